This is an optimization exercise on Yosys and OpenROAD, whose aim is small area and a short achievable clock period, not a production implementation. RTL that was checked went through simulation tests only; none was proved equivalent to the original. Order is by start time. A run may have started before the one above it ended, and the first run may already hold edits. The series may have gaps, and a smaller design here may also do less where the tests do not look. No functional check of the RTL was part of runs 1 to 6.

==> flow/design.v <==
module param_router #(
  parameter int N_IN      = 17,
  parameter int N_OUT     = 3,
  parameter int DATA_W    = 16,
  parameter int DEPTH     = 4,
  parameter int PARITY_EN = 1
) (
  input  logic                    clk,
  input  logic                    reset,
  input  logic [N_IN*DATA_W-1:0]  in_data,
  input  logic [N_IN-1:0]         in_valid,
  output logic [N_IN-1:0]         in_ready,
  output logic [N_OUT*DATA_W-1:0] out_data,
  output logic [N_OUT-1:0]        out_valid,
  input  logic [N_OUT-1:0]        out_ready,
  output logic [N_IN-1:0]         fifo_full,
  output logic [15:0]             drop_count
);
  localparam int IW = 5;
  localparam int SW = DATA_W - 1;    
  logic [SW-1:0]   mem    [N_IN][4];
  logic [1:0]      rd_ptr [N_IN];
  logic [2:0]      cnt    [N_IN];
  logic [N_IN-1:0] push, pop, drop, nonempty;
  logic [SW-1:0]   head   [N_IN];
  logic [1:0]      hdest  [N_IN];
  logic [N_IN-1:0] req    [N_OUT];
  logic [N_IN-1:0] gnt    [N_OUT];
  logic [N_OUT-1:0] gnt_valid, load_en;
  logic [IW-1:0]   gnt_idx    [N_OUT];
  logic [IW-1:0]   last_grant [N_OUT];
  logic [SW-1:0]   slot       [N_OUT];
  logic [4:0]      n_drop, n_reg;
  logic [15:0]     acc;
  logic [16:0]     dsum;
  always_comb begin
    logic [DATA_W-1:0] word;
    logic bad;
    for (int i = 0; i < N_IN; i++) begin
      word        = in_data[i*DATA_W +: DATA_W];
      bad         = (&word[15:14]) | (^word);
      fifo_full[i] = cnt[i][2];
      in_ready[i]  = ~cnt[i][2];
      nonempty[i]  = |cnt[i];
      push[i]      = in_valid[i] & ~cnt[i][2] & ~bad;
      drop[i]      = in_valid[i] & ~cnt[i][2] & bad;
      head[i]      = mem[i][rd_ptr[i]];
      hdest[i]     = head[i][SW-1 -: 2];
    end
  end
  function automatic logic [1:0] fa(input logic a, input logic b, input logic c);
    fa = {(a & b) | (a & c) | (b & c), a ^ b ^ c};
  endfunction
  always_comb begin
    logic [1:0] A0, A1, A2, A3, A4, B0, B1, B2, C0, C1, C2, D0, D1, D2, D3;
    logic [1:0] H0;
    A0 = fa(drop[0],  drop[1],  drop[2]);
    A1 = fa(drop[3],  drop[4],  drop[5]);
    A2 = fa(drop[6],  drop[7],  drop[8]);
    A3 = fa(drop[9],  drop[10], drop[11]);
    A4 = fa(drop[12], drop[13], drop[14]);
    B0 = fa(A0[0], A1[0], A2[0]);
    B1 = fa(A3[0], A4[0], drop[15]);
    C0 = fa(B0[0], B1[0], drop[16]);         
    B2 = fa(A0[1], A1[1], A2[1]);
    C1 = fa(A3[1], A4[1], B0[1]);
    C2 = fa(B1[1], C0[1], B2[0]);
    H0 = {C1[0] & C2[0], C1[0] ^ C2[0]};    
    D0 = fa(B2[1], C1[1], C2[1]);
    D1 = {D0[0] & H0[1], D0[0] ^ H0[1]};    
    D2 = {D0[1] & D1[1], D0[1] ^ D1[1]};    
    n_drop = {D2[1], D2[0], D1[0], H0[0], C0[0]};
  end
  assign dsum       = {1'b0, acc} + {12'd0, n_reg};
  assign drop_count = dsum[16] ? 16'hFFFF : dsum[15:0];
  always_comb begin
    logic [N_IN-1:0] mask, rh, pre_h, pre_a;
    logic any_h;
    for (int o = 0; o < N_OUT; o++) begin
      load_en[o] = ~out_valid[o] | out_ready[o];
      for (int i = 0; i < N_IN; i++) begin
        req[o][i] = nonempty[i] & (hdest[i] == 2'(o));
        mask[i]   = (IW'(i) > last_grant[o]);
      end
      rh    = req[o] & mask;
      any_h = |rh;
      pre_h[0] = 1'b0;
      pre_a[0] = 1'b0;
      for (int i = 1; i < N_IN; i++) begin
        pre_h[i] = pre_h[i-1] | rh[i-1];
        pre_a[i] = pre_a[i-1] | req[o][i-1];
      end
      gnt[o]       = any_h ? (rh & ~pre_h) : (req[o] & ~pre_a);
      gnt_valid[o] = |req[o];
      gnt_idx[o]   = '0;
      for (int i = 0; i < N_IN; i++) begin
        if (gnt[o][i]) gnt_idx[o] = gnt_idx[o] | IW'(i);
      end
    end
  end
  always_comb begin
    pop = '0;
    for (int o = 0; o < N_OUT; o++) begin
      pop = pop | (gnt[o] & {N_IN{load_en[o]}});
    end
  end
  always_ff @(posedge clk) begin
    for (int i = 0; i < N_IN; i++) begin
      for (int k = 0; k < 4; k++) begin
        if (!cnt[i][2] && (2'(rd_ptr[i] + cnt[i][1:0]) == 2'(k)))
          mem[i][k] <= in_data[i*DATA_W + 1 +: SW];
      end
    end
  end
  always_ff @(posedge clk or negedge reset) begin
    if (!reset) begin
      for (int i = 0; i < N_IN; i++) begin
        rd_ptr[i] <= '0;
        cnt[i]    <= '0;
      end
    end else begin
      for (int i = 0; i < N_IN; i++) begin
        if (pop[i]) rd_ptr[i] <= rd_ptr[i] + 2'd1;
        case ({push[i], pop[i]})
          2'b10:   cnt[i] <= cnt[i] + 3'd1;
          2'b01:   cnt[i] <= cnt[i] - 3'd1;
          default: cnt[i] <= cnt[i];
        endcase
      end
    end
  end
  always_comb begin
    logic [SW-1:0] d;
    for (int o = 0; o < N_OUT; o++) begin
      out_data[o*DATA_W +: DATA_W] = {slot[o], ^slot[o]};
    end
  end
  always_ff @(posedge clk) begin
    logic [SW-1:0] d;
    for (int o = 0; o < N_OUT; o++) begin
      if (load_en[o]) begin
        d = '0;
        for (int i = 0; i < N_IN; i++) d = d | (head[i] & {SW{gnt[o][i]}});
        slot[o] <= d;
      end
    end
  end
  always_ff @(posedge clk or negedge reset) begin
    if (!reset) begin
      out_valid <= '0;
      acc       <= '0;
      n_reg     <= '0;
      for (int o = 0; o < N_OUT; o++) last_grant[o] <= IW'(N_IN - 1);
    end else begin
      acc   <= drop_count;
      n_reg <= n_drop;
      for (int o = 0; o < N_OUT; o++) begin
        if (load_en[o]) begin
          out_valid[o] <= gnt_valid[o];
          if (gnt_valid[o]) last_grant[o] <= gnt_idx[o];
        end
      end
    end
  end
endmodule
==> flow/run.sh <==
#!/bin/bash
# synth_recipe.tcl (not shown) runs the flow's synth.tcl, then flattens the netlist and writes it again
# the make line also repeats each setting of config.mk as NAME=value (left out here)
make -C /OpenROAD-flow-scripts/flow DESIGN_CONFIG=/design/flow/config.mk WORK_HOME=/design/flow/orfs CLKGATE_MAP_FILE= SYNTH_SCRIPT=/design/flow/synth_recipe.tcl finish
==> flow/config.mk <==
export PLATFORM = sky130hd
export DESIGN_NAME = param_router
export DESIGN_NICKNAME = param_router
export VERILOG_FILES = /design/flow/design.v
export SDC_FILE = /design/flow/constraint.sdc
export NUM_CORES = 4
export LEC_CHECK = 0
export CAP_MARGIN = 20
export CORE_MARGIN = 2
export CORE_UTILIZATION = 40
export SLEW_MARGIN = 20
==> flow/constraint.sdc <==
create_clock -name core_clock -period 11.0 [get_ports {clk}]
set_input_delay 2.2000 -clock core_clock [delete_from_list [all_inputs] [get_ports {clk}]]
set_output_delay 2.2000 -clock core_clock [all_outputs]
set_load 0.01 [all_outputs]
==> impl_metrics.py, run 1 <==
metrics = {
    "worst_setup_path": {
        "end_kind": "flop",
        "critPathRequiredTime_ns": 11.52,
        "cp.arrival_ns": 8.09,
        "rr_worst_depth": 15,
        "crit_type": "flop to flop",
        "cp-start-kind": "flop",
        "worst-path-max-fanout": 17,
    },
    "clock_network": {
        "cts_resized": 0,
        "clock_latency_ns": 0.81,
        "cts_buffer_depth": 3,
        "post_cts_buffers": 0,
        "cts_tree": "built",
        "htreeDepth": 4,
        "path_clk_slew_ns": 0.06,
        "cts_made_buffers": 132,
        "hold_buffers": 0,
        "clockRootBuffer": "clkbuf_16",
        "cts_sinks": 1189,
    },
    "timing": {
        "setup_violations": 0,
        "period_share_pct": 68.89,
        "tightestPinTransition_ns": 1.361,
        "final.setup_skew_ns": 0.04724,
        "fmax_mhz": 132.0,
        "final-hold-violation-count": 0,
        "timing.slew.headroom_pct": 8.312,
        "rsz0062_at_grt": "false",
        "fin_crit_ns": 7.578,
        "final_max_slew_viol_count": 0,
        "tns_ns": 0,
    },
    "grt": {
        "grt_first_pass_wirelength_um": 359800,
        "grt_remaining_overflow": 0,
        "grt_max_degree": 54,
        "grt_pass1_vias": 43482,
        "antenna_found_initial": 22,
        "track_usage_pct": 35.29,
    },
    "synth": {
        "synth_top_area_cell": "edfxtp_1",
        "syn_area_per_cell_um2": 12.40,
        "ys.warnings.count": 11,
        "synth_edf_count": 1065,
        "async_flop_share_pct": 10.43,
        "seq_area_frac_synth_pct": 60.13,
        "synth_top_area_share_pct": 54.81,
        "syn_inst": 4707,
        "synth_area_um2": 58350,
        "synth.area.top_cells": "edfxtp_1, a22oi_1, xnor2_1",
        "ys.flop_type": "edfxtp_1",
        "yosysMostFrequentCell": "edfxtp_1",
        "yosys_register_bits": 1189,
        "synth_common_cells": "edfxtp_1, a22oi_1, xnor2_1",
        "synth_cell_types": 116,
    },
    "floorplan": {
        "fp.coreArea_um2": 145200,
        "die_w_um": 385.9,
        "die-area_um2": 148900,
        "floorplan.rows": 140,
        "start_util_pct": 40.18,
        "io_pins": 395,
        "die_h_um": 385.9,
    },
    "placement": {
        "place.gp.congestion": 1.100,
        "numPortBuffers": 394,
        "dp.final_hpwl_um": 196200,
    },
    "layout": {
        "largest_register_ffs": 1020,
        "syn_to_final_growth_pct": 20.89,
        "fin_nets": 5691,
        "largest_register": "mem",
        "layout-drive-gt1-share_pct": 12.11,
        "largestRegisters": "mem: 1020 flops, cnt: 51 flops, slot: 45 flops",
    },
    "outcome": {
        "outcome": "complete, no violations",
    },
    "min_path": {
        "holdPathStages": 1,
        "hp-class": "flop to flop",
    },
    "routing": {
        "ant_nets": 0,
        "drcViolationCount": 0,
        "vias_per_cell": 6.305,
        "vias": 45878,
        "dr.pass1.iters": 9,
        "routedWlPerCell_um": 36.59,
        "drtIter0Drc": 5415,
        "wirelength_um": 266300,
    },
    "flow_run": {
        "max-cap-violations": 0,
    },
}
[metal layers]
| metal | GRT usage (%) | wire (um) | up-vias |
|---|---|---|---|
| met5 | 0 | 61 | - |
| li1 | - | - | 19367 |
| met3 | 9.305 | 26020 | 569 |
| met2 | 53.10 | 117500 | 2604 |
| met4 | 17.38 | 14950 | 10 |
| met1 | 47.18 | 107700 | 23328 |
[cell usage in the layout, fill, tap and decap left out, drive strengths merged, types with 19 or more instances in the layout]
cell type,netlist,layout
edfxtp,1065,1065
a222oi,56,56
nand3,195,195
o21ai,201,201
nor4,22,22
dfrtp,121,121
nand4,30,30
nand2b,26,26
a2111oi,26,26
o221ai,31,31
a221oi,22,22
a211oi,19,19
mux2,19,19
fa,30,30
a22o,26,26
o211ai,37,37
a22oi,548,548
clkinv,1,36
nor2,343,343
nor3,107,107
a21oi,60,60
nand2,220,220
and3,39,39
o22ai,63,63
nor2b,24,24
ha,127,127
or4,27,27
xnor2,346,346
or3,29,29
clkbuf,192,185
inv,196,207
a31oi,134,134
xor2,62,62
buf,61,256
clkdlybuf4s50,0,393
[final timing paths]
kind / startpoint / end / slack (ns)
setup / recovery: rd_ptr[15][1] / slot[2][7] / 3.42
hold / removal: cnt[2][0] / cnt[2][0] / 0.51
setup reg to reg: rd_ptr[15][1] / slot[2][7] / 3.42
hold reg to reg: cnt[2][0] / cnt[2][0] / 0.51
max in group asynchronous: reset / cnt[9][0] / 7.66
min in group asynchronous: reset / cnt[2][0] / 1.32
[logic make-up after synthesis]
kind of cell / after synthesis / share of synthesized area (%)
xor+xnor: 408 / 6.124
mux: 37 / 0.6754
compound gates: 1329 / 16.60
simple gates: 1136 / 9.570
flops: 1189 / 60.13
fa+ha+maj: 157 / 3.753
other cells: 1 / 0.006427
buf+inv: 450 / 3.141
[metrics by stage]
| stage | setup slack [ns] | utilization [%] | hold WS (ns) | cell area, um2 | instances |
|---|---|---|---|---|---|
| floorplan | 4.829 | - | 0.4711 | 58360 | 4710 |
| global placement | 3.468 | 45.42 | 0.5008 | 65960 | 7019 |
| detailed placement | 3.477 | 45.44 | 0.4956 | 65990 | 7020 |
| CTS | 3.868 | 48.51 | 0.5076 | 70440 | 7263 |
| global route | 3.663 | 48.56 | 0.5348 | 70510 | 7266 |
| finish | 3.422 | 48.57 | 0.5089 | 70540 | 7276 |
[worst max-delay path, cell delays in order, from the launching register on]
cell and delay (ns):
dfrtp_1 0.43, inv_1 0.09, ha_1 0.18, buf_4 0.21, a22o_1 0.30, a211oi_1 0.98
o21ai_0 0.73, o31a_1 0.42, o22ai_1 0.38, or2_1 0.54, or2_0 0.36, o21a_1 0.91
o22ai_1 0.32, a2111oi_0 1.05, buf_4 0.26, nand3_1 0.09
[final cells by class]
| type | instances | area (um2) |
|---|---|---|
| inverter | 197 | 739.5 |
| multi-input combinational | 3071 | 21970 |
| clock inverter | 58 | 666.9 |
| antenna | 10 | 25.02 |
| timing repair buffer | 649 | 5861 |
| fill | 12862 | 74680 |
| sequential | 1189 | 35090 |
| clock buffer | 185 | 3787 |
| tap | 1917 | 2399 |
Power of run 1 is not shown: default switching activity piles up to over one toggle a cycle in this logic, so the estimate is an artifact.
==> run 2: changes to the inputs <==
--- a/flow/design.v
+++ b/flow/design.v
@@ -30,8 +30,8 @@
   logic [IW-1:0]   gnt_idx    [N_OUT];
   logic [IW-1:0]   last_grant [N_OUT];
-  logic [SW-1:0]   slot       [N_OUT];
-  logic [4:0]      n_drop, n_reg;
-  logic [15:0]     acc;
-  logic [16:0]     dsum;
+  logic [DATA_W-1:0] slot     [N_OUT];
+  logic [4:0]      n_drop, n_reg, dc_l, dc_lo;
+  logic [10:0]     dc_h, dc_h1, dc_up;
+  logic            dc_sat, dc_h_ones, dc_cy, dc_now;
   always_comb begin
     logic [DATA_W-1:0] word;
@@ -49,29 +49,60 @@
     end
   end
-  function automatic logic [1:0] fa(input logic a, input logic b, input logic c);
-    fa = {(a & b) | (a & c) | (b & c), a ^ b ^ c};
+  function automatic logic [15:0] tmerge(input logic [7:0] a, input logic [7:0] b,
+                                         input int na, input int nb);
+    logic [15:0] r;
+    int y;
+    r = '0;
+    for (int k = 1; k <= na + nb; k++) begin
+      for (int x = 0; x <= na; x++) begin
+        y = k - x;
+        if (y >= 0 && y <= nb)
+          r[k-1] = r[k-1] | ((x == 0 ? 1'b1 : a[x-1]) & (y == 0 ? 1'b1 : b[y-1]));
+      end
+    end
+    tmerge = r;
   endfunction
   always_comb begin
-    logic [1:0] A0, A1, A2, A3, A4, B0, B1, B2, C0, C1, C2, D0, D1, D2, D3;
-    logic [1:0] H0;
-    A0 = fa(drop[0],  drop[1],  drop[2]);
-    A1 = fa(drop[3],  drop[4],  drop[5]);
-    A2 = fa(drop[6],  drop[7],  drop[8]);
-    A3 = fa(drop[9],  drop[10], drop[11]);
-    A4 = fa(drop[12], drop[13], drop[14]);
-    B0 = fa(A0[0], A1[0], A2[0]);
-    B1 = fa(A3[0], A4[0], drop[15]);
-    C0 = fa(B0[0], B1[0], drop[16]);         
-    B2 = fa(A0[1], A1[1], A2[1]);
-    C1 = fa(A3[1], A4[1], B0[1]);
-    C2 = fa(B1[1], C0[1], B2[0]);
-    H0 = {C1[0] & C2[0], C1[0] ^ C2[0]};    
-    D0 = fa(B2[1], C1[1], C2[1]);
-    D1 = {D0[0] & H0[1], D0[0] ^ H0[1]};    
-    D2 = {D0[1] & D1[1], D0[1] ^ D1[1]};    
-    n_drop = {D2[1], D2[0], D1[0], H0[0], C0[0]};
-  end
-  assign dsum       = {1'b0, acc} + {12'd0, n_reg};
-  assign drop_count = dsum[16] ? 16'hFFFF : dsum[15:0];
+    logic [1:0]  t2 [8];
+    logic [3:0]  t4 [4];
+    logic [7:0]  t8 [2];
+    logic [15:0] r, t16;
+    logic [16:0] t17;
+    logic        oh;
+    for (int g = 0; g < 8; g++) begin
+      r = tmerge({7'b0, drop[2*g]}, {7'b0, drop[2*g+1]}, 1, 1);
+      t2[g] = r[1:0];
+    end
+    for (int g = 0; g < 4; g++) begin
+      r = tmerge({6'b0, t2[2*g]}, {6'b0, t2[2*g+1]}, 2, 2);
+      t4[g] = r[3:0];
+    end
+    for (int g = 0; g < 2; g++) begin
+      r = tmerge({4'b0, t4[2*g]}, {4'b0, t4[2*g+1]}, 4, 4);
+      t8[g] = r[7:0];
+    end
+    t16 = tmerge(t8[0], t8[1], 8, 8);
+    t17[0] = t16[0] | drop[16];
+    for (int k = 1; k < 16; k++) t17[k] = t16[k] | (t16[k-1] & drop[16]);
+    t17[16] = t16[15] & drop[16];
+    n_drop = '0;
+    for (int k = 0; k <= 17; k++) begin
+      oh = (k == 0 ? 1'b1 : t17[k-1]) & (k == 17 ? 1'b1 : !t17[k]);
+      if (oh) n_drop = n_drop | 5'(k);
+    end
+  end
+  always_comb begin
+    logic [4:0] g, p;
+    logic [5:0] c;
+    g = dc_l & n_reg;
+    p = dc_l ^ n_reg;
+    c[0] = 1'b0;
+    for (int j = 0; j < 5; j++) c[j+1] = g[j] | (p[j] & c[j]);
+    dc_lo  = p ^ c[4:0];
+    dc_cy  = c[5];
+    dc_up  = dc_cy ? dc_h1 : dc_h;
+    dc_now = dc_sat | (dc_cy & dc_h_ones);
+  end
+  assign drop_count = {dc_up | {11{dc_now}}, dc_lo | {5{dc_now}}};
   always_comb begin
     logic [N_IN-1:0] mask, rh, pre_h, pre_a;
@@ -131,8 +162,10 @@
   end
   always_comb begin
-    logic [SW-1:0] d;
-    for (int o = 0; o < N_OUT; o++) begin
-      out_data[o*DATA_W +: DATA_W] = {slot[o], ^slot[o]};
-    end
+    for (int o = 0; o < N_OUT; o++) begin
+      out_data[o*DATA_W +: DATA_W] = slot[o];
+    end
+  end
+  always_ff @(posedge clk) begin
+    dc_h1 <= dc_up + 11'd1;
   end
   always_ff @(posedge clk) begin
@@ -142,5 +175,5 @@
         d = '0;
         for (int i = 0; i < N_IN; i++) d = d | (head[i] & {SW{gnt[o][i]}});
-        slot[o] <= d;
+        slot[o] <= {d, ^d};
       end
     end
@@ -149,10 +182,16 @@
     if (!reset) begin
       out_valid <= '0;
-      acc       <= '0;
       n_reg     <= '0;
+      dc_l      <= '0;
+      dc_h      <= '0;
+      dc_sat    <= 1'b0;
+      dc_h_ones <= 1'b0;
       for (int o = 0; o < N_OUT; o++) last_grant[o] <= IW'(N_IN - 1);
     end else begin
-      acc   <= drop_count;
-      n_reg <= n_drop;
+      n_reg     <= n_drop;
+      dc_l      <= dc_lo;
+      dc_h      <= dc_up;
+      dc_sat    <= dc_now;
+      dc_h_ones <= &dc_up;
       for (int o = 0; o < N_OUT; o++) begin
         if (load_en[o]) begin
--- a/flow/config.mk
+++ b/flow/config.mk
@@ -9,3 +9,4 @@
 export CORE_MARGIN = 2
 export CORE_UTILIZATION = 40
+export SETUP_SLACK_MARGIN = 5
 export SLEW_MARGIN = 20
==> run 2 against run 1 <==
Against the previous run:
- still clean
- utilization up 3.0 points
- sequential share of layout area decreased by 4.0 points
- via count rose by 14%
- non-clock buffer count is 223 higher
- sequential cell count increased by 16
- critical path depth up 4
- first-iteration DRC count grew 32%
- global-route usage grew 3.5 points
- worst hold slack better by 0.0032 ns
- critical endpoint is now slot[0][0]
==> impl_metrics.py, run 2 <==
metrics = {
    "outcome": {
        "outcome": "complete, no violations",
    },
    "min_path": {
        "hp-class": "flop to flop",
    },
    "placement": {
        "dp.final_hpwl_um": 230200,
        "dp_cells": 7487,
        "place.gp.congestion": 1.151,
        "numPortBuffers": 394,
        "placed_area_um2": 69240,
    },
    "floorplan": {
        "die_h_um": 393.7,
        "die-area_um2": 155000,
        "die_w_um": 393.7,
        "start_util_pct": 40.40,
        "io_pins": 395,
        "fp.coreArea_um2": 150300,
        "floorplan.rows": 142,
    },
    "layout": {
        "final_cell_mix": "edfxtp_1, a22oi_1, buf_4",
        "n_fill_cell": 13224,
        "largest_register": "mem",
        "largest_register_ffs": 1020,
        "final_cells": 7930,
        "final_common_cell": "edfxtp_1",
        "syn_to_final_growth_pct": 27.66,
        "fin_nets": 6220,
        "largestRegisters": "mem: 1020 flops, cnt: 51 flops, slot: 48 flops",
        "fin_area_um2": 77530,
        "layout-drive-gt1-share_pct": 21.05,
    },
    "grt": {
        "grt_max_degree": 46,
        "grt_use_met3_pct": 13.34,
        "antenna_found_initial": 29,
        "track_usage_pct": 38.78,
        "grt_use_met2_pct": 56.82,
        "grt_first_pass_wirelength_um": 416400,
        "grt_use_met1_pct": 49.98,
        "grt_remaining_overflow": 0,
        "top_usage_layer": "met2",
        "grt_pass1_vias": 49787,
    },
    "synth": {
        "async_flop_share_pct": 10.46,
        "synth_fa_ha_area_share_pct": 3.185,
        "synth_edf_count": 1068,
        "syn_area_per_cell_um2": 12.10,
        "synth_xor_area_share_pct": 6.310,
        "synth-compound-area-share_pct": 17.54,
        "yosysMostFrequentCell": "edfxtp_1",
        "seq_area_frac_synth_pct": 58.37,
        "yosys_register_bits": 1205,
        "syn_inst": 5018,
        "synth-simple-area-share_pct": 11.17,
        "synth_area_um2": 60730,
        "synth_common_cells": "edfxtp_1, a22oi_1, nor2_1",
        "synth_cell_types": 113,
        "ys.flop_type": "edfxtp_1",
        "synth_top_area_share_pct": 52.81,
        "synth_top_area_cell": "edfxtp_1",
        "synthMuxAreaShare_pct": 0.5727,
        "ys.warnings.count": 14,
        "synth_comb_area_leader": "compound AO/OA/AOI/OAI gates",
        "synth.area.top_cells": "edfxtp_1, a22oi_1, dfrtp_1",
    },
    "worst_setup_path": {
        "cp.arrival_ns": 6.76,
        "worst-path-max-fanout": 20,
        "crit_type": "flop to flop",
        "cpMostUsedCell": "nand4_1",
        "crit_chain": "inv_1 > ha_1 > buf_4 > or4_4 > buf_6 > o21a_1 > or3_1 > and3_2 > nand4_1 > buf_6 > buf_4 > a21oi_1 > a2111oi_0 > nand4_1 > a211oi_1 > nand4_1 > xor2_1 > xnor3_1 > xnor3_1",
        "critPathRequiredTime_ns": 11.54,
        "crit_slowest_cell": "or3_1",
        "cp-start-kind": "flop",
        "slowest_delay_ns": 0.55,
        "end_kind": "flop",
    },
    "clock_network": {
        "path_clk_slew_ns": 0.06,
        "cts_buffer_depth": 3,
        "clock_latency_ns": 0.80,
        "cts_tree": "built",
        "cts_sinks": 1205,
        "htreeDepth": 4,
        "clockRootBuffer": "clkbuf_16",
        "cts_made_buffers": 133,
    },
    "routing": {
        "drtIter0Drc": 7172,
        "wirelength_um": 309800,
        "vias_per_cell": 6.569,
        "dr.pass1.iters": 9,
        "vias": 52095,
        "routedWlPerCell_um": 39.07,
        "drcViolationCount": 0,
        "ant_nets": 0,
    },
    "timing": {
        "final.setup_skew_ns": 0.03111,
        "rsz0062_at_grt": "true",
        "final-hold-violation-count": 0,
        "setup_violations": 0,
        "fin_crit_ns": 6.215,
        "tightestPinTransition_ns": 1.374,
        "timing.slew.headroom_pct": 7.407,
        "period_share_pct": 56.50,
        "fmax_mhz": 160.9,
        "final_max_slew_viol_count": 0,
        "tns_ns": 0,
    },
    "flow_run": {
        "max-cap-violations": 0,
    },
}
==> run 2: cell types whose count changed after synthesis, sizes merged, moves of 20 or more <==
| cell | before | now |
|---|---|---|
| inv | 196 | 176 |
| or2 | 18 | 43 |
| nand2 | 220 | 281 |
| a21oi | 60 | 85 |
| xnor2 | 346 | 243 |
| nand4 | 30 | 62 |
| a221oi | 22 | 53 |
| nor2 | 343 | 430 |
| xnor3 | 0 | 55 |
==> run 2: final cells by class <==
type                       count  area (um2)  area share, %
tap                         2016        2522          3.253
inverter                     178       670.6         0.8650
sequential                  1205       35460          45.74
clock inverter                74       728.2         0.9392
antenna                       22       55.05        0.07101
multi-input combinational   3394       26480          34.15
clock buffer                 169        3557          4.588
timing repair buffer         872        8056          10.39
==> run 2: worst max-delay path: cells and delay by family, from the launching register on <==
family | cells | cell delay [ns]
AOI/OAI and AO/OA | 4 | 1.24
xor gates and xnor gates | 3 | 0.92
adders and majority gates | 1 | 0.19
buffers and inverters | 5 | 0.77
DFF | 1 | 0.40
and+or+nand+nor | 6 | 2.43
==> run 2: cells by family after synthesis <==
logic type,after synthesis
buffers and inverters,428
xor gates and xnor gates,346
and+or+nand+nor,1385
muxes,33
other,1
AOI/OAI and AO/OA,1478
adders and majority gates,142
DFF,1205
==> run 2: repair_timing <==
| action | CTS | global route |
|---|---|---|
| resized for setup | 362 | 175 |
| gates cloned | 7 | 3 |
| hold endpoints to repair | 0 | 0 |
| setup endpoints to repair | 130 | 46 |
| pin swaps | 48 | 84 |
| hold buffers | 0 | 0 |
| setup buffers | 90 | 74 |
==> run 2: worst paths after layout <==
path,startpoint,to,slack (ns),depth (start not counted)
worst min-delay path,cnt[0][0],cnt[0][0],0.51,1
worst min register to register,cnt[0][0],cnt[0][0],0.51,1
worst max register to register,rd_ptr[14][0],slot[0][0],4.79,19
min in group asynchronous,reset,cnt[4][1],1.36,1
worst max-delay path,rd_ptr[14][0],slot[0][0],4.79,19
max in group asynchronous,reset,rd_ptr[1][0],8.37,2
==> run 2: per-stage QoR <==
step	utilization, %	hold slack (ns)	worst slack, ns
after floorplan	-	0.4530	5.006
after global routing	51.55	0.5277	4.798
after detailed placement	46.06	0.4965	3.191
after CTS	50.53	0.5084	4.952
after global placement	46.01	0.4840	3.240
final	51.58	0.5121	4.785
==> run 2: routing by layer <==
| layer | wire length [um] | share of wire (%) |
|---|---|---|
| met3 | 35080 | 11 |
| met2 | 132500 | 43 |
| met1 | 120700 | 39 |
| met4 | 21300 | 6.9 |
| met5 | 185 | 0.060 |
Power of run 2 is left out for the same reason.
==> run 3: changes to the inputs <==
==> flow/flow/run.sh (new file) <==
#!/bin/bash
# Standard ORFS layout (standard.sh, standard synthesis unchanged) with
# a tighter setup repair target and single-drive port buffers.
# ORFS writes each step's full log under orfs/logs/; make's own output goes to
# flow_make.log in the work folder.
set -euo pipefail
MARGIN=${MARGIN:-6.6}
bash standard.sh \
  SETUP_SLACK_MARGIN=$MARGIN \
  "BUFFER_PORTS_ARGS=-buffer_cell sky130_fd_sc_hd__buf_1" \
  finish > flow_make.log 2>&1
==> flow/standard.sh (new file) <==
#!/bin/bash
# synth_recipe.tcl (not shown) runs the flow's synth.tcl, then flattens the netlist and writes it again
# the make line also repeats each setting of config.mk as NAME=value (left out here)
make -C /OpenROAD-flow-scripts/flow DESIGN_CONFIG=/design/flow/config.mk WORK_HOME=/design/flow/orfs CLKGATE_MAP_FILE= SYNTH_SCRIPT=/design/flow/synth_recipe.tcl "${@:-finish}"
--- a/flow/config.mk
+++ b/flow/config.mk
@@ -9,4 +9,4 @@
 export CORE_MARGIN = 2
 export CORE_UTILIZATION = 40
-export SETUP_SLACK_MARGIN = 5
+export CTS_BUF_LIST = sky130_fd_sc_hd__clkbuf_8 sky130_fd_sc_hd__clkbuf_4
 export SLEW_MARGIN = 20
removed: flow/run.sh
==> run 3 against run 2 <==
Against the previous run:
- global-route usage grew 2.7 points
- die area is the same
- sequential share of layout area shrank 3.6 points
- largest cell class unchanged
- synthesized area is the same
- via count grew 6.2%
- register-to-register slack gained 0.32 ns
- clock-buffer cell count grew 102
- setup slack gained 0.32 ns
==> impl_metrics.py, run 3 <==
metrics = {
    "worst_setup_path": {
        "critPathBufInv": 4,
        "end_kind": "flop",
        "crit_chain": "buf_6 > ha_4 > or4_4 > and3_4 > or2_4 > or3b_4 > o221ai_4 > nand4b_4 > buf_12 > buf_4 > nor3_4 > buf_4 > a22oi_1 > nand4_1 > nand3b_1 > xor2_1 > xor3_1 > xor3_1",
        "cp-start-kind": "flop",
        "r2r_setup_slack_ns": 5.11,
        "cp_top_family": "simple AND/OR/NAND/NOR gates",
        "worst-path-max-fanout": 6,
        "crit_type": "flop to flop",
        "crit_slowest_cell": "a22oi_1",
        "critPathRequiredTime_ns": 11.72,
        "cp.arrival_ns": 6.61,
        "slowest_delay_ns": 0.66,
    },
    "floorplan": {
        "die-area_um2": 155000,
        "fp.coreArea_um2": 150300,
        "die_h_um": 393.7,
        "die_w_um": 393.7,
        "floorplan.rows": 142,
        "start_util_pct": 40.40,
        "io_pins": 395,
    },
    "grt": {
        "grt_max_degree": 50,
        "grt_first_pass_wirelength_um": 443000,
        "grt_remaining_overflow": 0,
        "antenna_found_initial": 42,
        "track_usage_pct": 41.45,
        "grt_pass1_vias": 52746,
    },
    "synth": {
        "async_flop_share_pct": 10.46,
        "syn_inst": 5018,
        "synth_top_area_cell": "edfxtp_1",
        "synth.area.top_cells": "edfxtp_1, a22oi_1, dfrtp_1",
        "synth_area_um2": 60730,
        "ys.warnings.count": 14,
        "yosys_register_bits": 1205,
        "synth_cell_types": 113,
        "yosysMostFrequentCell": "edfxtp_1",
        "ys.flop_type": "edfxtp_1",
        "synth_top_area_share_pct": 52.81,
        "seq_area_frac_synth_pct": 58.37,
        "synth_edf_count": 1068,
        "synth_common_cells": "edfxtp_1, a22oi_1, nor2_1",
        "syn_area_per_cell_um2": 12.10,
    },
    "timing": {
        "fmax_mhz": 169.7,
        "timing.final.ws_setup_ns": 5.108,
        "timing.slew.headroom_pct": 7.204,
        "tns_ns": 0,
        "fin_crit_ns": 5.892,
        "setup_violations": 0,
        "final.setup_skew_ns": 0.08677,
        "period_share_pct": 53.56,
        "rsz0062_at_grt": "true",
        "final-hold-violation-count": 0,
        "final_max_slew_viol_count": 0,
        "tightestPinTransition_ns": 1.388,
    },
    "clock_network": {
        "cts_made_buffers": 197,
        "cts_sinks": 1205,
        "clockRootBuffer": "clkbuf_8",
        "path_clk_slew_ns": 0.07,
        "cts_tree": "built",
        "htreeDepth": 4,
        "clock_latency_ns": 0.97,
        "cts_buffer_depth": 3,
    },
    "placement": {
        "numPortBuffers": 394,
        "placed_area_um2": 67760,
        "dp_cells": 7450,
        "dp.final_hpwl_um": 238000,
        "place.gp.congestion": 1.125,
        "dp_slack_ns": 3.141,
    },
    "routing": {
        "vias_per_cell": 6.458,
        "routedWlPerCell_um": 38.66,
        "wirelength_um": 331300,
        "drtIter0Drc": 7230,
        "drcViolationCount": 0,
        "vias": 55335,
        "dr.pass1.iters": 9,
        "ant_nets": 0,
    },
    "layout": {
        "syn_to_final_growth_pct": 38.81,
        "final_common_cell": "edfxtp_1",
        "final_cells": 8568,
        "n_fill_cell": 12512,
        "final_cell_mix": "edfxtp_1, buf_4, a22oi_1",
        "fin_nets": 6789,
        "largest_register_ffs": 1020,
        "largest_register": "mem",
        "largestRegisters": "mem: 1020 flops, cnt: 51 flops, slot: 48 flops",
        "fin_area_um2": 84300,
        "layout-drive-gt1-share_pct": 37.91,
    },
    "outcome": {
        "outcome": "complete, no violations",
    },
    "min_path": {
        "hp-class": "flop to flop",
    },
    "flow_run": {
        "max-cap-violations": 0,
    },
}
[run 3: stage by stage]
stage,utilization (%),hold slack (ns)
2_1_floorplan,-,0.4704
3_3_place_gp,45.04,0.4927
3_5_place_dp,45.08,0.4976
4_1_cts,54.27,0.5059
5_1_grt,56.06,0.5178
6_report,56.09,0.5034
[run 3: area by class of cell]
cell class              count  area [um2]  share of cell area [%]
diodes                     24       60.06                 0.07124
clock buffers             271        3323                   3.942
clock inverters           103       993.5                   1.178
inverters                 178       711.9                  0.8445
multi-input cells        3402       30450                   36.11
flip-flops and latches   1205       35490                   42.10
well taps                2016        2522                   2.992
repair buffers           1369       10760                   12.76
[run 3: path summary, 6_finish.rpt]
| path | startpoint | end | cells after the start |
|---|---|---|---|
| worst min-delay path | dc_h1[0] | dc_h1[0] | 1 |
| min in group asynchronous | reset | cnt[2][0] | 1 |
| max in group asynchronous | reset | rd_ptr[7][0] | 2 |
| worst max-delay path | rd_ptr[16][0] | slot[2][0] | 18 |
| worst min register to register | dc_h1[0] | dc_h1[0] | 1 |
| worst max register to register | rd_ptr[16][0] | slot[2][0] | 18 |
[run 3: logic make-up (layout without fill, tap and decap cells)]
kind of cell	Yosys count	after routing	synth area share [%]
AOI/OAI and AO/OA	1478	1480	17.54
and+or+nand+nor	1385	1397	11.17
DFF	1205	1205	58.37
buffers and inverters	428	1921	2.855
xor gates and xnor gates	346	346	6.310
adders and majority gates	142	142	3.185
muxes	33	33	0.5727
other	1	28	0.006175
[run 3: what timing repair did]
action                                  in CTS  in global routing
gates cloned                                23                  0
setup buffers                              536                160
gates resized for setup                    993                331
endpoints found under the setup margin     167                156
pin swaps                                  313                203
hold buffers                                 0                  0
[run 3: metal layers]
metal / part of all wire [%] / vias to the layer above / GRT usage [%]
met4: 7.4 / 20 / 23.70
met1: 38 / 28098 / 53.37
met3: 11 / 926 / 13.20
met5: 0.079 / - / 0.4002
met2: 43 / 3729 / 61.52
li1: - / 22562 / -
Power of run 3 is left out for the same reason.
==> run 4: changes to the inputs <==
--- a/flow/design.v
+++ b/flow/design.v
@@ -22,7 +22,7 @@
   logic [1:0]      rd_ptr [N_IN];
   logic [2:0]      cnt    [N_IN];
-  logic [N_IN-1:0] push, pop, drop, nonempty;
+  logic [1:0]      hcode  [N_IN];
+  logic [N_IN-1:0] push, pop, drop;
   logic [SW-1:0]   head   [N_IN];
-  logic [1:0]      hdest  [N_IN];
   logic [N_IN-1:0] req    [N_OUT];
   logic [N_IN-1:0] gnt    [N_OUT];
@@ -30,21 +30,20 @@
   logic [IW-1:0]   gnt_idx    [N_OUT];
   logic [IW-1:0]   last_grant [N_OUT];
-  logic [DATA_W-1:0] slot     [N_OUT];
-  logic [4:0]      n_drop, n_reg, dc_l, dc_lo;
-  logic [10:0]     dc_h, dc_h1, dc_up;
-  logic            dc_sat, dc_h_ones, dc_cy, dc_now;
+  logic [SW-1:0]   slot       [N_OUT];
+  logic [17:0]     n_oh;
+  logic [4:0]      dc_l, dc_l_nx;
+  logic [10:0]     dc_h, dc_h1, dc_u;
+  logic            dc_c, dc_c_nx, dc_sat;
   always_comb begin
     logic [DATA_W-1:0] word;
     logic bad;
     for (int i = 0; i < N_IN; i++) begin
-      word        = in_data[i*DATA_W +: DATA_W];
-      bad         = (&word[15:14]) | (^word);
+      word         = in_data[i*DATA_W +: DATA_W];
+      bad          = (&word[15:14]) | (^word);
       fifo_full[i] = cnt[i][2];
       in_ready[i]  = ~cnt[i][2];
-      nonempty[i]  = |cnt[i];
       push[i]      = in_valid[i] & ~cnt[i][2] & ~bad;
       drop[i]      = in_valid[i] & ~cnt[i][2] & bad;
       head[i]      = mem[i][rd_ptr[i]];
-      hdest[i]     = head[i][SW-1 -: 2];
     end
   end
@@ -69,5 +68,4 @@
     logic [15:0] r, t16;
     logic [16:0] t17;
-    logic        oh;
     for (int g = 0; g < 8; g++) begin
       r = tmerge({7'b0, drop[2*g]}, {7'b0, drop[2*g+1]}, 1, 1);
@@ -86,23 +84,21 @@
     for (int k = 1; k < 16; k++) t17[k] = t16[k] | (t16[k-1] & drop[16]);
     t17[16] = t16[15] & drop[16];
-    n_drop = '0;
+    for (int k = 0; k <= 17; k++)
+      n_oh[k] = (k == 0 ? 1'b1 : t17[k-1]) & (k == 17 ? 1'b1 : !t17[k]);
+  end
+  always_comb begin
+    logic [5:0] s;
+    dc_l_nx = '0;
+    dc_c_nx = 1'b0;
     for (int k = 0; k <= 17; k++) begin
-      oh = (k == 0 ? 1'b1 : t17[k-1]) & (k == 17 ? 1'b1 : !t17[k]);
-      if (oh) n_drop = n_drop | 5'(k);
-    end
-  end
-  always_comb begin
-    logic [4:0] g, p;
-    logic [5:0] c;
-    g = dc_l & n_reg;
-    p = dc_l ^ n_reg;
-    c[0] = 1'b0;
-    for (int j = 0; j < 5; j++) c[j+1] = g[j] | (p[j] & c[j]);
-    dc_lo  = p ^ c[4:0];
-    dc_cy  = c[5];
-    dc_up  = dc_cy ? dc_h1 : dc_h;
-    dc_now = dc_sat | (dc_cy & dc_h_ones);
-  end
-  assign drop_count = {dc_up | {11{dc_now}}, dc_lo | {5{dc_now}}};
+      s = {1'b0, dc_l} + 6'(k);
+      if (n_oh[k]) begin
+        dc_l_nx = dc_l_nx | s[4:0];
+        dc_c_nx = dc_c_nx | s[5];
+      end
+    end
+  end
+  assign dc_u       = dc_c ? dc_h1 : dc_h;
+  assign drop_count = {dc_u | {11{dc_sat}}, dc_l | {5{dc_sat}}};
   always_comb begin
     logic [N_IN-1:0] mask, rh, pre_h, pre_a;
@@ -111,14 +107,14 @@
       load_en[o] = ~out_valid[o] | out_ready[o];
       for (int i = 0; i < N_IN; i++) begin
-        req[o][i] = nonempty[i] & (hdest[i] == 2'(o));
+        req[o][i] = (hcode[i] == 2'(o));
         mask[i]   = (IW'(i) > last_grant[o]);
       end
       rh    = req[o] & mask;
       any_h = |rh;
-      pre_h[0] = 1'b0;
-      pre_a[0] = 1'b0;
-      for (int i = 1; i < N_IN; i++) begin
-        pre_h[i] = pre_h[i-1] | rh[i-1];
-        pre_a[i] = pre_a[i-1] | req[o][i-1];
+      pre_h = rh << 1;
+      pre_a = req[o] << 1;
+      for (int d = 1; d < N_IN; d = d * 2) begin
+        pre_h = pre_h | (pre_h << d);
+        pre_a = pre_a | (pre_a << d);
       end
       gnt[o]       = any_h ? (rh & ~pre_h) : (req[o] & ~pre_a);
@@ -145,35 +141,41 @@
   end
   always_ff @(posedge clk or negedge reset) begin
+    logic [1:0] pin, nxt;
+    logic [2:0] cinc, cdec;
     if (!reset) begin
       for (int i = 0; i < N_IN; i++) begin
         rd_ptr[i] <= '0;
         cnt[i]    <= '0;
+        hcode[i]  <= 2'b11;
       end
     end else begin
       for (int i = 0; i < N_IN; i++) begin
         if (pop[i]) rd_ptr[i] <= rd_ptr[i] + 2'd1;
-        case ({push[i], pop[i]})
-          2'b10:   cnt[i] <= cnt[i] + 3'd1;
-          2'b01:   cnt[i] <= cnt[i] - 3'd1;
-          default: cnt[i] <= cnt[i];
-        endcase
-      end
-    end
-  end
-  always_comb begin
-    for (int o = 0; o < N_OUT; o++) begin
-      out_data[o*DATA_W +: DATA_W] = slot[o];
-    end
-  end
-  always_ff @(posedge clk) begin
-    dc_h1 <= dc_up + 11'd1;
+        cinc = {cnt[i][2] | (cnt[i][1] & cnt[i][0]), cnt[i][1] ^ cnt[i][0], ~cnt[i][0]};
+        cdec = {1'b0, cnt[i][2] | (cnt[i][1] & cnt[i][0]), ~cnt[i][0] & (cnt[i][2] | cnt[i][1])};
+        if (push[i] && !pop[i])      cnt[i] <= cinc;
+        else if (pop[i] && !push[i]) cnt[i] <= cdec;
+        pin = push[i] ? in_data[i*DATA_W + 14 +: 2] : 2'b11;
+        nxt = mem[i][2'(rd_ptr[i] + 2'd1)][SW-1 -: 2];
+        if (pop[i])
+          hcode[i] <= (cnt[i][2] | cnt[i][1]) ? nxt : pin;
+        else if (hcode[i] == 2'b11)
+          hcode[i] <= pin;
+      end
+    end
+  end
+  always_comb begin
+    for (int o = 0; o < N_OUT; o++) begin
+      out_data[o*DATA_W +: DATA_W] = {slot[o], ^slot[o]};
+    end
   end
   always_ff @(posedge clk) begin
     logic [SW-1:0] d;
+    dc_h1 <= dc_u + 11'd1;
     for (int o = 0; o < N_OUT; o++) begin
       if (load_en[o]) begin
         d = '0;
         for (int i = 0; i < N_IN; i++) d = d | (head[i] & {SW{gnt[o][i]}});
-        slot[o] <= {d, ^d};
+        slot[o] <= d;
       end
     end
@@ -182,16 +184,14 @@
     if (!reset) begin
       out_valid <= '0;
-      n_reg     <= '0;
       dc_l      <= '0;
       dc_h      <= '0;
+      dc_c      <= 1'b0;
       dc_sat    <= 1'b0;
-      dc_h_ones <= 1'b0;
       for (int o = 0; o < N_OUT; o++) last_grant[o] <= IW'(N_IN - 1);
     end else begin
-      n_reg     <= n_drop;
-      dc_l      <= dc_lo;
-      dc_h      <= dc_up;
-      dc_sat    <= dc_now;
-      dc_h_ones <= &dc_up;
+      dc_l   <= dc_l_nx;
+      dc_c   <= dc_c_nx;
+      dc_h   <= dc_u;
+      dc_sat <= dc_sat | (dc_c_nx & (&dc_u));
       for (int o = 0; o < N_OUT; o++) begin
         if (load_en[o]) begin
==> flow/run.sh (new file) <==
#!/bin/bash
# synth_recipe.tcl (not shown) runs the flow's synth.tcl, then flattens the netlist and writes it again
# the make line also repeats each setting of config.mk as NAME=value (left out here)
make -C /OpenROAD-flow-scripts/flow DESIGN_CONFIG=/design/flow/config.mk WORK_HOME=/design/flow/orfs CLKGATE_MAP_FILE= SYNTH_SCRIPT=/design/flow/synth_recipe.tcl finish
--- a/flow/config.mk
+++ b/flow/config.mk
@@ -9,4 +9,4 @@
 export CORE_MARGIN = 2
 export CORE_UTILIZATION = 40
-export CTS_BUF_LIST = sky130_fd_sc_hd__clkbuf_8 sky130_fd_sc_hd__clkbuf_4
+export SETUP_SLACK_MARGIN = 5
 export SLEW_MARGIN = 20
removed: flow/flow/run.sh
removed: flow/standard.sh
==> run 4 against run 3 <==
Against the previous run:
- still clean on timing, DRC and antenna
- non-clock buffer count down 667
- via count down 8.0%
- setup slack worse by 0.036 ns
- final cell count down 6.9%
- clock-buffer cell count down 78
- clock skew down 0.055 ns
- critical path type is now input pin to flop
- critical endpoint is now dc_sat
- highest routed layer unchanged
==> impl_metrics.py, run 4 <==
metrics = {
    "outcome": {
        "outcome": "complete, no violations",
    },
    "routing": {
        "vias": 50917,
        "routedWlPerCell_um": 34.15,
        "drcViolationCount": 0,
        "dr.pass1.iters": 7,
        "ant_nets": 0,
        "vias_per_cell": 6.381,
        "wirelength_um": 272500,
        "drtIter0Drc": 6693,
    },
    "clock_network": {
        "cts_sinks": 1231,
        "cts_buffer_depth": 3,
        "path_clk_slew_ns": 0.06,
        "cts_tree": "built",
        "clockRootBuffer": "clkbuf_16",
        "cts_made_buffers": 138,
        "clock_latency_ns": 0.81,
        "htreeDepth": 4,
        "hold_buffers": 0,
    },
    "synth": {
        "ys.warnings.count": 14,
        "synth_area_um2": 62460,
        "synth_top_area_share_pct": 51.20,
        "ys.flop_type": "edfxtp_1",
        "synth.area.top_cells": "edfxtp_1, a22oi_1, dfrtp_1",
        "synth_cell_types": 115,
        "syn_inst": 5231,
        "yosysMostFrequentCell": "edfxtp_1",
        "synth_top_area_cell": "edfxtp_1",
        "yosys_register_bits": 1231,
        "syn_area_per_cell_um2": 11.94,
        "synth_common_cells": "edfxtp_1, a22oi_1, nor2_1",
        "async_flop_share_pct": 12.59,
        "seq_area_frac_synth_pct": 57.84,
        "synth_edf_count": 1065,
    },
    "placement": {
        "dp.final_hpwl_um": 199400,
        "place.gp.congestion": 1.076,
        "numPortBuffers": 394,
        "dp_slack_ns": 3.264,
        "dp_cells": 7640,
        "placed_area_um2": 70080,
    },
    "grt": {
        "grt_first_pass_wirelength_um": 373200,
        "antenna_found_initial": 25,
        "grt_max_degree": 68,
        "grt_use_met2_pct": 51.86,
        "grt_pass1_vias": 48400,
        "grt_remaining_overflow": 0,
        "grt_use_met3_pct": 7.216,
        "grt_use_met1_pct": 44.12,
        "track_usage_pct": 33.33,
        "top_usage_layer": "met2",
    },
    "timing": {
        "tns_ns": 0,
        "tightestPinTransition_ns": 1.355,
        "timing.slew.headroom_pct": 8.731,
        "setup_violations": 0,
        "final_max_slew_viol_count": 0,
        "fmax_mhz": 168.7,
        "fin_crit_ns": 5.928,
        "timing.final.ws_setup_ns": 5.072,
        "rsz0062_at_grt": "true",
        "final.setup_skew_ns": 0.03197,
        "period_share_pct": 53.89,
        "final-hold-violation-count": 0,
    },
    "floorplan": {
        "die_w_um": 399.2,
        "start_util_pct": 40.13,
        "io_pins": 395,
        "floorplan.rows": 145,
        "die-area_um2": 159300,
        "die_h_um": 399.2,
        "fp.coreArea_um2": 155700,
    },
    "layout": {
        "fin_area_um2": 76540,
        "layout-drive-gt1-share_pct": 14.60,
        "syn_to_final_growth_pct": 22.55,
        "final_cell_mix": "edfxtp_1, a22oi_1, nor2_1",
        "largest_register_ffs": 1020,
        "largestRegisters": "mem: 1020 flops, cnt: 51 flops, slot: 45 flops",
        "largest_register": "mem",
        "final_common_cell": "edfxtp_1",
        "fin_nets": 6286,
        "final_cells": 7980,
    },
    "worst_setup_path": {
        "slowest_delay_ns": 0.59,
        "critPathBufInv": 3,
        "end_kind": "flop",
        "worst-path-max-fanout": 5,
        "cp.arrival_ns": 6.65,
        "cp-start-kind": "input pin",
        "crit_type": "input pin to flop",
        "crit_slowest_cell": "or4_4",
        "critPathRequiredTime_ns": 11.72,
        "cp_top_family": "compound AO/OA/AOI/OAI gates",
        "cpMostUsedCell": "nand2_1",
        "crit_chain": "clkdlybuf4s50_1 > xnor2_1 > xnor2_2 > xnor3_2 > o21ai_4 > buf_12 > nand2_2 > a22oi_4 > o211ai_1 > buf_4 > o21ai_0 > nand2_1 > or4_4 > a21oi_4 > nand2_1 > a41oi_2 > nand4b_4 > a41o_1",
    },
    "min_path": {
        "hp-class": "flop to flop",
    },
    "flow_run": {
        "max-cap-violations": 0,
    },
}
[run 4: cells by family after synthesis]
kind of cell,after synthesis,share of synthesized area [%]
muxes,36,0.6069
xor gates and xnor gates,314,5.461
DFF,1231,57.84
AOI/OAI and AO/OA,1680,19.27
buffers and inverters,446,2.826
adders and majority gates,201,4.026
and+or+nand+nor,1323,9.970
[run 4: final cells by class]
type                    instances  area, um2
repair buffers                702       6718
flip-flops and latches       1231      36130
inverters                     163      611.8
clock buffers                 193       3874
diodes                         13      32.53
multi-input cells            3555      25810
clock inverters                65      794.5
well taps                    2058       2575
fillers                     13833      79120
[run 4: path summary, 6_finish.rpt]
kind / startpoint / endpoint / slack [ns] / cells past startpoint
max: in_data[242] / dc_sat / 5.07 / 18
min: dc_h1[0] / dc_h1[0] / 0.50 / 1
max reg2reg: hcode[4][1] / slot[2][13] / 5.20 / 14
min reg2reg: dc_h1[0] / dc_h1[0] / 0.50 / 1
max in group asynchronous: reset / cnt[7][1] / 7.47 / 3
min in group asynchronous: reset / cnt[11][1] / 1.35 / 1
[run 4: stage by stage]
stage / hold WS [ns] / utilization (%)
2_1_floorplan: 0.4542 / -
3_3_place_gp: 0.4898 / 44.99
3_5_place_dp: 0.4961 / 45.02
4_1_cts: 0.5052 / 48.54
5_1_grt: 0.5381 / 49.16
6_report: 0.5009 / 49.17
[run 4: timing repair]
action / in CTS / in global routing
gates cloned: 1 / 0
resized for setup: 112 / 249
setup buffers: 47 / 20
pin swaps: 51 / 69
endpoints found under the setup margin: 7 / 12
hold endpoints to repair: 0 / 0
[run 4: worst reg2reg max path, cell delays in order (launching register included)]
cell	delay (ns)
dfstp_2	0.56
inv_1	0.06
nor2_1	0.86
o21ba_2	0.33
a31oi_1	0.08
nor2b_1	0.19
nor3b_2	0.15
buf_4	0.19
and3_1	0.30
nand2_1	0.17
nor3_1	0.08
o21bai_2	0.85
o22ai_1	0.16
a2111oi_0	0.87
nand3_1	0.54
[run 4: routing by layer]
layer / share of wire, % / up-vias
li1: - / 21670
met1: 40 / 25745
met2: 45 / 2845
met3: 9.1 / 645
met4: 5.6 / 12
met5: 0.028 / -
Power of run 4 is not shown: the default activity estimate is doubtful for this run.
==> run 5: changes to the inputs <==
==> flow/flow/run.sh (new file) <==
#!/bin/bash
# Standard ORFS layout (standard.sh, standard synthesis unchanged) with
# a tighter setup repair target and single-drive port buffers.
# ORFS writes each step's full log under orfs/logs/; make's own output goes to
# flow_make.log in the work folder.
set -euo pipefail
MARGIN=${MARGIN:-6.2}
bash standard.sh \
  SETUP_SLACK_MARGIN=$MARGIN \
  "BUFFER_PORTS_ARGS=-buffer_cell sky130_fd_sc_hd__buf_1" \
  finish > flow_make.log 2>&1
==> flow/standard.sh (new file) <==
#!/bin/bash
# synth_recipe.tcl (not shown) runs the flow's synth.tcl, then flattens the netlist and writes it again
# the make line also repeats each setting of config.mk as NAME=value (left out here)
make -C /OpenROAD-flow-scripts/flow DESIGN_CONFIG=/design/flow/config.mk WORK_HOME=/design/flow/orfs CLKGATE_MAP_FILE= SYNTH_SCRIPT=/design/flow/synth_recipe.tcl "${@:-finish}"
--- a/flow/config.mk
+++ b/flow/config.mk
@@ -9,4 +9,3 @@
 export CORE_MARGIN = 2
 export CORE_UTILIZATION = 40
-export SETUP_SLACK_MARGIN = 5
 export SLEW_MARGIN = 20
removed: flow/run.sh
==> run 5 against run 4 <==
Against the previous run:
- via count increased by 0.67%
- sequential cell count unchanged
- final cell count increased by 0.90%
- synthesized area unchanged
- register-to-register slack improved by 0.99 ns
- still clean on timing, DRC and antenna
- maximum frequency increased by 1.3%
- non-clock buffer count increased by 82
- design area decreased by 2.0%
- first-iteration DRC count increased by 4.0%
- clock-buffer cell count decreased by 17
- worst hold slack got worse by 0.017 ns
==> impl_metrics.py, run 5 <==
metrics = {
    "routing": {
        "dr.pass1.iters": 8,
        "vias": 51259,
        "drtIter0Drc": 6960,
        "drcViolationCount": 0,
        "vias_per_cell": 6.366,
        "ant_nets": 0,
        "routedWlPerCell_um": 34.88,
        "wirelength_um": 280900,
    },
    "flow_run": {
        "max-cap-violations": 0,
    },
    "clock_network": {
        "htreeDepth": 4,
        "hold_buffers": 0,
        "cts_made_buffers": 137,
        "path_clk_slew_ns": 0.06,
        "cts_buffer_depth": 3,
        "clock_latency_ns": 0.79,
        "clockRootBuffer": "clkbuf_16",
        "cts_sinks": 1231,
        "cts_tree": "built",
    },
    "worst_setup_path": {
        "r2r-start": "hcode[1][0]",
        "r2r-end": "slot[1][0]",
        "rr_worst_depth": 14,
        "r2r_setup_slack_ns": 6.19,
        "end_kind": "flop",
        "cp-start-kind": "input pin",
        "worst-path-max-fanout": 5,
        "critPathRequiredTime_ns": 11.67,
        "cp.arrival_ns": 6.52,
        "crit_type": "input pin to flop",
    },
    "timing": {
        "final.setup_skew_ns": 0.03966,
        "setup_violations": 0,
        "fmax_mhz": 170.9,
        "period_share_pct": 53.20,
        "fin_crit_ns": 5.852,
        "rsz0062_at_grt": "true",
        "tns_ns": 0,
        "final_max_slew_viol_count": 0,
        "tightestPinTransition_ns": 1.420,
        "final-hold-violation-count": 0,
        "timing.slew.headroom_pct": 4.882,
        "whs_ns": 0.4844,
    },
    "outcome": {
        "outcome": "complete, no violations",
    },
    "layout": {
        "syn_to_final_growth_pct": 20.08,
        "final_cell_mix": "edfxtp_1, a22oi_1, nor2_1",
        "fin_nets": 6368,
        "final_common_cell": "edfxtp_1",
        "largestRegisters": "mem: 1020 flops, cnt: 51 flops, slot: 45 flops",
        "largest_register": "mem",
        "largest_register_ffs": 1020,
        "layout-drive-gt1-share_pct": 18.34,
        "fin_area_um2": 75010,
    },
    "floorplan": {
        "fp.coreArea_um2": 155700,
        "die-area_um2": 159300,
        "start_util_pct": 40.13,
        "die_h_um": 399.2,
        "floorplan.rows": 145,
        "die_w_um": 399.2,
        "io_pins": 395,
    },
    "synth": {
        "syn_area_per_cell_um2": 11.94,
        "synth_area_um2": 62460,
        "ys.flop_type": "edfxtp_1",
        "synth_common_cells": "edfxtp_1, a22oi_1, nor2_1",
        "yosysMostFrequentCell": "edfxtp_1",
        "synth.area.top_cells": "edfxtp_1, a22oi_1, dfrtp_1",
        "synth_top_area_share_pct": 51.20,
        "synth_top_area_cell": "edfxtp_1",
        "yosys_register_bits": 1231,
        "synth_cell_types": 115,
        "async_flop_share_pct": 12.59,
        "seq_area_frac_synth_pct": 57.84,
        "synth_edf_count": 1065,
        "ys.warnings.count": 14,
        "syn_inst": 5231,
    },
    "min_path": {
        "min_to": "dc_h1[0]",
        "hp-class": "flop to flop",
        "holdPathStages": 1,
        "hp-start": "dc_h1[0]",
    },
    "grt": {
        "grt_first_pass_wirelength_um": 383100,
        "grt_max_degree": 55,
        "antenna_found_initial": 23,
        "grt_remaining_overflow": 0,
        "track_usage_pct": 34.28,
        "grt_pass1_vias": 48563,
    },
    "placement": {
        "place.gp.congestion": 1.066,
        "placed_area_um2": 67660,
        "dp.final_hpwl_um": 203700,
        "numPortBuffers": 394,
    },
}
## run 5: cell counts after synthesis
No cell type changed its count.
## run 5: how the worst max path moves through the flow
stage	from	end	slack, ns	cells past startpoint
floorplan	in_data[107]	dc_l[4]	5.16	15
global placement	in_data[223]	dc_sat	3.84	17
detailed placement	in_data[222]	dc_sat	3.81	17
CTS	in_data[79]	dc_l[4]	5.48	20
global route	in_data[219]	dc_sat	5.05	18
finish	in_data[219]	dc_sat	5.15	18
## run 5: area by class of cell
class                   instances  area (um2)
diodes                          8       20.02
flip-flops and latches       1231       36140
well taps                    2058        2575
repair buffers                784        4922
inverters                     163       623.1
clock buffers                 176        3741
multi-input cells            3556       26250
clock inverters                76       738.2
fillers                     14001       80650
## run 5: repair_timing
action / CTS / global route
endpoints found under the setup margin: 153 / 99
resized for setup: 248 / 151
pin swaps: 110 / 73
cloned: 2 / 1
setup buffers: 82 / 66
## run 5: worst max-delay path, stage by stage
cell       delay (ns)
buf_4            0.10
xnor3_1          0.40
xnor3_1          0.26
xnor3_2          0.47
o21ai_4          0.16
buf_12           0.17
nand4_1          0.26
a32oi_2          0.40
o221ai_4         0.18
buf_6            0.16
a211oi_4         0.25
and4_4           0.29
a2111oi_4        0.10
and2b_2          0.25
nor4b_4          0.22
a41oi_2          0.14
nand4b_4         0.21
a41o_1           0.26
## run 5: through the flow
stage	worst slack, ns	cells	utilization, %
floorplan	5.157	5231	-
global placement	3.844	7638	43.44
detailed placement	3.809	7641	43.47
CTS	5.479	7977	47.44
global route	5.053	8045	48.17
finish	5.148	8052	48.19
## run 5: logic make-up (layout without fill, tap and decap cells)
logic type	count (synthesis)	after routing	synth area share [%]
AO/OA/AOI/OAI	1680	1682	19.27
XOR/XNOR	314	314	5.461
adder cells (fa/ha/maj)	201	201	4.026
buffers and inverters	446	1199	2.826
flip-flops	1231	1231	57.84
multiplexers	36	36	0.6069
other	0	8	0
AND/OR/NAND/NOR	1323	1323	9.970
## run 5: metal layers
metal  up-vias  track usage, %  part of all wire [%]  routed length, um
li1      21824               -                     -                  -
met1     26005           46.00                    40             112000
met2      2813           53.20                    45             127400
met3       605           6.833                   9.2              25760
met4        12           16.53                   5.6              15690
met5         -               0                 0.024                 68
Power of run 5 is not shown: the default activity estimate is doubtful for this run.
==> run 6: changes to the inputs <==
--- a/flow/design.v
+++ b/flow/design.v
@@ -21,5 +21,6 @@
   logic [SW-1:0]   mem    [N_IN][4];
   logic [1:0]      rd_ptr [N_IN];
-  logic [2:0]      cnt    [N_IN];
+  logic [1:0]      wr_ptr [N_IN];
+  logic [N_IN-1:0] full;
   logic [1:0]      hcode  [N_IN];
   logic [N_IN-1:0] push, pop, drop;
@@ -31,8 +32,8 @@
   logic [IW-1:0]   last_grant [N_OUT];
   logic [SW-1:0]   slot       [N_OUT];
-  logic [17:0]     n_oh;
-  logic [4:0]      dc_l, dc_l_nx;
+  logic [17:0]     n_oh, n_reg;
+  logic [4:0]      dc_l, dc_lo;
   logic [10:0]     dc_h, dc_h1, dc_u;
-  logic            dc_c, dc_c_nx, dc_sat;
+  logic            dc_cy, dc_sat, dc_ones, dc_now;
   always_comb begin
     logic [DATA_W-1:0] word;
@@ -41,8 +42,8 @@
       word         = in_data[i*DATA_W +: DATA_W];
       bad          = (&word[15:14]) | (^word);
-      fifo_full[i] = cnt[i][2];
-      in_ready[i]  = ~cnt[i][2];
-      push[i]      = in_valid[i] & ~cnt[i][2] & ~bad;
-      drop[i]      = in_valid[i] & ~cnt[i][2] & bad;
+      fifo_full[i] = full[i];
+      in_ready[i]  = ~full[i];
+      push[i]      = in_valid[i] & ~full[i] & ~bad;
+      drop[i]      = in_valid[i] & ~full[i] & bad;
       head[i]      = mem[i][rd_ptr[i]];
     end
@@ -89,16 +90,17 @@
   always_comb begin
     logic [5:0] s;
-    dc_l_nx = '0;
-    dc_c_nx = 1'b0;
+    dc_lo = '0;
+    dc_cy = 1'b0;
     for (int k = 0; k <= 17; k++) begin
       s = {1'b0, dc_l} + 6'(k);
-      if (n_oh[k]) begin
-        dc_l_nx = dc_l_nx | s[4:0];
-        dc_c_nx = dc_c_nx | s[5];
-      end
-    end
-  end
-  assign dc_u       = dc_c ? dc_h1 : dc_h;
-  assign drop_count = {dc_u | {11{dc_sat}}, dc_l | {5{dc_sat}}};
+      if (n_reg[k]) begin
+        dc_lo = dc_lo | s[4:0];
+        dc_cy = dc_cy | s[5];
+      end
+    end
+  end
+  assign dc_u       = dc_cy ? dc_h1 : dc_h;
+  assign dc_now     = dc_sat | (dc_cy & dc_ones);
+  assign drop_count = {dc_u | {11{dc_now}}, dc_lo | {5{dc_now}}};
   always_comb begin
     logic [N_IN-1:0] mask, rh, pre_h, pre_a;
@@ -107,5 +109,5 @@
       load_en[o] = ~out_valid[o] | out_ready[o];
       for (int i = 0; i < N_IN; i++) begin
-        req[o][i] = (hcode[i] == 2'(o));
+        req[o][i] = (hcode[i] == ~2'(o));
         mask[i]   = (IW'(i) > last_grant[o]);
       end
@@ -132,8 +134,11 @@
     end
   end
+  function automatic logic [1:0] ginc(input logic [1:0] g);
+    ginc = {g[0], ~g[1]};
+  endfunction
   always_ff @(posedge clk) begin
     for (int i = 0; i < N_IN; i++) begin
       for (int k = 0; k < 4; k++) begin
-        if (!cnt[i][2] && (2'(rd_ptr[i] + cnt[i][1:0]) == 2'(k)))
+        if (!full[i] && (wr_ptr[i] == 2'(k)))
           mem[i][k] <= in_data[i*DATA_W + 1 +: SW];
       end
@@ -142,23 +147,26 @@
   always_ff @(posedge clk or negedge reset) begin
     logic [1:0] pin, nxt;
-    logic [2:0] cinc, cdec;
+    logic       one;
     if (!reset) begin
       for (int i = 0; i < N_IN; i++) begin
         rd_ptr[i] <= '0;
-        cnt[i]    <= '0;
-        hcode[i]  <= 2'b11;
+        wr_ptr[i] <= '0;
+        full[i]   <= 1'b0;
+        hcode[i]  <= 2'b00;
       end
     end else begin
       for (int i = 0; i < N_IN; i++) begin
-        if (pop[i]) rd_ptr[i] <= rd_ptr[i] + 2'd1;
-        cinc = {cnt[i][2] | (cnt[i][1] & cnt[i][0]), cnt[i][1] ^ cnt[i][0], ~cnt[i][0]};
-        cdec = {1'b0, cnt[i][2] | (cnt[i][1] & cnt[i][0]), ~cnt[i][0] & (cnt[i][2] | cnt[i][1])};
-        if (push[i] && !pop[i])      cnt[i] <= cinc;
-        else if (pop[i] && !push[i]) cnt[i] <= cdec;
-        pin = push[i] ? in_data[i*DATA_W + 14 +: 2] : 2'b11;
-        nxt = mem[i][2'(rd_ptr[i] + 2'd1)][SW-1 -: 2];
+        if (pop[i])  rd_ptr[i] <= ginc(rd_ptr[i]);
+        if (push[i]) wr_ptr[i] <= ginc(wr_ptr[i]);
+        if (full[i])
+          full[i] <= ~pop[i];
+        else
+          full[i] <= push[i] & ~pop[i] & (ginc(wr_ptr[i]) == rd_ptr[i]);
+        pin = push[i] ? ~in_data[i*DATA_W + 14 +: 2] : 2'b00;
+        nxt = ~mem[i][ginc(rd_ptr[i])][SW-1 -: 2];
+        one = ~full[i] & (wr_ptr[i] == ginc(rd_ptr[i]));
         if (pop[i])
-          hcode[i] <= (cnt[i][2] | cnt[i][1]) ? nxt : pin;
-        else if (hcode[i] == 2'b11)
+          hcode[i] <= one ? pin : nxt;
+        else if (hcode[i] == 2'b00)
           hcode[i] <= pin;
       end
@@ -184,14 +192,16 @@
     if (!reset) begin
       out_valid <= '0;
+      n_reg     <= 18'd1;
       dc_l      <= '0;
       dc_h      <= '0;
-      dc_c      <= 1'b0;
       dc_sat    <= 1'b0;
+      dc_ones   <= 1'b0;
       for (int o = 0; o < N_OUT; o++) last_grant[o] <= IW'(N_IN - 1);
     end else begin
-      dc_l   <= dc_l_nx;
-      dc_c   <= dc_c_nx;
-      dc_h   <= dc_u;
-      dc_sat <= dc_sat | (dc_c_nx & (&dc_u));
+      n_reg   <= n_oh;
+      dc_l    <= dc_lo;
+      dc_h    <= dc_u;
+      dc_sat  <= dc_now;
+      dc_ones <= &dc_u;
       for (int o = 0; o < N_OUT; o++) begin
         if (load_en[o]) begin
==> flow/run.sh (new file) <==
#!/bin/bash
# synth_recipe.tcl (not shown) runs the flow's synth.tcl, then flattens the netlist and writes it again
# the make line also repeats each setting of config.mk as NAME=value (left out here)
make -C /OpenROAD-flow-scripts/flow DESIGN_CONFIG=/design/flow/config.mk WORK_HOME=/design/flow/orfs CLKGATE_MAP_FILE= SYNTH_SCRIPT=/design/flow/synth_recipe.tcl finish
--- a/flow/config.mk
+++ b/flow/config.mk
@@ -9,3 +9,6 @@
 export CORE_MARGIN = 2
 export CORE_UTILIZATION = 40
+export CTS_CLUSTER_DIAMETER = 100
+export CTS_CLUSTER_SIZE = 30
+export SETUP_SLACK_MARGIN = 5
 export SLEW_MARGIN = 20
removed: flow/flow/run.sh
removed: flow/standard.sh
==> run 6 against run 5 <==
Against the previous run:
- still clean
- wire length decreased by 26%
- clock skew is 0.0094 ns higher
- setup slack worse by 0.027 ns
- sequential share of layout area increased by 6.1 points
- worst hold slack improved by 0.0056 ns
- sequential cell count is 18 higher
- non-clock buffer count fell by 294
- maximum frequency decreased by 0.46%
- via count decreased by 23%
- final cell count decreased by 23%
- synthesized area is 5.9% lower
- critical path type is now flop to output pin
- critical endpoint is now drop_count[15]
- largest cell class unchanged
==> impl_metrics.py, run 6 <==
metrics = {
    "outcome": {
        "outcome": "complete, no violations",
    },
    "timing": {
        "period_share_pct": 53.45,
        "tightestPinTransition_ns": 1.262,
        "final_max_slew_viol_count": 0,
        "setup_violations": 0,
        "tns_ns": 0,
        "fin_crit_ns": 5.879,
        "final-hold-violation-count": 0,
        "fmax_mhz": 170.1,
        "final.setup_skew_ns": 0.04910,
        "rsz0062_at_grt": "true",
        "timing.final.ws_setup_ns": 5.121,
        "timing.slew.headroom_pct": 15.79,
    },
    "floorplan": {
        "die_h_um": 387.4,
        "fp.coreArea_um2": 145700,
        "io_pins": 395,
        "die-area_um2": 150100,
        "floorplan.rows": 140,
        "start_util_pct": 40.35,
        "die_w_um": 387.4,
    },
    "clock_network": {
        "cts_tree": "built",
        "hold_buffers": 0,
        "cts_made_buffers": 53,
        "cts_buffer_depth": 3,
        "cts_sinks": 1249,
        "htreeDepth": 2,
        "path_clk_slew_ns": 0.11,
        "clock_latency_ns": 0.72,
        "clockRootBuffer": "clkbuf_16",
    },
    "synth": {
        "async_flop_share_pct": 13.85,
        "synth_area_um2": 58810,
        "yosysMostFrequentCell": "edfxtp_1",
        "synth_cell_types": 111,
        "ys.warnings.count": 14,
        "seq_area_frac_synth_pct": 62.13,
        "synth_top_area_share_pct": 54.38,
        "yosys_register_bits": 1249,
        "synth_common_cells": "edfxtp_1, mux4_2, nand2_1",
        "synth.area.top_cells": "edfxtp_1, mux4_2, dfrtp_1",
        "ys.flop_type": "edfxtp_1",
        "syn_inst": 3848,
        "synth_edf_count": 1065,
        "synth_top_area_cell": "edfxtp_1",
        "syn_area_per_cell_um2": 15.28,
    },
    "min_path": {
        "hp-class": "flop to flop",
    },
    "placement": {
        "placed_area_um2": 65370,
        "place.gp.congestion": 1.039,
        "dp.final_hpwl_um": 150600,
        "dp_slack_ns": 4.402,
        "numPortBuffers": 394,
    },
    "layout": {
        "largest_register": "mem",
        "final_common_cell": "edfxtp_1",
        "fin_area_um2": 67270,
        "largest_register_ffs": 1020,
        "syn_to_final_growth_pct": 14.40,
        "layout-drive-gt1-share_pct": 15.18,
        "final_cell_mix": "edfxtp_1, clkdlybuf4s50_1, mux4_2",
        "largestRegisters": "mem: 1020 flops, slot: 45 flops",
        "fin_nets": 4538,
    },
    "worst_setup_path": {
        "cp.arrival_ns": 3.68,
        "critPathRequiredTime_ns": 8.80,
        "crit_type": "flop to output pin",
        "worst-path-max-fanout": 10,
        "cp-start-kind": "flop",
        "end_kind": "output pin",
    },
    "grt": {
        "grt_pass1_vias": 37674,
        "track_usage_pct": 26.90,
        "antenna_found_initial": 21,
        "grt_remaining_overflow": 0,
        "grt_max_degree": 69,
        "grt_first_pass_wirelength_um": 287600,
    },
    "routing": {
        "routedWlPerCell_um": 33.39,
        "drtIter0Drc": 6132,
        "vias_per_cell": 6.357,
        "wirelength_um": 206500,
        "ant_nets": 0,
        "vias": 39308,
        "drcViolationCount": 0,
        "dr.pass1.iters": 13,
    },
    "flow_run": {
        "max-cap-violations": 0,
    },
}
==> run 6: cell types whose count changed after synthesis, moves of 101 or more <==
cell,before,now
o21ai_0,309,85
nor2_1,439,198
clkbuf_1,242,141
a22oi_1,577,122
ha_1,201,32
a31oi_1,150,17
mux4_2,0,289
==> run 6: final timing paths <==
path,start,endpoint,slack (ns),depth (start not counted)
max,dc_l[2],drop_count[15],5.12,11
min,dc_h1[0],dc_h1[0],0.49,1
max reg2reg,hcode[8][0],slot[2][13],6.03,11
min reg2reg,dc_h1[0],dc_h1[0],0.49,1
max in group asynchronous,reset,wr_ptr[0][1],8.11,2
min in group asynchronous,reset,dc_h[3],1.46,1
==> run 6: through the flow <==
step	util [%]	hold slack (ns)	std cells
6_report	46.16	0.4901	6183
5_1_grt	46.15	0.5097	6179
4_1_cts	46.09	0.4978	6171
3_5_place_dp	44.85	0.4810	6066
3_3_place_gp	44.85	0.4708	6066
2_1_floorplan	-	0.4468	3848
==> run 6: per-layer routing <==
metal | up-vias | wire length [um] | GRT usage (%)
li1 | 16242 | - | -
met1 | 20076 | 78530 | 35.22
met2 | 2394 | 92530 | 40.73
met3 | 588 | 24260 | 8.795
met4 | 8 | 11090 | 12.31
met5 | - | 52 | 0
==> run 6: area by class of cell <==
type | count | area [um2]
fillers | 12843 | 78470
inverters | 92 | 345.3
well taps | 1917 | 2399
repair buffers | 490 | 4674
clock inverters | 15 | 225.2
multi-input cells | 2326 | 21560
diodes | 10 | 25.02
flip-flops and latches | 1249 | 36540
clock buffers | 84 | 1506
==> run 6: cells by family after synthesis <==
group / synth area share (%)
DFF: 62.13
and+or+nand+nor: 7.696
AOI/OAI and AO/OA: 10.01
muxes: 12.23
xor gates and xnor gates: 5.389
buffers and inverters: 1.847
adders and majority gates: 0.7000
==> run 6: timing repair <==
item | CTS | global route
endpoints found under the setup margin | 16 | 25
setup buffers | 6 | 0
pin swaps | 2 | 0
gates resized for setup | 10 | 12
==> run 6: worst max-delay path: stages, from the launching register on <==
cell and delay [ns]:
dfrtp_2 0.47, inv_2 0.15, ha_2 0.24, inv_1 0.09, a221oi_2 0.30, nand3_1 0.13
a311oi_2 0.31, o21ai_4 0.13, buf_4 0.23, mux2i_2 0.32, nand2_1 0.11, clkdlybuf4s50_1 0.49
Power of run 6 is not shown: the default activity estimate is doubtful for this run.
==> run 7: changes to the inputs <==
--- a/flow/design.v
+++ b/flow/design.v
@@ -32,7 +32,7 @@
   logic [IW-1:0]   last_grant [N_OUT];
   logic [SW-1:0]   slot       [N_OUT];
-  logic [17:0]     n_oh, n_reg;
+  logic [16:0]     t17, t_reg;
   logic [4:0]      dc_l, dc_lo;
-  logic [10:0]     dc_h, dc_h1, dc_u;
+  logic [10:0]     dc_a0, dc_a1, dc_u;
   logic            dc_cy, dc_sat, dc_ones, dc_now;
   always_comb begin
@@ -68,5 +68,4 @@
     logic [7:0]  t8 [2];
     logic [15:0] r, t16;
-    logic [16:0] t17;
     for (int g = 0; g < 8; g++) begin
       r = tmerge({7'b0, drop[2*g]}, {7'b0, drop[2*g+1]}, 1, 1);
@@ -85,29 +84,31 @@
     for (int k = 1; k < 16; k++) t17[k] = t16[k] | (t16[k-1] & drop[16]);
     t17[16] = t16[15] & drop[16];
-    for (int k = 0; k <= 17; k++)
-      n_oh[k] = (k == 0 ? 1'b1 : t17[k-1]) & (k == 17 ? 1'b1 : !t17[k]);
   end
   always_comb begin
     logic [5:0] s;
+    logic       oh;
     dc_lo = '0;
     dc_cy = 1'b0;
     for (int k = 0; k <= 17; k++) begin
-      s = {1'b0, dc_l} + 6'(k);
-      if (n_reg[k]) begin
-        dc_lo = dc_lo | s[4:0];
+      s  = {1'b0, dc_l} + 6'(k);
+      oh = (k == 0 ? 1'b1 : t_reg[k-1]) & (k == 17 ? 1'b1 : !t_reg[k]);
+      if (oh) begin
+        dc_lo = dc_lo | s[4:0] | {5{s[5] & dc_ones}};
         dc_cy = dc_cy | s[5];
       end
     end
   end
-  assign dc_u       = dc_cy ? dc_h1 : dc_h;
+  assign dc_u       = dc_cy ? dc_a1 : dc_a0;
   assign dc_now     = dc_sat | (dc_cy & dc_ones);
-  assign drop_count = {dc_u | {11{dc_now}}, dc_lo | {5{dc_now}}};
+  assign drop_count = {dc_u, dc_lo | {5{dc_sat}}};
   always_comb begin
     logic [N_IN-1:0] mask, rh, pre_h, pre_a;
+    logic [1:0] hd;
     logic any_h;
     for (int o = 0; o < N_OUT; o++) begin
       load_en[o] = ~out_valid[o] | out_ready[o];
       for (int i = 0; i < N_IN; i++) begin
-        req[o][i] = (hcode[i] == ~2'(o));
+        hd        = ~hcode[i];
+        req[o][i] = (hd == 2'(o));
         mask[i]   = (IW'(i) > last_grant[o]);
       end
@@ -180,5 +181,5 @@
   always_ff @(posedge clk) begin
     logic [SW-1:0] d;
-    dc_h1 <= dc_u + 11'd1;
+    dc_a1 <= (dc_u + 11'd1) | {11{dc_now | (&dc_u)}};
     for (int o = 0; o < N_OUT; o++) begin
       if (load_en[o]) begin
@@ -192,14 +193,14 @@
     if (!reset) begin
       out_valid <= '0;
-      n_reg     <= 18'd1;
+      t_reg     <= '0;
       dc_l      <= '0;
-      dc_h      <= '0;
+      dc_a0     <= '0;
       dc_sat    <= 1'b0;
       dc_ones   <= 1'b0;
       for (int o = 0; o < N_OUT; o++) last_grant[o] <= IW'(N_IN - 1);
     end else begin
-      n_reg   <= n_oh;
+      t_reg   <= t17;
       dc_l    <= dc_lo;
-      dc_h    <= dc_u;
+      dc_a0   <= dc_u | {11{dc_now}};
       dc_sat  <= dc_now;
       dc_ones <= &dc_u;
==> flow/flow/run.sh (new file) <==
#!/bin/bash
# Standard ORFS layout (standard.sh, standard synthesis unchanged) with
# a tighter setup repair target and single-drive port buffers.
# ORFS writes each step's full log under orfs/logs/; make's own output goes to
# flow_make.log in the work folder.
set -euo pipefail
MARGIN=${MARGIN:-6.4}
bash standard.sh \
  SETUP_SLACK_MARGIN=$MARGIN \
  "BUFFER_PORTS_ARGS=-buffer_cell sky130_fd_sc_hd__buf_1" \
  finish > flow_make.log 2>&1
==> flow/standard.sh (new file) <==
#!/bin/bash
# synth_recipe.tcl (not shown) runs the flow's synth.tcl, then flattens the netlist and writes it again
# the make line also repeats each setting of config.mk as NAME=value (left out here)
make -C /OpenROAD-flow-scripts/flow DESIGN_CONFIG=/design/flow/config.mk WORK_HOME=/design/flow/orfs CLKGATE_MAP_FILE= SYNTH_SCRIPT=/design/flow/synth_recipe.tcl "${@:-finish}"
--- a/flow/config.mk
+++ b/flow/config.mk
@@ -11,4 +11,3 @@
 export CTS_CLUSTER_DIAMETER = 100
 export CTS_CLUSTER_SIZE = 30
-export SETUP_SLACK_MARGIN = 5
 export SLEW_MARGIN = 20
removed: flow/run.sh
==> run 7 against run 6 <==
Against the previous run:
- sequential share of layout area fell by 0.91 points
- final cell count rose by 6.2%
- synthesized area rose by 0.59%
- first-iteration DRC count fell by 7.5%
- synthesized cell count rose by 4.8%
- wire length rose by 4.3%
- critical path type unchanged
==> impl_metrics.py, run 7 <==
metrics = {
    "flow_run": {
        "max-cap-violations": 0,
    },
    "floorplan": {
        "die-area_um2": 151000,
        "io_pins": 395,
        "floorplan.rows": 141,
        "die_h_um": 388.5,
        "start_util_pct": 40.15,
        "fp.coreArea_um2": 147300,
        "die_w_um": 388.5,
    },
    "synth": {
        "ys.warnings.count": 14,
        "synth_edf_count": 1065,
        "ys.flop_type": "edfxtp_1",
        "yosys_register_bits": 1248,
        "async_flop_share_pct": 13.78,
        "synth_area_um2": 59150,
        "synth_top_area_share_pct": 54.07,
        "yosysMostFrequentCell": "edfxtp_1",
        "synth_top_area_cell": "edfxtp_1",
        "synth_common_cells": "edfxtp_1, nand2_1, mux4_2",
        "synth_cell_types": 101,
        "synth.area.top_cells": "edfxtp_1, mux4_2, dfrtp_1",
        "syn_area_per_cell_um2": 14.67,
        "syn_inst": 4031,
        "seq_area_frac_synth_pct": 61.72,
    },
    "worst_setup_path": {
        "r2r_setup_slack_ns": 6.33,
        "critPathRequiredTime_ns": 8.80,
        "r2r-start": "hcode[10][1]",
        "r2r-end": "slot[2][5]",
        "critical_path.startpoint": "dc_l[1]",
        "worst-path-max-fanout": 8,
        "end_kind": "output pin",
        "cp-start-kind": "flop",
        "crit_chain": "buf_6 > ha_2 > nand2_1 > xnor2_2 > a21oi_1 > or4_4 > nor3_4 > nand4_1 > or2_4 > clkbuf_2",
        "crit_type": "flop to output pin",
        "slowest_delay_ns": 0.54,
        "crit_slowest_cell": "or4_4",
        "rr_worst_depth": 13,
        "cp.arrival_ns": 3.34,
    },
    "routing": {
        "wirelength_um": 215400,
        "dr.pass1.iters": 12,
        "drtIter0Drc": 5672,
        "ant_nets": 0,
        "drcViolationCount": 0,
        "vias_per_cell": 6.262,
        "routedWlPerCell_um": 32.80,
        "vias": 41119,
    },
    "clock_network": {
        "cts_buffer_depth": 3,
        "path_clk_slew_ns": 0.12,
        "clock_latency_ns": 0.73,
        "cts_made_buffers": 52,
        "clockRootBuffer": "clkbuf_16",
        "htreeDepth": 2,
        "cts_sinks": 1248,
        "cts_tree": "built",
    },
    "timing": {
        "timing.slew.headroom_pct": 9.908,
        "final.setup_skew_ns": 0.04607,
        "final-hold-violation-count": 0,
        "final_max_slew_viol_count": 0,
        "tns_ns": 0,
        "period_share_pct": 50.40,
        "tightestPinTransition_ns": 1.337,
        "fmax_mhz": 180.4,
        "setup_violations": 0,
        "timing.final.ws_setup_ns": 5.456,
        "fin_crit_ns": 5.544,
        "rsz0062_at_grt": "true",
    },
    "grt": {
        "grt_remaining_overflow": 0,
        "grt_first_pass_wirelength_um": 299900,
        "grt_pass1_vias": 39481,
        "track_usage_pct": 27.91,
        "antenna_found_initial": 29,
        "grt_max_degree": 113,
    },
    "layout": {
        "largestRegisters": "mem: 1020 flops, slot: 45 flops",
        "fin_nets": 4905,
        "final_cell_mix": "edfxtp_1, buf_1, mux4_2",
        "layout-drive-gt1-share_pct": 22.03,
        "syn_to_final_growth_pct": 15.61,
        "n_fill_cell": 12886,
        "largest_register_ffs": 1020,
        "largest_register": "mem",
        "final_cells": 6566,
        "final_common_cell": "edfxtp_1",
        "fin_util_pct": 46.42,
    },
    "min_path": {
        "hp-class": "flop to flop",
        "hp-start": "dc_a1[0]",
        "holdPathStages": 2,
        "min_to": "dc_a0[0]",
    },
    "placement": {
        "dp_slack_ns": 4.630,
        "numPortBuffers": 394,
        "dp.final_hpwl_um": 155900,
        "place.gp.congestion": 1.029,
        "dp_cells": 6297,
    },
    "outcome": {
        "outcome": "complete, no violations",
    },
}
[run 7: changes by cell type after synthesis, moves of 24 or more]
cell / previous run / this run
nand3_1: 116 / 66
a221oi_1: 94 / 33
inv_1: 91 / 115
nand2_1: 235 / 280
nand4_1: 29 / 87
a21oi_1: 116 / 183
o21ai_0: 85 / 136
[run 7: cell families after synthesis]
family,Yosys count,synth area share (%)
AO/OA/AOI/OAI,838,10.14
adder cells (fa/ha/maj),33,0.6981
XOR/XNOR,296,5.500
buffers and inverters,289,1.904
flip-flops,1248,61.72
AND/OR/NAND/NOR,974,8.182
multiplexers,353,11.86
[run 7: per-stage QoR]
| step | hold WS [ns] | area, um2 |
|---|---|---|
| after floorplan | 0.4612 | 59430 |
| after global placement | 0.4840 | 63750 |
| after detailed placement | 0.4912 | 63760 |
| after CTS | 0.5083 | 67140 |
| after global routing | 0.5574 | 68370 |
| final | 0.5234 | 68380 |
[run 7: layer usage]
metal | global-route usage (%) | routed length, um | share of wire (%)
met5 | 1.212 | 413 | 0.19
met4 | 13.07 | 11780 | 5.5
met1 | 36.66 | 83240 | 39
met3 | 8.536 | 23300 | 11
met2 | 42.27 | 96630 | 45
[run 7: final cells by class]
class	instances	area [um2]	area share, %
Antenna cell	14	35.03	0.05123
Clock buffer	84	1423	2.080
Clock inverter	14	237.7	0.3476
Inverter	118	466.7	0.6825
Multi-Input combinational cell	2494	23150	33.86
Sequential cell	1248	36520	53.41
Tap cell	1930	2415	3.531
Timing Repair Buffer	664	4129	6.038
[run 7: worst max path at each step]
stage / end / cells after the start
finish: drop_count[4] / 10
global placement: t_reg[6] / 12
CTS: drop_count[3] / 14
detailed placement: t_reg[6] / 12
floorplan: t_reg[6] / 11
global route: drop_count[4] / 12
[run 7: timing repair]
item,in CTS,in global routing
hold buffers,0,0
setup buffers,89,65
cloned,3,0
pin swaps,74,90
endpoints found under the setup margin,65,68
gates resized for setup,213,193
[run 7: critical path, delay by kind of cell, from the launching register on]
family,cells,cell delay (ns)
simple gates,5,1.29
compound gates,1,0.10
fa+ha+maj,1,0.23
buf+inv,2,0.31
xor+xnor,1,0.17
flops,1,0.51
Power of run 7 is not shown: the default activity estimate is doubtful for this run.
==> run 8: changes to the inputs <==
==> flow/run.sh (new file) <==
#!/bin/bash
# synth_recipe.tcl (not shown) runs the flow's synth.tcl, then flattens the netlist and writes it again
# the make line also repeats each setting of config.mk as NAME=value (left out here)
make -C /OpenROAD-flow-scripts/flow DESIGN_CONFIG=/design/flow/config.mk WORK_HOME=/design/flow/orfs CLKGATE_MAP_FILE= SYNTH_SCRIPT=/design/flow/synth_recipe.tcl finish
--- a/flow/config.mk
+++ b/flow/config.mk
@@ -9,5 +9,6 @@
 export CORE_MARGIN = 2
 export CORE_UTILIZATION = 40
-export CTS_CLUSTER_DIAMETER = 100
-export CTS_CLUSTER_SIZE = 30
+export CTS_CLUSTER_DIAMETER = 70
+export CTS_CLUSTER_SIZE = 20
+export SETUP_SLACK_MARGIN = 5
 export SLEW_MARGIN = 20
removed: flow/flow/run.sh
removed: flow/standard.sh
==> run 8 against run 7 <==
Against the previous run:
- synthesized cell count unchanged
- critical endpoint is now drop_count[2]
- sequential share of layout area decreased by 1.0 points
- via count decreased by 1.9%
- final cell count decreased by 1.1%
- critical path depth increased by 2
- design area increased by 2.0%
- register-to-register slack got worse by 0.28 ns
- clock-buffer cell count increased by 39
- wire length decreased by 2.7%
- maximum frequency decreased by 5.9%
- die area unchanged
- non-clock buffer count decreased by 134
- highest routed layer unchanged
==> impl_metrics.py, run 8 <==
metrics = {
    "grt": {
        "grt_use_met2_pct": 41.01,
        "track_usage_pct": 27.33,
        "top_usage_layer": "met2",
        "grt_max_degree": 76,
        "grt_use_met3_pct": 7.956,
        "grt_remaining_overflow": 0,
        "antenna_found_initial": 24,
        "grt_pass1_vias": 39160,
        "grt_use_met1_pct": 36.22,
        "grt_first_pass_wirelength_um": 294400,
    },
    "clock_network": {
        "cts_sinks": 1248,
        "clockRootBuffer": "clkbuf_16",
        "cts_made_buffers": 90,
        "clock_latency_ns": 0.77,
        "cts_tree": "built",
        "path_clk_slew_ns": 0.08,
        "htreeDepth": 3,
        "hold_buffers": 0,
        "cts_buffer_depth": 3,
    },
    "layout": {
        "fin_nets": 4809,
        "largest_register": "mem",
        "syn_to_final_growth_pct": 17.90,
        "largestRegisters": "mem: 1020 flops, slot: 45 flops",
        "final_common_cell": "edfxtp_1",
        "largest_register_ffs": 1020,
        "layout-drive-gt1-share_pct": 16.10,
        "final_cell_mix": "edfxtp_1, clkdlybuf4s50_1, nand2_1",
        "fin_util_pct": 47.34,
        "n_fill_cell": 12777,
        "final_cells": 6496,
    },
    "worst_setup_path": {
        "crit_type": "flop to output pin",
        "cpMostUsedCell": "buf_4",
        "r2r_setup_slack_ns": 6.05,
        "cp-start-kind": "flop",
        "rr_worst_depth": 12,
        "worst-path-max-fanout": 4,
        "r2r-start": "last_grant[2][1]",
        "cp.arrival_ns": 3.69,
        "crit_slowest_cell": "clkdlybuf4s50_1",
        "path_depth": 12,
        "critPathBufInv": 5,
        "crit_chain": "clkinvlp_4 > buf_12 > ha_1 > a21oi_1 > buf_4 > buf_4 > o21ai_0 > a22oi_1 > nand4_1 > or3_1 > or2_2 > clkdlybuf4s50_1",
        "critical_path.startpoint": "dc_l[2]",
        "end_kind": "output pin",
        "r2r-end": "slot[2][5]",
        "critPathRequiredTime_ns": 8.80,
        "cp_top_family": "buffers and inverters",
        "slowest_delay_ns": 0.48,
    },
    "routing": {
        "drcViolationCount": 0,
        "dr.pass1.iters": 13,
        "drtIter0Drc": 5881,
        "wirelength_um": 209500,
        "ant_nets": 0,
        "vias_per_cell": 6.210,
        "vias": 40343,
        "routedWlPerCell_um": 32.25,
    },
    "min_path": {
        "hp-class": "flop to flop",
        "min_to": "dc_a0[0]",
        "holdPathStages": 2,
        "hp-start": "dc_a1[0]",
    },
    "floorplan": {
        "die_w_um": 388.5,
        "floorplan.rows": 141,
        "io_pins": 395,
        "die_h_um": 388.5,
        "fp.coreArea_um2": 147300,
        "die-area_um2": 151000,
        "start_util_pct": 40.15,
    },
    "synth": {
        "synth_top_area_cell": "edfxtp_1",
        "synth_top_area_share_pct": 54.07,
        "synth_common_cells": "edfxtp_1, nand2_1, mux4_2",
        "async_flop_share_pct": 13.78,
        "synth.area.top_cells": "edfxtp_1, mux4_2, dfrtp_1",
        "synth_edf_count": 1065,
        "syn_area_per_cell_um2": 14.67,
        "syn_inst": 4031,
        "yosys_register_bits": 1248,
        "synth_area_um2": 59150,
        "ys.flop_type": "edfxtp_1",
        "ys.warnings.count": 14,
        "synth_cell_types": 101,
        "yosysMostFrequentCell": "edfxtp_1",
        "seq_area_frac_synth_pct": 61.72,
    },
    "timing": {
        "fmax_mhz": 169.7,
        "rsz0062_at_grt": "true",
        "fin_crit_ns": 5.893,
        "final_max_slew_viol_count": 0,
        "final-hold-violation-count": 0,
        "timing.slew.headroom_pct": 17.00,
        "final.setup_skew_ns": 0.05445,
        "tightestPinTransition_ns": 1.245,
        "whs_ns": 0.5104,
        "period_share_pct": 53.57,
        "tns_ns": 0,
        "setup_violations": 0,
    },
    "placement": {
        "place.gp.congestion": 1.037,
        "dp_cells": 6296,
        "dp.final_hpwl_um": 156300,
        "numPortBuffers": 394,
    },
    "flow_run": {
        "max-cap-violations": 0,
    },
    "outcome": {
        "outcome": "complete, no violations",
    },
}
==> run 8: metrics by stage <==
| step | instance area, um2 | setup WS (ns) |
|---|---|---|
| 3_3_place_gp | 66020 | 3.986 |
| 5_1_grt | 69720 | 4.966 |
| 6_report | 69740 | 5.107 |
| 3_5_place_dp | 66020 | 4.027 |
| 2_1_floorplan | 59150 | 5.703 |
| 4_1_cts | 69530 | 4.857 |
==> run 8: logic make-up after synthesis <==
group                      synth area share [%]
AOI/OAI and AO/OA                         10.14
xor gates and xnor gates                  5.500
adders and majority gates                0.6981
buffers and inverters                     1.904
DFF                                       61.72
muxes                                     11.86
and+or+nand+nor                           8.182
==> run 8: repair_timing <==
item | in CTS | in global routing
gates resized for setup | 63 | 31
gates cloned | 1 | 0
pin swaps | 5 | 6
setup buffers | 18 | 3
endpoints found under the setup margin | 21 | 21
==> run 8: worst register-to-register path, delay by kind of cell (launching register included) <==
kind | cells | cell delay, ns
flip-flops | 1 | 0.64
buffers and inverters | 1 | 0.25
AO/OA/AOI/OAI | 5 | 1.26
AND/OR/NAND/NOR | 6 | 2.51
==> run 8: layout make-up <==
| class | count | area [um2] | area share [%] |
|---|---|---|---|
| clock inverter | 46 | 574.3 | 0.8235 |
| clock buffer | 123 | 2562 | 3.674 |
| inverter | 118 | 450.4 | 0.6459 |
| sequential | 1248 | 36520 | 52.37 |
| tap | 1930 | 2415 | 3.463 |
| antenna | 7 | 17.52 | 0.02512 |
| multi-input combinational | 2494 | 22170 | 31.79 |
| timing repair buffer | 530 | 5025 | 7.205 |
==> run 8: layer usage <==
layer  vias to the layer above  wire length, um
met1                     20646            83330
met2                      2150            92230
li1                      17092                -
met3                       419            20820
met4                        36            12710
met5                         -              369
==> run 8: worst max path at each step <==
stage / to / slack (ns)
6_report: drop_count[2] / 5.11
5_1_grt: drop_count[2] / 4.97
4_1_cts: drop_count[3] / 4.86
3_5_place_dp: t_reg[6] / 4.03
3_3_place_gp: t_reg[6] / 3.99
2_1_floorplan: drop_count[12] / 5.70
Power of run 8 is not shown: the default activity estimate is doubtful for this run.
==> run 9: changes to the inputs <==
--- a/flow/design.v
+++ b/flow/design.v
@@ -33,5 +33,7 @@
   logic [SW-1:0]   slot       [N_OUT];
   logic [16:0]     t17, t_reg;
-  logic [4:0]      dc_l, dc_lo;
+  logic [4:0]      dc_lo;
+  logic [4:0]      dc_pl [18];
+  logic [17:0]     dc_cl;
   logic [10:0]     dc_a0, dc_a1, dc_u;
   logic            dc_cy, dc_sat, dc_ones, dc_now;
@@ -86,14 +88,12 @@
   end
   always_comb begin
-    logic [5:0] s;
-    logic       oh;
+    logic oh;
     dc_lo = '0;
     dc_cy = 1'b0;
     for (int k = 0; k <= 17; k++) begin
-      s  = {1'b0, dc_l} + 6'(k);
       oh = (k == 0 ? 1'b1 : t_reg[k-1]) & (k == 17 ? 1'b1 : !t_reg[k]);
       if (oh) begin
-        dc_lo = dc_lo | s[4:0] | {5{s[5] & dc_ones}};
-        dc_cy = dc_cy | s[5];
+        dc_lo = dc_lo | dc_pl[k];
+        dc_cy = dc_cy | dc_cl[k];
       end
     end
@@ -101,5 +101,20 @@
   assign dc_u       = dc_cy ? dc_a1 : dc_a0;
   assign dc_now     = dc_sat | (dc_cy & dc_ones);
-  assign drop_count = {dc_u, dc_lo | {5{dc_sat}}};
+  assign drop_count = {dc_u, dc_lo};
+  always_ff @(posedge clk or negedge reset) begin
+    logic [5:0] s;
+    if (!reset) begin
+      for (int k = 0; k <= 17; k++) begin
+        dc_pl[k] <= 5'(k);
+        dc_cl[k] <= 1'b0;
+      end
+    end else begin
+      for (int k = 0; k <= 17; k++) begin
+        s = {1'b0, dc_lo} + 6'(k);
+        dc_pl[k] <= s[4:0] | {5{dc_now | (s[5] & (&dc_u))}};
+        dc_cl[k] <= s[5];
+      end
+    end
+  end
   always_comb begin
     logic [N_IN-1:0] mask, rh, pre_h, pre_a;
@@ -194,5 +209,4 @@
       out_valid <= '0;
       t_reg     <= '0;
-      dc_l      <= '0;
       dc_a0     <= '0;
       dc_sat    <= 1'b0;
@@ -201,5 +215,4 @@
     end else begin
       t_reg   <= t17;
-      dc_l    <= dc_lo;
       dc_a0   <= dc_u | {11{dc_now}};
       dc_sat  <= dc_now;
==> flow/flow/run.sh (new file) <==
#!/bin/bash
# Standard ORFS layout (standard.sh, standard synthesis unchanged) with
# a tighter setup repair target and single-drive port buffers.
# ORFS writes each step's full log under orfs/logs/; make's own output goes to
# flow_make.log in the work folder.
set -euo pipefail
MARGIN=${MARGIN:-6.4}
bash standard.sh \
  SETUP_SLACK_MARGIN=$MARGIN \
  "BUFFER_PORTS_ARGS=-buffer_cell sky130_fd_sc_hd__buf_1" \
  finish > flow_make.log 2>&1
==> flow/standard.sh (new file) <==
#!/bin/bash
# synth_recipe.tcl (not shown) runs the flow's synth.tcl, then flattens the netlist and writes it again
# the make line also repeats each setting of config.mk as NAME=value (left out here)
make -C /OpenROAD-flow-scripts/flow DESIGN_CONFIG=/design/flow/config.mk WORK_HOME=/design/flow/orfs CLKGATE_MAP_FILE= SYNTH_SCRIPT=/design/flow/synth_recipe.tcl "${@:-finish}"
--- a/flow/config.mk
+++ b/flow/config.mk
@@ -9,6 +9,5 @@
 export CORE_MARGIN = 2
 export CORE_UTILIZATION = 40
-export CTS_CLUSTER_DIAMETER = 70
-export CTS_CLUSTER_SIZE = 20
-export SETUP_SLACK_MARGIN = 5
+export CTS_CLUSTER_DIAMETER = 100
+export CTS_CLUSTER_SIZE = 30
 export SLEW_MARGIN = 20
removed: flow/run.sh
==> run 9 against run 8 <==
Against the previous run:
- wire length grew 9.1%
- register-to-register slack gained 0.37 ns
- sequential share of layout area grew 2.6 points
- clock skew shrank 0.0092 ns
- still clean on timing, DRC and antenna
- final cell count grew 4.1%
- maximum frequency grew 15%
==> impl_metrics.py, run 9 <==
metrics = {
    "grt": {
        "antenna_found_initial": 31,
        "grt_max_degree": 80,
        "grt_remaining_overflow": 0,
        "grt_use_met1_pct": 37.05,
        "track_usage_pct": 28.21,
        "top_usage_layer": "met2",
        "grt_use_met3_pct": 8.714,
        "grt_use_met2_pct": 42.71,
        "grt_first_pass_wirelength_um": 315800,
        "grt_pass1_vias": 40690,
    },
    "placement": {
        "numPortBuffers": 394,
        "dp_slack_ns": 5.100,
        "dp.final_hpwl_um": 167400,
        "place.gp.congestion": 1.053,
    },
    "routing": {
        "ant_nets": 0,
        "dr.pass1.iters": 12,
        "drcViolationCount": 0,
        "vias_per_cell": 6.329,
        "vias": 42785,
        "wirelength_um": 228600,
        "drtIter0Drc": 6716,
        "routedWlPerCell_um": 33.81,
    },
    "floorplan": {
        "die_h_um": 398.2,
        "die-area_um2": 158600,
        "floorplan.rows": 144,
        "start_util_pct": 40.30,
        "fp.coreArea_um2": 154200,
        "die_w_um": 398.2,
        "io_pins": 395,
    },
    "worst_setup_path": {
        "critical_path.startpoint": "t_reg[13]",
        "end_kind": "output pin",
        "worst-path-max-fanout": 8,
        "cp-start-kind": "flop",
        "critPathRequiredTime_ns": 8.80,
        "crit_type": "flop to output pin",
        "cp.arrival_ns": 2.93,
        "r2r-start": "hcode[4][1]",
    },
    "synth": {
        "synth_common_cells": "edfxtp_1, nand2_1, mux4_2",
        "synth_top_area_cell": "edfxtp_1",
        "ys.flop_type": "edfxtp_1",
        "synth_top_area_share_pct": 51.45,
        "ys.warnings.count": 15,
        "async_flop_share_pct": 20.30,
        "seq_area_frac_synth_pct": 62.91,
        "syn_area_per_cell_um2": 14.97,
        "synth_area_um2": 62160,
        "synth_edf_count": 1065,
        "synth.area.top_cells": "edfxtp_1, mux4_2, dfrtp_1",
        "yosysMostFrequentCell": "edfxtp_1",
        "syn_inst": 4152,
        "yosys_register_bits": 1350,
        "synth_cell_types": 94,
    },
    "layout": {
        "largest_register": "mem",
        "largest_register_ffs": 1020,
        "final_common_cell": "edfxtp_1",
        "layout-drive-gt1-share_pct": 22.86,
        "syn_to_final_growth_pct": 14.49,
        "fin_nets": 4989,
        "fin_util_pct": 46.14,
        "largestRegisters": "mem: 1020 flops, dc_pl: 90 flops, slot: 45 flops",
        "final_cell_mix": "edfxtp_1, nand2_1, mux4_2",
    },
    "timing": {
        "tns_ns": 0,
        "final.setup_skew_ns": 0.04527,
        "rsz0062_at_grt": "true",
        "final_max_slew_viol_count": 0,
        "final-hold-violation-count": 0,
        "setup_violations": 0,
        "fmax_mhz": 194.9,
        "timing.slew.headroom_pct": 11.15,
        "tightestPinTransition_ns": 1.328,
        "whs_ns": 0.5022,
        "period_share_pct": 46.64,
        "fin_crit_ns": 5.131,
        "timing.final.ws_setup_ns": 5.869,
    },
    "min_path": {
        "hp-start": "dc_a1[1]",
        "hp-class": "flop to flop",
    },
    "clock_network": {
        "cts_tree": "built",
        "hold_buffers": 0,
        "clockRootBuffer": "clkbuf_16",
        "clock_latency_ns": 0.72,
        "cts_buffer_depth": 3,
        "cts_sinks": 1350,
        "cts_made_buffers": 54,
        "htreeDepth": 2,
        "path_clk_slew_ns": 0.11,
    },
    "outcome": {
        "outcome": "complete, no violations",
    },
    "flow_run": {
        "max-cap-violations": 0,
    },
}
[run 9: cells by family (layout without fill, tap and decap cells)]
family / after synthesis / count (layout) / share of synthesized area [%]
AO/OA/AOI/OAI: 831 / 832 / 9.960
XOR/XNOR: 294 / 294 / 5.205
adder cells (fa/ha/maj): 33 / 33 / 0.6643
buffers and inverters: 268 / 819 / 1.697
flip-flops: 1350 / 1350 / 62.91
multiplexers: 340 / 340 / 11.35
other: 0 / 10 / 0
AND/OR/NAND/NOR: 1036 / 1038 / 8.215
[run 9: repair_timing]
item / CTS / global route
cloned: 1 / 2
setup endpoints to repair: 133 / 53
pin swaps: 60 / 84
gates resized for setup: 167 / 225
setup buffers: 57 / 46
[run 9: critical path, stage by stage, from the launching register on]
cell,delay (ns)
dfrtp_1,0.43
nor2b_1,0.14
buf_4,0.15
a22o_4,0.22
nor4_4,0.29
nand4_1,0.19
buf_6,0.20
buf_8,0.14
mux2_2,0.32
buf_1,0.14
[run 9: cell type report]
cell class                 count  area (um2)
antenna                       10       25.02
clock buffer                  89        1524
clock inverter                11       155.1
fill                       13608       83060
inverter                      88       330.3
multi-input combinational   2537       23670
sequential                  1350       39110
tap                         2044        2557
timing repair buffer         631        3795
[run 9: final timing paths]
check,endpoint,slack (ns),cells after the start
min,dc_a0[1],0.50,2
max reg2reg,rd_ptr[9][1],6.42,11
max in group asynchronous,hcode[2][0],7.35,3
min reg2reg,dc_a0[1],0.50,2
max,drop_count[5],5.87,9
min in group asynchronous,wr_ptr[8][1],1.51,1
[run 9: through the flow]
| stage | cell area [um2] | std cells |
|---|---|---|
| finish | 71170 | 6760 |
| global route | 71160 | 6756 |
| CTS | 70040 | 6701 |
| detailed placement | 67080 | 6543 |
| global placement | 67060 | 6542 |
| floorplan | 62350 | 4152 |
[run 9: per-layer routing]
| layer | vias up | part of all wire (%) |
|---|---|---|
| met2 | 2513 | 44 |
| met5 | - | 0.076 |
| met1 | 21952 | 38 |
| li1 | 17675 | - |
| met3 | 619 | 11 |
| met4 | 26 | 6.4 |
Power of run 9 is not shown: the default activity estimate is doubtful for this run.
==> run 10: changes to the inputs <==
--- a/flow/design.v
+++ b/flow/design.v
@@ -103,18 +103,16 @@
   assign drop_count = {dc_u, dc_lo};
   always_ff @(posedge clk or negedge reset) begin
+    if (!reset) dc_pl[0] <= '0;
+    else        dc_pl[0] <= dc_lo | {5{dc_now}};
+  end
+  always_ff @(posedge clk) begin
     logic [5:0] s;
-    if (!reset) begin
-      for (int k = 0; k <= 17; k++) begin
-        dc_pl[k] <= 5'(k);
-        dc_cl[k] <= 1'b0;
-      end
-    end else begin
-      for (int k = 0; k <= 17; k++) begin
-        s = {1'b0, dc_lo} + 6'(k);
-        dc_pl[k] <= s[4:0] | {5{dc_now | (s[5] & (&dc_u))}};
-        dc_cl[k] <= s[5];
-      end
-    end
-  end
+    for (int k = 1; k <= 17; k++) begin
+      s = {1'b0, dc_lo} + 6'(k);
+      dc_pl[k] <= s[4:0] | {5{dc_now | (s[5] & (&dc_u))}};
+      dc_cl[k] <= s[5];
+    end
+  end
+  assign dc_cl[0] = 1'b0;
   always_comb begin
     logic [N_IN-1:0] mask, rh, pre_h, pre_a;
--- a/flow/config.mk
+++ b/flow/config.mk
@@ -9,5 +9,5 @@
 export CORE_MARGIN = 2
 export CORE_UTILIZATION = 40
-export CTS_CLUSTER_DIAMETER = 100
-export CTS_CLUSTER_SIZE = 30
+export CTS_CLUSTER_DIAMETER = 70
+export CTS_CLUSTER_SIZE = 20
 export SLEW_MARGIN = 20
==> run 10 against run 9 <==
Against the previous run:
- first-iteration DRC count shrank 5.4%
- still clean on timing, DRC and antenna
- register-to-register slack gained 0.03 ns
- clock skew rose by 0.0091 ns
- wire length is 5.2% lower
- maximum frequency up 6.6%
==> impl_metrics.py, run 10 <==
metrics = {
    "synth": {
        "synth_top_area_share_pct": 52.25,
        "yosys_register_bits": 1350,
        "syn_inst": 4104,
        "synth-simple-area-share_pct": 7.944,
        "async_flop_share_pct": 12.74,
        "synth_xor_area_share_pct": 5.315,
        "ys.flop_type": "edfxtp_1",
        "synth_edf_count": 1065,
        "yosysMostFrequentCell": "edfxtp_1",
        "synth_comb_area_leader": "multiplexers",
        "synth_top_area_cell": "edfxtp_1",
        "synth.area.top_cells": "edfxtp_1, mux4_2, dfrtp_1",
        "syn_area_per_cell_um2": 14.91,
        "synth_common_cells": "edfxtp_1, nand2_1, mux4_2",
        "synth_area_um2": 61210,
        "seq_area_frac_synth_pct": 62.98,
        "synthMuxAreaShare_pct": 11.61,
        "synth_cell_types": 94,
        "synth-compound-area-share_pct": 9.696,
        "synth_fa_ha_area_share_pct": 0.6746,
        "ys.warnings.count": 16,
    },
    "timing": {
        "rsz0062_at_grt": "true",
        "period_share_pct": 43.74,
        "final-hold-violation-count": 0,
        "fin_crit_ns": 4.812,
        "timing.final.ws_setup_ns": 6.188,
        "final.setup_skew_ns": 0.05432,
        "setup_violations": 0,
        "tns_ns": 0,
        "final_max_slew_viol_count": 0,
        "timing.slew.headroom_pct": 19.89,
        "tightestPinTransition_ns": 1.202,
        "fmax_mhz": 207.8,
    },
    "min_path": {
        "hp-class": "flop to flop",
        "min_to": "wr_ptr[11][0]",
        "hp-start": "wr_ptr[11][0]",
        "holdPathStages": 2,
    },
    "placement": {
        "placed_area_um2": 65920,
        "dp_slack_ns": 4.827,
        "numPortBuffers": 394,
        "dp.final_hpwl_um": 158700,
        "place.gp.congestion": 1.048,
    },
    "clock_network": {
        "cts_buffer_depth": 3,
        "clock_latency_ns": 0.77,
        "cts_sinks": 1350,
        "htreeDepth": 3,
        "path_clk_slew_ns": 0.07,
        "clockRootBuffer": "clkbuf_16",
        "cts_tree": "built",
        "cts_made_buffers": 95,
    },
    "layout": {
        "fin_util_pct": 47.13,
        "fin_area_um2": 71590,
        "syn_to_final_growth_pct": 16.96,
        "largest_register_ffs": 1020,
        "layout-drive-gt1-share_pct": 22.50,
        "largestRegisters": "mem: 1020 flops, dc_pl: 90 flops, slot: 45 flops",
        "fin_nets": 5003,
        "final_cell_mix": "edfxtp_1, nand2_1, mux4_2",
        "largest_register": "mem",
        "final_common_cell": "edfxtp_1",
    },
    "worst_setup_path": {
        "rr_worst_depth": 11,
        "cp.arrival_ns": 2.61,
        "r2r-end": "slot[2][2]",
        "r2r-start": "hcode[8][1]",
        "worst-path-max-fanout": 5,
        "end_kind": "output pin",
        "crit_type": "flop to output pin",
        "cp-start-kind": "flop",
        "critPathRequiredTime_ns": 8.80,
        "r2r_setup_slack_ns": 6.45,
    },
    "floorplan": {
        "io_pins": 395,
        "die-area_um2": 156200,
        "floorplan.rows": 143,
        "fp.coreArea_um2": 151900,
        "start_util_pct": 40.29,
        "die_w_um": 395.2,
        "die_h_um": 395.2,
    },
    "routing": {
        "drtIter0Drc": 6354,
        "dr.pass1.iters": 13,
        "wirelength_um": 216700,
        "vias_per_cell": 6.176,
        "ant_nets": 0,
        "routedWlPerCell_um": 31.88,
        "drcViolationCount": 0,
        "vias": 41981,
    },
    "grt": {
        "grt_remaining_overflow": 0,
        "grt_first_pass_wirelength_um": 303300,
        "grt_max_degree": 60,
        "antenna_found_initial": 37,
        "grt_pass1_vias": 40481,
        "track_usage_pct": 27.23,
    },
    "flow_run": {
        "max-cap-violations": 0,
    },
    "outcome": {
        "outcome": "complete, no violations",
    },
}
==> run 10: worst max-delay path, cell delays in order, from the launching register on <==
cell,delay [ns]
dfrtp_1,0.43
nor2b_4,0.17
a222oi_1,0.32
buf_4,0.23
nand3_4,0.18
buf_12,0.19
mux2i_4,0.17
inv_1,0.05
buf_2,0.11
==> run 10: routing by layer <==
layer,GRT usage [%],part of all wire (%),vias to the layer above
li1,-,-,17554
met1,36.97,40,21486
met2,40.55,44,2363
met3,7.682,11,548
met4,12.57,5.3,30
met5,0.3695,0.21,-
==> run 10: cell families after synthesis <==
| group | after synthesis |
|---|---|
| DFF | 1350 |
| buffers and inverters | 281 |
| adders and majority gates | 33 |
| and+or+nand+nor | 996 |
| muxes | 347 |
| AOI/OAI and AO/OA | 801 |
| xor gates and xnor gates | 296 |
==> run 10: cell type report <==
cell class	count	area [um2]
antenna	11	27.53
clock buffer	123	2502
clock inverter	54	690.7
fill	13217	80320
inverter	110	419.2
multi-input combinational	2475	22980
sequential	1350	38560
tap	2030	2540
timing repair buffer	644	3867
==> run 10: worst max path at each step <==
stage,startpoint,to,slack (ns),depth (start not counted)
4_1_cts,t_reg[6],drop_count[15],6.16,7
3_3_place_gp,in_data[238],t_reg[6],4.89,13
5_1_grt,t_reg[7],drop_count[15],6.11,7
2_1_floorplan,in_data[11],t_reg[12],6.16,11
3_5_place_dp,in_data[238],t_reg[6],4.83,13
6_report,t_reg[6],drop_count[12],6.19,8
==> run 10: through the flow <==
stage / hold slack (ns) / instances
floorplan: 0.4542 / 4104
global placement: 0.4886 / 6473
detailed placement: 0.4951 / 6476
CTS: 0.5974 / 6756
global route: 0.6404 / 6793
finish: 0.5933 / 6797
==> run 10: repair_timing <==
item                                    4_1_cts  5_1_grt
pin swaps                                    47       81
gates cloned                                  2        0
hold buffers                                  0        0
resized for setup                           155      223
setup buffers                               101       27
endpoints found under the setup margin      105       34
Power of run 10 is not shown: the default activity estimate is doubtful for this run.
==> run 11: changes to the inputs <==
--- a/flow/design.v
+++ b/flow/design.v
@@ -35,5 +35,5 @@
   logic [4:0]      dc_lo;
   logic [4:0]      dc_pl [18];
-  logic [17:0]     dc_cl;
+  logic [17:1]     dc_fk;
   logic [10:0]     dc_a0, dc_a1, dc_u;
   logic            dc_cy, dc_sat, dc_ones, dc_now;
@@ -43,5 +43,5 @@
     for (int i = 0; i < N_IN; i++) begin
       word         = in_data[i*DATA_W +: DATA_W];
-      bad          = (&word[15:14]) | (^word);
+      bad          = (&word[15:14]) | (^{word[15], word[13], word[14], word[12:0]});
       fifo_full[i] = full[i];
       in_ready[i]  = ~full[i];
@@ -93,9 +93,7 @@
     for (int k = 0; k <= 17; k++) begin
       oh = (k == 0 ? 1'b1 : t_reg[k-1]) & (k == 17 ? 1'b1 : !t_reg[k]);
-      if (oh) begin
-        dc_lo = dc_lo | dc_pl[k];
-        dc_cy = dc_cy | dc_cl[k];
-      end
-    end
+      if (oh) dc_lo = dc_lo | dc_pl[k];
+    end
+    for (int k = 1; k <= 17; k++) dc_cy = dc_cy | (dc_fk[k] & t_reg[k-1]);
   end
   assign dc_u       = dc_cy ? dc_a1 : dc_a0;
@@ -111,8 +109,7 @@
       s = {1'b0, dc_lo} + 6'(k);
       dc_pl[k] <= s[4:0] | {5{dc_now | (s[5] & (&dc_u))}};
-      dc_cl[k] <= s[5];
-    end
-  end
-  assign dc_cl[0] = 1'b0;
+      dc_fk[k] <= (dc_lo == 5'(32 - k));
+    end
+  end
   always_comb begin
     logic [N_IN-1:0] mask, rh, pre_h, pre_a;
--- a/flow/flow/run.sh
+++ b/flow/flow/run.sh
@@ -5,5 +5,5 @@
 # flow_make.log in the work folder.
 set -euo pipefail
-MARGIN=${MARGIN:-6.4}
+MARGIN=${MARGIN:-6.5}
 bash standard.sh \
   SETUP_SLACK_MARGIN=$MARGIN \
==> run 11 against run 10 <==
Against the previous run:
- critical path type unchanged
- critical path depth is 1 lower
- still clean on timing, DRC and antenna
- maximum frequency is 0.95% higher
- critical endpoint is now drop_count[7]
- wire length up 0.71%
- utilization is 0.88 points higher
==> impl_metrics.py, run 11 <==
metrics = {
    "synth": {
        "synth_area_um2": 61010,
        "syn_area_per_cell_um2": 14.66,
        "async_flop_share_pct": 12.74,
        "synth_cell_types": 105,
        "synth.area.top_cells": "edfxtp_1, mux4_2, dfrtp_1",
        "ys.warnings.count": 15,
        "synth_top_area_cell": "edfxtp_1",
        "syn_inst": 4161,
        "seq_area_frac_synth_pct": 63.19,
        "synth_common_cells": "edfxtp_1, nand2_1, xnor2_1",
        "yosys_register_bits": 1350,
        "yosysMostFrequentCell": "edfxtp_1",
        "ys.flop_type": "edfxtp_1",
        "synth_edf_count": 1065,
        "synth_top_area_share_pct": 52.42,
    },
    "layout": {
        "final_cell_mix": "edfxtp_1, nand2_1, mux4_2",
        "layout-drive-gt1-share_pct": 26.21,
        "final_common_cell": "edfxtp_1",
        "fin_area_um2": 72850,
        "n_fill_cell": 13333,
        "fin_util_pct": 48.01,
        "largestRegisters": "mem: 1020 flops, dc_pl: 90 flops, slot: 45 flops",
        "syn_to_final_growth_pct": 19.40,
        "final_cells": 6833,
        "fin_nets": 5028,
        "largest_register_ffs": 1020,
        "largest_register": "mem",
    },
    "timing": {
        "final_max_slew_viol_count": 0,
        "tns_ns": 0,
        "tightestPinTransition_ns": 1.273,
        "period_share_pct": 43.33,
        "timing.slew.headroom_pct": 14.89,
        "setup_violations": 0,
        "rsz0062_at_grt": "true",
        "final-hold-violation-count": 0,
        "fin_crit_ns": 4.767,
        "fmax_mhz": 209.8,
        "final.setup_skew_ns": 0.06041,
    },
    "outcome": {
        "outcome": "complete, no violations",
    },
    "floorplan": {
        "start_util_pct": 40.21,
        "fp.coreArea_um2": 151700,
        "io_pins": 395,
        "floorplan.rows": 143,
        "die_w_um": 394.5,
        "die_h_um": 394.5,
        "die-area_um2": 155700,
    },
    "grt": {
        "track_usage_pct": 27.41,
        "top_usage_layer": "met2",
        "antenna_found_initial": 22,
        "grt_use_met3_pct": 7.300,
        "grt_first_pass_wirelength_um": 305000,
        "grt_pass1_vias": 40505,
        "grt_use_met2_pct": 41.46,
        "grt_use_met1_pct": 36.55,
        "grt_max_degree": 54,
        "grt_remaining_overflow": 0,
    },
    "flow_run": {
        "max-cap-violations": 0,
    },
    "clock_network": {
        "hold_buffers": 0,
        "path_clk_slew_ns": 0.08,
        "clockRootBuffer": "clkbuf_16",
        "cts_made_buffers": 95,
        "cts_buffer_depth": 3,
        "cts_sinks": 1350,
        "htreeDepth": 3,
        "clock_latency_ns": 0.76,
        "cts_tree": "built",
    },
    "worst_setup_path": {
        "worst-path-max-fanout": 5,
        "r2r-start": "last_grant[2][0]",
        "end_kind": "output pin",
        "r2r_setup_slack_ns": 6.37,
        "cp.arrival_ns": 2.57,
        "crit_chain": "a22o_1 > a221oi_2 > and3_4 > nand3_4 > buf_16 > mux2_4 > buf_6",
        "critical_path.startpoint": "t_reg[15]",
        "cp-start-kind": "flop",
        "critPathRequiredTime_ns": 8.80,
        "crit_slowest_cell": "dfrtp_1",
        "slowest_delay_ns": 0.43,
        "crit_type": "flop to output pin",
    },
    "routing": {
        "vias_per_cell": 6.162,
        "routedWlPerCell_um": 31.94,
        "vias": 42108,
        "drcViolationCount": 0,
        "dr.pass1.iters": 13,
        "wirelength_um": 218200,
        "drtIter0Drc": 5808,
        "ant_nets": 0,
    },
    "placement": {
        "place.gp.congestion": 0.9918,
        "dp_cells": 6516,
        "placed_area_um2": 65520,
        "numPortBuffers": 394,
        "dp.final_hpwl_um": 156900,
    },
    "min_path": {
        "hp-start": "dc_a0[9]",
        "hp-class": "flop to flop",
    },
}
[run 11: cell types whose count changed after synthesis, sizes merged, moves of 20 or more]
cell,change
a221oi,+45
a211oi,+24
nand2,+20
xnor2,+102
mux2i,-27
xnor3,-48
[run 11: path summary, 6_finish.rpt]
path,to,cells past startpoint
worst min register to register,dc_a0[9],2
max in group asynchronous,rd_ptr[10][1],3
worst max register to register,slot[2][3],11
min in group asynchronous,rd_ptr[15][0],1
worst min-delay path,dc_a0[9],2
worst max-delay path,drop_count[7],7
[run 11: cell type report]
type	instances	area, um2	share of cell area (%)
diodes	8	20.02	0.02748
clock buffers	130	2592	3.559
clock inverters	48	681.9	0.9361
inverters	109	417.9	0.5737
multi-input cells	2531	23780	32.64
flip-flops and latches	1350	38550	52.93
well taps	2030	2540	3.487
repair buffers	627	4264	5.854
[run 11: per-layer routing]
layer / vias up / share of wire (%)
met5: - / 0.066
met4: 24 / 6.1
met3: 588 / 10
met2: 2257 / 45
met1: 21564 / 38
li1: 17675 / -
[run 11: stage by stage]
step	hold WS [ns]	worst slack, ns
2_1_floorplan	0.4640	6.125
3_3_place_gp	0.4977	5.040
3_5_place_dp	0.5026	4.995
4_1_cts	0.5268	6.185
5_1_grt	0.5603	6.183
6_report	0.5242	6.233
[run 11: critical path, delay by kind of cell, from the launching register on]
kind | cells | cell delay [ns]
AOI/OAI and AO/OA | 2 | 0.39
DFF | 1 | 0.43
buffers and inverters | 2 | 0.32
and+or+nand+nor | 2 | 0.38
muxes | 1 | 0.31
[run 11: logic make-up (layout without fill, tap and decap cells)]
logic type,Yosys count,count (layout),synth area share [%]
mux,327,327,11.34
fa+ha+maj,21,21,0.4266
simple gates,995,997,7.912
buf+inv,282,914,1.784
other cells,0,8,0
compound gates,828,828,10.21
xor+xnor,358,358,5.139
flops,1350,1350,63.19
[run 11: what timing repair did]
action                                  CTS  global route
endpoints found under the setup margin   68            66
cloned                                    3             0
resized for setup                       430           403
setup buffers                            75            53
pin swaps                               102           161
Power of run 11 is not shown: the default activity estimate is doubtful for this run.
==> run 12: changes to the inputs <==
--- a/flow/config.mk
+++ b/flow/config.mk
@@ -8,5 +8,5 @@
 export CAP_MARGIN = 20
 export CORE_MARGIN = 2
-export CORE_UTILIZATION = 40
+export CORE_UTILIZATION = 50
 export CTS_CLUSTER_DIAMETER = 70
 export CTS_CLUSTER_SIZE = 20
==> run 12 against run 11 <==
Against the previous run:
- still clean on timing, DRC and antenna
- wire length is 5.4% lower
- sequential cell count stayed put
- setup slack better by 0.050 ns
- non-clock buffer count decreased by 11
- utilization is 11 points higher
- clock skew is 0.030 ns lower
- critical endpoint is now drop_count[9]
- highest routed layer unchanged
==> impl_metrics.py, run 12 <==
metrics = {
    "synth": {
        "syn_inst": 4161,
        "async_flop_share_pct": 12.74,
        "synth_edf_count": 1065,
        "yosysMostFrequentCell": "edfxtp_1",
        "seq_area_frac_synth_pct": 63.19,
        "synth.area.top_cells": "edfxtp_1, mux4_2, dfrtp_1",
        "synth_common_cells": "edfxtp_1, nand2_1, xnor2_1",
        "yosys_register_bits": 1350,
        "synth_top_area_cell": "edfxtp_1",
        "synth_cell_types": 105,
        "synth_top_area_share_pct": 52.42,
        "ys.warnings.count": 15,
        "ys.flop_type": "edfxtp_1",
        "synth_area_um2": 61010,
        "syn_area_per_cell_um2": 14.66,
    },
    "layout": {
        "layout-drive-gt1-share_pct": 26.10,
        "final_common_cell": "edfxtp_1",
        "final_cell_mix": "edfxtp_1, nand2_1, mux4_2",
        "syn_to_final_growth_pct": 17.58,
        "fin_nets": 5015,
        "largest_register_ffs": 1020,
        "largest_register": "mem",
        "largestRegisters": "mem: 1020 flops, dc_pl: 90 flops, slot: 45 flops",
    },
    "timing": {
        "tightestPinTransition_ns": 1.204,
        "setup_violations": 0,
        "final.setup_skew_ns": 0.03055,
        "period_share_pct": 42.88,
        "final_max_slew_viol_count": 0,
        "timing.slew.headroom_pct": 19.71,
        "fmax_mhz": 212.0,
        "fin_crit_ns": 4.717,
        "final-hold-violation-count": 0,
        "timing.final.ws_setup_ns": 6.283,
        "tns_ns": 0,
        "rsz0062_at_grt": "true",
    },
    "floorplan": {
        "die_h_um": 353.3,
        "fp.coreArea_um2": 121400,
        "io_pins": 395,
        "floorplan.rows": 128,
        "start_util_pct": 50.26,
        "die-area_um2": 124800,
        "die_w_um": 353.3,
    },
    "clock_network": {
        "htreeDepth": 3,
        "clock_latency_ns": 0.73,
        "clockRootBuffer": "clkbuf_16",
        "cts_tree": "built",
        "cts_sinks": 1350,
        "cts_buffer_depth": 3,
        "cts_made_buffers": 93,
        "hold_buffers": 0,
        "path_clk_slew_ns": 0.08,
    },
    "worst_setup_path": {
        "end_kind": "output pin",
        "cp-start-kind": "flop",
        "worst-path-max-fanout": 5,
        "r2r-start": "last_grant[0][1]",
        "r2r-end": "slot[0][1]",
        "crit_type": "flop to output pin",
        "rr_worst_depth": 10,
        "r2r_setup_slack_ns": 6.59,
        "critPathRequiredTime_ns": 8.80,
        "cp.arrival_ns": 2.52,
    },
    "routing": {
        "ant_nets": 0,
        "wirelength_um": 206400,
        "dr.pass1.iters": 11,
        "vias_per_cell": 6.509,
        "drtIter0Drc": 6237,
        "routedWlPerCell_um": 32.21,
        "vias": 41720,
        "drcViolationCount": 0,
    },
    "grt": {
        "antenna_found_initial": 11,
        "track_usage_pct": 32.59,
        "grt_max_degree": 60,
        "grt_pass1_vias": 39883,
        "grt_remaining_overflow": 0,
        "grt_first_pass_wirelength_um": 291300,
    },
    "flow_run": {
        "max-cap-violations": 0,
    },
    "min_path": {
        "hp-class": "flop to flop",
        "holdPathStages": 2,
        "min_to": "dc_a0[10]",
        "hp-start": "dc_a1[10]",
    },
    "placement": {
        "place.gp.congestion": 1.012,
        "numPortBuffers": 394,
        "dp_slack_ns": 5.188,
        "dp.final_hpwl_um": 147900,
    },
    "outcome": {
        "outcome": "complete, no violations",
    },
}
## run 12: cell counts after synthesis
No cell type changed its count.
## run 12: final cells by class
| cell class | count | area [um2] |
|---|---|---|
| Antenna cell | 4 | 10.01 |
| Clock buffer | 122 | 2469 |
| Clock inverter | 53 | 664.4 |
| Fill cell | 9644 | 49660 |
| Inverter | 109 | 409.1 |
| Multi-Input combinational cell | 2531 | 23650 |
| Sequential cell | 1350 | 38550 |
| Tap cell | 1625 | 2033 |
| Timing Repair Buffer | 616 | 3944 |
## run 12: how the worst max path moves through the flow
stage,start,to,cells after the start
floorplan,in_data[241],t_reg[12],13
global placement,in_data[218],t_reg[10],12
detailed placement,in_data[220],t_reg[10],12
CTS,t_reg[0],drop_count[15],7
global route,t_reg[10],drop_count[9],7
finish,t_reg[9],drop_count[9],7
## run 12: logic make-up after synthesis
| kind of cell | Yosys count | synth area share, % |
|---|---|---|
| flops | 1350 | 63.19 |
| simple gates | 995 | 7.912 |
| compound gates | 828 | 10.21 |
| xor+xnor | 358 | 5.139 |
| mux | 327 | 11.34 |
| buf+inv | 282 | 1.784 |
| fa+ha+maj | 21 | 0.4266 |
## run 12: stage by stage
step	util, %	area (um2)	std cells	hold slack (ns)
CTS	57.57	69890	6350	0.5405
global route	59.09	71730	6408	0.5880
detailed placement	53.63	65110	6120	0.5031
floorplan	-	61090	4161	0.4640
global placement	53.62	65090	6118	0.5037
finish	59.09	71730	6410	0.5603
## run 12: worst max-delay path: stages (launching register included)
cell and delay, ns:
dfrtp_1 0.42, a22oi_1 0.19, nand2_1 0.12, a221oi_4 0.23
buf_4 0.17, nand3_4 0.17, mux2_4 0.36, buf_6 0.13
## run 12: repair_timing
item                                    CTS  global route
setup buffers                            53            53
gates resized for setup                 376           351
pin swaps                                85           131
gates cloned                              2             0
endpoints found under the setup margin   38            46
## run 12: routing by layer
layer	up-vias	routed length, um	part of all wire (%)	global-route usage [%]
li1	17615	-	-	-
met1	21175	78510	38	43.60
met2	2391	92020	45	48.55
met3	523	24470	12	10.81
met4	16	11340	5.5	14.94
met5	-	104	0.050	0
Power of run 12 is not shown: the default activity estimate is doubtful for this run.
==> run 13: changes to the inputs <==
--- a/flow/flow/run.sh
+++ b/flow/flow/run.sh
@@ -5,5 +5,5 @@
 # flow_make.log in the work folder.
 set -euo pipefail
-MARGIN=${MARGIN:-6.5}
+MARGIN=${MARGIN:-6.4}
 bash standard.sh \
   SETUP_SLACK_MARGIN=$MARGIN \
--- a/flow/config.mk
+++ b/flow/config.mk
@@ -8,6 +8,7 @@
 export CAP_MARGIN = 20
 export CORE_MARGIN = 2
-export CORE_UTILIZATION = 50
+export CORE_UTILIZATION = 40
 export CTS_CLUSTER_DIAMETER = 70
 export CTS_CLUSTER_SIZE = 20
 export SLEW_MARGIN = 20
+export TNS_END_PERCENT = 30
==> run 13 against run 12 <==
Against the previous run:
- maximum frequency shrank 2.2%
- critical path type is now flop to flop
- still clean
- design area down 1.6%
- wire length rose by 3.4%
- largest cell class unchanged
==> impl_metrics.py, run 13 <==
metrics = {
    "clock_network": {
        "clockRootBuffer": "clkbuf_16",
        "htreeDepth": 3,
        "cts_tree": "built",
        "cts_made_buffers": 96,
        "hold_buffers": 0,
        "cts_sinks": 1350,
        "path_clk_slew_ns": 0.08,
        "cts_buffer_depth": 3,
        "clock_latency_ns": 0.77,
    },
    "layout": {
        "largestRegisters": "mem: 1020 flops, dc_pl: 90 flops, slot: 45 flops",
        "final_common_cell": "edfxtp_1",
        "largest_register": "mem",
        "multi_input_area_um2": 22780,
        "layout-drive-gt1-share_pct": 21.39,
        "syn_to_final_growth_pct": 15.71,
        "largest_register_ffs": 1020,
        "register_area_um2": 38550,
        "fin_nets": 4952,
        "n_fill_cell": 13486,
        "final_cell_mix": "edfxtp_1, nand2_1, mux4_2",
        "fin_util_pct": 46.53,
    },
    "synth": {
        "ys.warnings.count": 15,
        "yosysMostFrequentCell": "edfxtp_1",
        "synth-simple-area-share_pct": 7.912,
        "ys.flop_type": "edfxtp_1",
        "synth_cell_types": 105,
        "synth_area_um2": 61010,
        "synth_comb_area_leader": "multiplexers",
        "synth_top_area_cell": "edfxtp_1",
        "synth_edf_count": 1065,
        "synth_common_cells": "edfxtp_1, nand2_1, xnor2_1",
        "async_flop_share_pct": 12.74,
        "syn_inst": 4161,
        "synth.area.top_cells": "edfxtp_1, mux4_2, dfrtp_1",
        "syn_area_per_cell_um2": 14.66,
        "synthMuxAreaShare_pct": 11.34,
        "synth_fa_ha_area_share_pct": 0.4266,
        "synth_top_area_share_pct": 52.42,
        "seq_area_frac_synth_pct": 63.19,
        "yosys_register_bits": 1350,
        "synth_xor_area_share_pct": 5.139,
        "synth-compound-area-share_pct": 10.21,
    },
    "timing": {
        "final.setup_skew_ns": 0.05003,
        "whs_ns": 0.5458,
        "tns_ns": 0,
        "period_share_pct": 43.82,
        "final_max_slew_viol_count": 0,
        "fmax_mhz": 207.4,
        "fin_crit_ns": 4.821,
        "rsz0062_at_grt": "true",
        "timing.slew.headroom_pct": 17.51,
        "tightestPinTransition_ns": 1.233,
        "final-hold-violation-count": 0,
        "setup_violations": 0,
    },
    "routing": {
        "vias_per_cell": 6.182,
        "drtIter0Drc": 6042,
        "dr.pass1.iters": 14,
        "ant_nets": 0,
        "drcViolationCount": 0,
        "vias": 41772,
        "routedWlPerCell_um": 31.58,
        "wirelength_um": 213400,
    },
    "placement": {
        "place.gp.congestion": 0.9875,
        "dp.final_hpwl_um": 154100,
        "numPortBuffers": 394,
    },
    "floorplan": {
        "die_h_um": 394.5,
        "io_pins": 395,
        "die-area_um2": 155700,
        "fp.coreArea_um2": 151700,
        "die_w_um": 394.5,
        "start_util_pct": 40.21,
        "floorplan.rows": 143,
    },
    "worst_setup_path": {
        "crit_chain": "or3b_1 > a21o_1 > a311o_1 > nand3_2 > nand4bb_2 > or2_1 > nor2_4 > o21a_1 > a21oi_1 > nand4_1 > a21o_1",
        "crit_slowest_cell": "a21oi_1",
        "critPathRequiredTime_ns": 11.51,
        "worst-path-max-fanout": 17,
        "cp_top_family": "compound AO/OA/AOI/OAI gates",
        "crit_type": "flop to flop",
        "critPathBufInv": 0,
        "end_kind": "flop",
        "slowest_delay_ns": 0.85,
        "cp.arrival_ns": 5.33,
        "cp-start-kind": "flop",
        "cpMostUsedCell": "a21o_1",
    },
    "grt": {
        "grt_remaining_overflow": 0,
        "grt_first_pass_wirelength_um": 299900,
        "antenna_found_initial": 19,
        "track_usage_pct": 26.89,
        "grt_pass1_vias": 40330,
        "grt_max_degree": 55,
    },
    "min_path": {
        "hp-class": "flop to flop",
    },
    "outcome": {
        "outcome": "complete, no violations",
    },
    "flow_run": {
        "max-cap-violations": 0,
    },
}
[run 13: changes by cell type in the layout (fill, tap and decap cells not counted), moves of 30 or more]
| cell | delta |
|---|---|
| buf_2 | -78 |
| buf_1 | +93 |
| xnor2_2 | -54 |
| clkbuf_2 | +30 |
| xnor2_1 | +63 |
| buf_4 | -70 |
| buf_6 | -31 |
[run 13: worst paths after layout]
check	start	to	slack, ns	cells after the start
setup / recovery	hcode[1][1]	slot[1][9]	6.18	11
hold / removal	dc_a1[9]	dc_a0[9]	0.55	2
setup reg to reg	hcode[1][1]	slot[1][9]	6.18	11
hold reg to reg	dc_a1[9]	dc_a0[9]	0.55	2
max in group asynchronous	reset	hcode[8][0]	7.76	3
min in group asynchronous	reset	dc_pl[0][1]	1.51	1
[run 13: logic make-up after synthesis]
logic type / count (synthesis)
buffers and inverters: 282
AND/OR/NAND/NOR: 995
AO/OA/AOI/OAI: 828
adder cells (fa/ha/maj): 21
flip-flops: 1350
XOR/XNOR: 358
multiplexers: 327
[run 13: routing by layer]
layer | global-route usage (%) | wire length, um | up-vias
li1 | - | - | 17509
met1 | 34.73 | 81290 | 21425
met2 | 40.99 | 96270 | 2259
met3 | 8.774 | 23480 | 561
met4 | 12.79 | 12220 | 18
met5 | 0 | 103 | -
[run 13: what timing repair did]
action / 4_1_cts / 5_1_grt
endpoints found under the hold margin: 0 / 0
pin swaps: 7 / 69
gates resized for setup: 83 / 359
setup endpoints to repair: 39 / 44
cloned: 2 / 0
setup buffers: 18 / 28
[run 13: final cells by class]
cell class / count / share of cell area (%)
well taps: 2030 / 3.598
inverters: 109 / 0.5795
diodes: 9 / 0.03190
repair buffers: 551 / 4.293
flip-flops and latches: 1350 / 54.61
multi-input cells: 2530 / 32.27
clock buffers: 123 / 3.678
clock inverters: 55 / 0.9446
[run 13: stage by stage]
stage / cell area [um2] / cells / worst slack, ns
3_3_place_gp: 65520 / 6518 / 5.128
6_report: 70600 / 6757 / 6.179
5_1_grt: 70580 / 6751 / 6.134
2_1_floorplan: 61060 / 4161 / 6.125
3_5_place_dp: 65530 / 6519 / 5.109
4_1_cts: 69290 / 6717 / 6.197
[run 13: worst register-to-register path, cell delays in order, from the launching register on]
cell and delay (ns):
dfrtp_1 0.69, or3b_1 0.46, a21o_1 0.19, a311o_1 0.31, nand3_2 0.19, nand4bb_2 0.23, or2_1 0.42, nor2_4 0.10
o21a_1 0.51, a21oi_1 0.86, nand4_1 0.36, a21o_1 0.25
Power of run 13 is not shown: the default activity estimate is doubtful for this run.
==> run 14: changes to the inputs <==
--- a/flow/flow/run.sh
+++ b/flow/flow/run.sh
@@ -5,5 +5,5 @@
 # flow_make.log in the work folder.
 set -euo pipefail
-MARGIN=${MARGIN:-6.4}
+MARGIN=${MARGIN:-6.5}
 bash standard.sh \
   SETUP_SLACK_MARGIN=$MARGIN \
--- a/flow/config.mk
+++ b/flow/config.mk
@@ -8,7 +8,6 @@
 export CAP_MARGIN = 20
 export CORE_MARGIN = 2
-export CORE_UTILIZATION = 40
+export CORE_UTILIZATION = 60
 export CTS_CLUSTER_DIAMETER = 70
 export CTS_CLUSTER_SIZE = 20
 export SLEW_MARGIN = 20
-export TNS_END_PERCENT = 30
==> run 14 against run 13 <==
Against the previous run:
- still clean
- first-iteration DRC count rose by 12%
- design area is 0.44% higher
- synthesized area unchanged
- critical path depth fell by 2
- setup slack better by 0.069 ns
- critical path type is now flop to output pin
- largest cell class unchanged
- highest routed layer unchanged
==> impl_metrics.py, run 14 <==
metrics = {
    "layout": {
        "multi_input_area_um2": 23530,
        "largest_register_ffs": 1020,
        "layout-drive-gt1-share_pct": 25.13,
        "final_common_cell": "edfxtp_1",
        "register_area_um2": 38550,
        "final_cell_mix": "edfxtp_1, nand2_1, mux4_2",
        "largestRegisters": "mem: 1020 flops, dc_pl: 90 flops, slot: 45 flops",
        "fin_nets": 5006,
        "largest_register": "mem",
        "final_cells": 6125,
        "syn_to_final_growth_pct": 16.22,
        "n_fill_cell": 6778,
    },
    "synth": {
        "syn_inst": 4161,
        "synth.area.top_cells": "edfxtp_1, mux4_2, dfrtp_1",
        "syn_area_per_cell_um2": 14.66,
        "synth_common_cells": "edfxtp_1, nand2_1, xnor2_1",
        "ys.flop_type": "edfxtp_1",
        "synth_top_area_share_pct": 52.42,
        "yosysMostFrequentCell": "edfxtp_1",
        "synth_area_um2": 61010,
        "yosys_register_bits": 1350,
        "ys.warnings.count": 15,
        "synth_cell_types": 105,
        "seq_area_frac_synth_pct": 63.19,
        "async_flop_share_pct": 12.74,
        "synth_edf_count": 1065,
        "synth_top_area_cell": "edfxtp_1",
    },
    "routing": {
        "vias": 42294,
        "vias_per_cell": 6.905,
        "drtIter0Drc": 6779,
        "routedWlPerCell_um": 33.17,
        "drcViolationCount": 0,
        "dr.pass1.iters": 14,
        "wirelength_um": 203200,
        "ant_nets": 0,
    },
    "grt": {
        "grt_max_degree": 70,
        "antenna_found_initial": 15,
        "grt_pass1_vias": 40263,
        "track_usage_pct": 38.79,
        "grt_remaining_overflow": 0,
        "grt_first_pass_wirelength_um": 285500,
    },
    "worst_setup_path": {
        "end_kind": "output pin",
        "r2r_setup_slack_ns": 6.39,
        "crit_type": "flop to output pin",
        "critPathRequiredTime_ns": 8.80,
        "cp-start-kind": "flop",
        "worst-path-max-fanout": 2,
        "cp.arrival_ns": 2.55,
    },
    "floorplan": {
        "die_w_um": 322.9,
        "die_h_um": 322.9,
        "floorplan.rows": 116,
        "start_util_pct": 60.75,
        "io_pins": 395,
        "die-area_um2": 104300,
        "fp.coreArea_um2": 100400,
    },
    "timing": {
        "final_max_slew_viol_count": 0,
        "tightestPinTransition_ns": 1.134,
        "setup_violations": 0,
        "period_share_pct": 43.20,
        "final.setup_skew_ns": 0.03245,
        "whs_ns": 0.6089,
        "rsz0062_at_grt": "true",
        "tns_ns": 0,
        "fin_crit_ns": 4.752,
        "fmax_mhz": 210.5,
        "final-hold-violation-count": 0,
        "timing.slew.headroom_pct": 24.39,
    },
    "clock_network": {
        "clockRootBuffer": "clkbuf_16",
        "cts_sinks": 1350,
        "cts_buffer_depth": 3,
        "cts_made_buffers": 84,
        "hold_buffers": 0,
        "htreeDepth": 3,
        "cts_tree": "built",
        "clock_latency_ns": 0.71,
        "path_clk_slew_ns": 0.09,
    },
    "min_path": {
        "hp-class": "flop to flop",
    },
    "flow_run": {
        "max-cap-violations": 0,
    },
    "placement": {
        "dp.final_hpwl_um": 144700,
        "numPortBuffers": 394,
        "dp_cells": 5855,
        "place.gp.congestion": 1.051,
    },
    "outcome": {
        "outcome": "complete, no violations",
    },
}
-- run 14: cell counts after synthesis --
No cell type changed its count.
-- run 14: critical path, stage by stage, from the launching register on --
cell and delay (ns):
dfrtp_1 0.41, a22o_1 0.22, a221oi_2 0.23, and3_4 0.25, buf_4 0.11, buf_6 0.09
nand3_4 0.07, mux2i_2 0.25, inv_2 0.09, buf_6 0.13
-- run 14: repair_timing --
| action | in CTS | in global routing |
|---|---|---|
| setup buffers | 52 | 49 |
| setup endpoints to repair | 38 | 47 |
| cloned | 2 | 1 |
| resized for setup | 456 | 272 |
| pin swaps | 108 | 88 |
-- run 14: final timing paths --
path / from / endpoint / cells past startpoint
worst max-delay path: t_reg[0] / drop_count[14] / 9
worst min-delay path: wr_ptr[3][0] / wr_ptr[3][0] / 2
worst max register to register: hcode[9][0] / slot[1][8] / 11
worst min register to register: wr_ptr[3][0] / wr_ptr[3][0] / 2
max in group asynchronous: reset / hcode[11][1] / 2
min in group asynchronous: reset / rd_ptr[0][1] / 1
-- run 14: final cells by class --
| class | count | share of cell area [%] |
|---|---|---|
| flip-flops and latches | 1350 | 54.37 |
| multi-input cells | 2531 | 33.18 |
| repair buffers | 616 | 5.689 |
| clock buffers | 131 | 3.347 |
| well taps | 1357 | 2.394 |
| inverters | 109 | 0.5876 |
| clock inverters | 23 | 0.3988 |
| diodes | 8 | 0.02823 |
-- run 14: cells by family after synthesis --
group	count (synthesis)	share of synthesized area [%]
xor+xnor	358	5.139
fa+ha+maj	21	0.4266
simple gates	995	7.912
compound gates	828	10.21
buf+inv	282	1.784
mux	327	11.34
flops	1350	63.19
-- run 14: stage by stage --
step	utilization, %	setup slack (ns)	area, um2
2_1_floorplan	-	6.125	61090
3_3_place_gp	64.44	5.198	64720
3_5_place_dp	64.46	5.149	64740
4_1_cts	69.08	6.235	69380
5_1_grt	70.59	6.156	70900
6_report	70.60	6.248	70910
-- run 14: layer usage --
layer | vias up | track usage (%) | wire length [um] | part of all wire (%)
met3 | 652 | 13.35 | 26550 | 13
met2 | 2821 | 56.45 | 89250 | 44
li1 | 17613 | - | - | -
met4 | 10 | 20.80 | 13320 | 6.6
met5 | - | 0 | 68 | 0.033
met1 | 21198 | 51.85 | 73970 | 36
Power of run 14 is not shown: the default activity estimate is doubtful for this run.

afterwards: timing with drivers on the ports:
Ports are ideal in the flow. The routed layouts listed here were re-timed in OpenROAD.
Step 1: set_driving_cell puts a clkbuf_16 on clk and a buf_2 on each other input, an assumption about the parent block.
Step 2 times the ports against the registers' clock, not the clock port: input delays grow and output delays shrink by t, the midpoint of the rising clock arrivals with the driver on.
Slacks: no drivers / after step 1 / after step 2; pairs: no drivers / after step 1.
run	t (ns)	slack for setup (ns)	worst slew at a driven data input, ns	pins driven straight from the clock port
run 1	0.871	3.422 / 3.422 / 3.422	0.12	1
run 2	0.866	4.785 / 4.785 / 4.263	0.11	1
run 3	1.020	5.108 / 5.108 / 4.710	0.11	1
run 4	0.883	5.072 / 5.085 / 4.202	0.13	1
run 5	0.859	5.148 / 5.187 / 4.329	0.15	1
run 6	0.780	5.121 / 5.039 / 4.509	0.11	1
run 7	0.794	5.456 / 5.371 / 5.436	0.13	1
run 8	0.822	5.107 / 5.025 / 4.359	0.13	1
run 9	0.779	5.869 / 5.786 / 5.569	0.18	1
run 10	0.835	6.188 / 6.099 / 5.574	0.16	1
run 11	0.822	6.233 / 6.147 / 5.554	0.17	1
run 12	0.798	6.283 / 6.201 / 5.582	0.13	1
run 13	0.835	6.179 / 6.138 / 5.395	0.15	1
run 14	0.769	6.248 / 6.173 / 5.567	0.13	1
After both steps every run listed still meets setup and hold. For run 4, which loses most, drivers alone change the setup slack by +0.013 ns; drivers and shift together by -0.870 ns.
